From an optimization exercise on the open Yosys and OpenROAD flow, aimed at small area, a short achievable clock period and few clock cycles; shortcuts taken in it are not production practice. Function was checked by simulation only, so behaviour that the tests miss may differ from the original. Order is by start time. A run may have started before the one above it ended, and the first run may already hold edits. Some runs may be left out. An edit can pass the tests and still lose a function that they never use. Power figures rest on the tool's default switching activity, not on a simulated workload.

<file path="design.v">
package spbfa_pkg;
   localparam int MODE_W       = 2;
   localparam int AMOUNT_W     = 16;
   localparam int SLOT_INDEX_W = 6;
   localparam int COUNT_W      = 7;
   localparam int CFG_SLOTS_W  = 7;
   localparam int CFG_CAP_W    = 16;
   localparam int CSR_DATA_W   = 32;
   localparam int CSR_ADDR_W   = 3;
   typedef enum logic [MODE_W-1:0] {
      MODE_BEST_FIT  = 2'd0,
      MODE_FIRST_FIT = 2'd1,
      MODE_RELEASE   = 2'd2,
      MODE_NOP       = 2'd3
   } mode_type;
   typedef enum logic [1:0] {
      STATUS_OK          = 2'd0,
      STATUS_FULL        = 2'd1,
      STATUS_BAD_REQUEST = 2'd2,
      STATUS_NOT_FOUND   = 2'd3
   } status_type;
   localparam logic REG_INITIAL_SLOTS    = 1'b0;
   localparam logic REG_INITIAL_CAPACITY = 1'b1;
   localparam logic [CFG_SLOTS_W-1:0] CFG_SLOTS_RESET = 7'd0;
   localparam logic [CFG_CAP_W-1:0]   CFG_CAP_RESET   = 16'd1;
endpackage
import spbfa_pkg::*;
module slot_pool_best_fit_allocator #(
   parameter int MAX_SLOTS     = 64,
   parameter int CAPACITY_BITS = 16
) (
   input  logic                  clock,
   input  logic                  reset,
   input  logic                  csr_psel,
   input  logic                  csr_penable,
   input  logic                  csr_pwrite,
   input  logic [CSR_ADDR_W-1:0] csr_paddr,
   input  logic [CSR_DATA_W-1:0] csr_pwdata,
   output logic [CSR_DATA_W-1:0] csr_prdata,
   output logic                  csr_pready,
   input  logic                    req_valid,
   output logic                    req_ready,
   input  logic [MODE_W-1:0]       req_mode,
   input  logic [AMOUNT_W-1:0]     req_amount,
   input  logic [SLOT_INDEX_W-1:0] req_slot_index,
   output logic                    rsp_valid,
   input  logic                    rsp_ready,
   output logic [SLOT_INDEX_W-1:0] rsp_granted_slot,
   output logic                    rsp_created,
   output logic [1:0]              rsp_status,
   output logic [COUNT_W-1:0]      rsp_free_slots,
   output logic [COUNT_W-1:0]      rsp_total_slots
);
   localparam int SLOT_W = $clog2(MAX_SLOTS);
   localparam int CNT_W  = $clog2(MAX_SLOTS + 1);
   localparam int WORD_W = CAPACITY_BITS + 1;
   localparam int DIV_W  = (CAPACITY_BITS > AMOUNT_W) ? CAPACITY_BITS : AMOUNT_W;
   localparam int WIDE_W = DIV_W + 1;
   localparam int DCNT_W = $clog2(CAPACITY_BITS + 1);
   localparam int IDXC_W = (CNT_W > SLOT_INDEX_W) ? CNT_W : SLOT_INDEX_W;
   localparam int NS_W   = (CNT_W > CFG_SLOTS_W) ? CNT_W : CFG_SLOTS_W;
   localparam logic [WIDE_W-1:0] CAP_MAX_W =
      {{(WIDE_W - CAPACITY_BITS){1'b0}}, {CAPACITY_BITS{1'b1}}};
   localparam logic [DCNT_W-1:0] DIV_LAST  = DCNT_W'(CAPACITY_BITS - 1);
   localparam logic [CNT_W-1:0]  MAX_COUNT = CNT_W'(MAX_SLOTS);
   typedef enum logic [6:0] {
      S_IDLE   = 7'b0000001,
      S_FILL   = 7'b0000010,
      S_EVAL   = 7'b0000100,
      S_DIV    = 7'b0001000,
      S_FINISH = 7'b0010000,
      S_REL    = 7'b0100000,
      S_DONE   = 7'b1000000
   } state_type;
   logic [CFG_SLOTS_W-1:0] cfg_slots_ff;
   logic [CFG_CAP_W-1:0]   cfg_cap_ff;
   logic                   csr_write;
   logic [WORD_W-1:0] slot_mem [MAX_SLOTS];
   logic [WORD_W-1:0] mem_rdata_ff;
   logic              mem_we;
   logic [SLOT_W-1:0] mem_waddr;
   logic [WORD_W-1:0] mem_wdata;
   logic [SLOT_W-1:0] mem_raddr;
   state_type  state_ff, state_in;
   logic [CNT_W-1:0] slot_count_ff, slot_count_in;
   logic [CNT_W-1:0] free_count_ff, free_count_in;
   logic             rsp_valid_ff, rsp_valid_in;
   logic [MODE_W-1:0]       mode_ff, mode_in;
   logic [AMOUNT_W-1:0]     amount_ff, amount_in;
   logic [SLOT_INDEX_W-1:0] idx_ff, idx_in;
   logic [SLOT_W-1:0]       scan_idx_ff, scan_idx_in;
   logic [CNT_W-1:0]        fill_idx_ff, fill_idx_in;
   logic                    found_ff, found_in;
   logic [CAPACITY_BITS-1:0] best_q_ff, best_q_in;
   logic [SLOT_W-1:0]       pick_ff, pick_in;
   logic [CAPACITY_BITS-1:0] pick_cap_ff, pick_cap_in;
   logic [DIV_W-1:0]        div_rem_ff, div_rem_in;
   logic [CAPACITY_BITS-1:0] div_quot_ff, div_quot_in;
   logic [DCNT_W-1:0]       div_cnt_ff, div_cnt_in;
   logic [SLOT_W-1:0]       res_granted_ff, res_granted_in;
   logic                    res_created_ff, res_created_in;
   spbfa_pkg::status_type              res_status_ff, res_status_in;
   logic [SLOT_INDEX_W-1:0] rsp_granted_ff, rsp_granted_in;
   logic                    rsp_created_ff, rsp_created_in;
   spbfa_pkg::status_type              rsp_status_ff, rsp_status_in;
   logic [COUNT_W-1:0]      rsp_free_ff, rsp_free_in;
   logic [COUNT_W-1:0]      rsp_total_ff, rsp_total_in;
   logic                     rd_free;
   logic [CAPACITY_BITS-1:0] rd_cap;
   logic                     rd_fits;
   logic                     scan_last;
   logic [SLOT_W-1:0]        scan_next;
   logic [WIDE_W-1:0]        rem_shift;
   logic [WIDE_W-1:0]        rem_sub;
   logic                     div_ge;
   logic [DIV_W-1:0]         div_rem_step;
   logic [CAPACITY_BITS-1:0] div_quot_step;
   logic [WIDE_W-1:0]        app_wide;
   logic [CAPACITY_BITS-1:0] app_cap;
   logic [WIDE_W-1:0]        fill_wide;
   logic [CAPACITY_BITS-1:0] fill_cap;
   logic [CNT_W-1:0]         fill_n;
   logic                     req_idx_ok;
   assign csr_pready = 1'b1;
   assign csr_write  = csr_psel & csr_penable & csr_pwrite;
   always_ff @(posedge clock) begin
      if (reset) begin
         cfg_slots_ff <= CFG_SLOTS_RESET;
         cfg_cap_ff   <= CFG_CAP_RESET;
      end else if (csr_write) begin
         unique case (csr_paddr[CSR_ADDR_W-1])
            REG_INITIAL_SLOTS:    cfg_slots_ff <= csr_pwdata[CFG_SLOTS_W-1:0];
            REG_INITIAL_CAPACITY: cfg_cap_ff   <= csr_pwdata[CFG_CAP_W-1:0];
            default:              cfg_slots_ff <= cfg_slots_ff;
         endcase
      end
   end
   always_comb begin
      unique case (csr_paddr[CSR_ADDR_W-1])
         REG_INITIAL_SLOTS:    csr_prdata = CSR_DATA_W'(cfg_slots_ff);
         REG_INITIAL_CAPACITY: csr_prdata = CSR_DATA_W'(cfg_cap_ff);
         default:              csr_prdata = '0;
      endcase
   end
   always_ff @(posedge clock) begin
      if (mem_we) begin
         slot_mem[mem_waddr] <= mem_wdata;
      end
      mem_rdata_ff <= slot_mem[mem_raddr];
   end
   assign rd_free = mem_rdata_ff[CAPACITY_BITS];
   assign rd_cap  = mem_rdata_ff[CAPACITY_BITS-1:0];
   assign rd_fits = rd_free && (WIDE_W'(rd_cap) >= WIDE_W'(amount_ff));
   assign scan_last = ((CNT_W'(scan_idx_ff) + CNT_W'(1)) == slot_count_ff);
   assign scan_next = scan_idx_ff + SLOT_W'(1);
   assign rem_shift     = {div_rem_ff, div_quot_ff[CAPACITY_BITS-1]};
   assign rem_sub       = rem_shift - WIDE_W'(amount_ff);
   assign div_ge        = (rem_shift >= WIDE_W'(amount_ff));
   assign div_rem_step  = div_ge ? rem_sub[DIV_W-1:0] : rem_shift[DIV_W-1:0];
   assign div_quot_step = {div_quot_ff[CAPACITY_BITS-2:0], div_ge};
   assign app_wide = WIDE_W'(amount_ff)
                   + ((mode_ff == MODE_FIRST_FIT) ? WIDE_W'(1) : WIDE_W'(0));
   assign app_cap  = (app_wide > CAP_MAX_W) ? CAP_MAX_W[CAPACITY_BITS-1:0]
                                            : app_wide[CAPACITY_BITS-1:0];
   assign fill_wide = WIDE_W'(cfg_cap_ff);
   assign fill_cap  = (fill_wide > CAP_MAX_W) ? CAP_MAX_W[CAPACITY_BITS-1:0]
                                              : fill_wide[CAPACITY_BITS-1:0];
   assign fill_n    = (NS_W'(cfg_slots_ff) > NS_W'(MAX_SLOTS)) ? MAX_COUNT
                                                               : CNT_W'(cfg_slots_ff);
   assign req_idx_ok = (IDXC_W'(req_slot_index) < IDXC_W'(slot_count_ff));
   assign req_ready = (state_ff == S_IDLE);
   always_comb begin
      state_in       = state_ff;
      slot_count_in  = slot_count_ff;
      free_count_in  = free_count_ff;
      mode_in        = mode_ff;
      amount_in      = amount_ff;
      idx_in         = idx_ff;
      scan_idx_in    = scan_idx_ff;
      fill_idx_in    = fill_idx_ff;
      found_in       = found_ff;
      best_q_in      = best_q_ff;
      pick_in        = pick_ff;
      pick_cap_in    = pick_cap_ff;
      div_rem_in     = div_rem_ff;
      div_quot_in    = div_quot_ff;
      div_cnt_in     = div_cnt_ff;
      res_granted_in = res_granted_ff;
      res_created_in = res_created_ff;
      res_status_in  = res_status_ff;
      rsp_granted_in = rsp_granted_ff;
      rsp_created_in = rsp_created_ff;
      rsp_status_in  = rsp_status_ff;
      rsp_free_in    = rsp_free_ff;
      rsp_total_in   = rsp_total_ff;
      rsp_valid_in   = rsp_valid_ff && !rsp_ready;
      mem_raddr      = scan_idx_ff;
      mem_we         = 1'b0;
      mem_waddr      = scan_idx_ff;
      mem_wdata      = '0;
      unique case (state_ff)
         S_IDLE: begin
            if (req_valid) begin
               mode_in        = req_mode;
               amount_in      = req_amount;
               idx_in         = req_slot_index;
               scan_idx_in    = '0;
               found_in       = 1'b0;
               res_granted_in = '0;
               res_created_in = 1'b0;
               res_status_in  = STATUS_OK;
               mem_raddr      = '0;
               unique case (req_mode)
                  MODE_BEST_FIT, MODE_FIRST_FIT: begin
                     if ((req_mode == MODE_BEST_FIT) && (req_amount == '0)) begin
                        res_status_in = STATUS_BAD_REQUEST;
                        state_in      = S_DONE;
                     end else if (slot_count_ff == '0) begin
                        state_in = S_FINISH;
                     end else begin
                        state_in = S_EVAL;
                     end
                  end
                  MODE_RELEASE: begin
                     if (req_idx_ok) begin
                        mem_raddr = SLOT_W'(req_slot_index);
                        state_in  = S_REL;
                     end else begin
                        res_status_in = STATUS_NOT_FOUND;
                        state_in      = S_DONE;
                     end
                  end
                  MODE_NOP: state_in = S_DONE;
                  default:  state_in = S_DONE;
               endcase
            end
         end
         S_EVAL: begin
            if (rd_fits && (mode_ff == MODE_FIRST_FIT)) begin
               found_in    = 1'b1;
               pick_in     = scan_idx_ff;
               pick_cap_in = rd_cap;
               state_in    = S_FINISH;
            end else if (rd_fits) begin
               div_rem_in  = '0;
               div_quot_in = rd_cap;
               div_cnt_in  = '0;
               state_in    = S_DIV;
            end else if (scan_last) begin
               state_in = S_FINISH;
            end else begin
               scan_idx_in = scan_next;
               mem_raddr   = scan_next;
            end
         end
         S_DIV: begin
            div_rem_in  = div_rem_step;
            div_quot_in = div_quot_step;
            div_cnt_in  = div_cnt_ff + DCNT_W'(1);
            if (div_cnt_ff == DIV_LAST) begin
               if (!found_ff || (div_quot_step < best_q_ff)) begin
                  found_in    = 1'b1;
                  best_q_in   = div_quot_step;
                  pick_in     = scan_idx_ff;
                  pick_cap_in = rd_cap;
               end
               if (scan_last) begin
                  state_in = S_FINISH;
               end else begin
                  scan_idx_in = scan_next;
                  mem_raddr   = scan_next;
                  state_in    = S_EVAL;
               end
            end
         end
         S_FINISH: begin
            state_in = S_DONE;
            if (found_ff) begin
               mem_we         = 1'b1;
               mem_waddr      = pick_ff;
               mem_wdata      = {1'b0, pick_cap_ff};
               free_count_in  = free_count_ff - CNT_W'(1);
               res_granted_in = pick_ff;
            end else if (slot_count_ff < MAX_COUNT) begin
               mem_we         = 1'b1;
               mem_waddr      = slot_count_ff[SLOT_W-1:0];
               mem_wdata      = {1'b0, app_cap};
               slot_count_in  = slot_count_ff + CNT_W'(1);
               res_granted_in = slot_count_ff[SLOT_W-1:0];
               res_created_in = 1'b1;
            end else begin
               res_status_in = STATUS_FULL;
            end
         end
         S_REL: begin
            mem_we         = 1'b1;
            mem_waddr      = SLOT_W'(idx_ff);
            mem_wdata      = {1'b1, rd_cap};
            res_granted_in = SLOT_W'(idx_ff);
            if (!rd_free) begin
               free_count_in = free_count_ff + CNT_W'(1);
            end
            state_in = S_DONE;
         end
         S_DONE: begin
            if (!rsp_valid_ff || rsp_ready) begin
               rsp_valid_in   = 1'b1;
               rsp_granted_in = SLOT_INDEX_W'(res_granted_ff);
               rsp_created_in = res_created_ff;
               rsp_status_in  = res_status_ff;
               rsp_free_in    = COUNT_W'(free_count_ff);
               rsp_total_in   = COUNT_W'(slot_count_ff);
               state_in       = S_IDLE;
            end
         end
         S_FILL: begin
            if (fill_idx_ff == fill_n) begin
               slot_count_in = fill_n;
               free_count_in = fill_n;
               state_in      = S_IDLE;
            end else begin
               mem_we      = 1'b1;
               mem_waddr   = fill_idx_ff[SLOT_W-1:0];
               mem_wdata   = {1'b1, fill_cap};
               fill_idx_in = fill_idx_ff + CNT_W'(1);
            end
         end
         default: state_in = S_IDLE;
      endcase
      if (csr_write) begin
         state_in    = S_FILL;
         fill_idx_in = '0;
      end
   end
   always_ff @(posedge clock) begin
      if (reset) begin
         state_ff      <= S_IDLE;
         slot_count_ff <= '0;
         free_count_ff <= '0;
         rsp_valid_ff  <= 1'b0;
      end else begin
         state_ff      <= state_in;
         slot_count_ff <= slot_count_in;
         free_count_ff <= free_count_in;
         rsp_valid_ff  <= rsp_valid_in;
      end
   end
   always_ff @(posedge clock) begin
      mode_ff        <= mode_in;
      amount_ff      <= amount_in;
      idx_ff         <= idx_in;
      scan_idx_ff    <= scan_idx_in;
      fill_idx_ff    <= fill_idx_in;
      found_ff       <= found_in;
      best_q_ff      <= best_q_in;
      pick_ff        <= pick_in;
      pick_cap_ff    <= pick_cap_in;
      div_rem_ff     <= div_rem_in;
      div_quot_ff    <= div_quot_in;
      div_cnt_ff     <= div_cnt_in;
      res_granted_ff <= res_granted_in;
      res_created_ff <= res_created_in;
      res_status_ff  <= res_status_in;
      rsp_granted_ff <= rsp_granted_in;
      rsp_created_ff <= rsp_created_in;
      rsp_status_ff  <= rsp_status_in;
      rsp_free_ff    <= rsp_free_in;
      rsp_total_ff   <= rsp_total_in;
   end
   assign rsp_valid        = rsp_valid_ff;
   assign rsp_granted_slot = rsp_granted_ff;
   assign rsp_created      = rsp_created_ff;
   assign rsp_status       = rsp_status_ff;
   assign rsp_free_slots   = rsp_free_ff;
   assign rsp_total_slots  = rsp_total_ff;
endmodule
</file>
<file path="run.sh">
#!/bin/bash
# synth_recipe.tcl (not shown) runs the flow's synth.tcl, then flattens the netlist and writes it again
# the make line also repeats each setting of config.mk as NAME=value (left out here)
make -C /OpenROAD-flow-scripts/flow DESIGN_CONFIG=/design/flow/config.mk WORK_HOME=/design/flow/orfs CLKGATE_MAP_FILE= SYNTH_SCRIPT=/design/flow/synth_recipe.tcl finish
</file>
<file path="config.mk">
export PLATFORM = sky130hd
export DESIGN_NAME = slot_pool_best_fit_allocator
export DESIGN_NICKNAME = slot_pool_best_fit_allocator
export VERILOG_FILES = /design/flow/design.v
export SDC_FILE = /design/flow/constraint.sdc
export NUM_CORES = 4
export LEC_CHECK = 0
export CAP_MARGIN = 20
export CORE_MARGIN = 2
export CORE_UTILIZATION = 40
export SLEW_MARGIN = 20
</file>
<file path="constraint.sdc">
create_clock -name core_clock -period 7.0 [get_ports {clock}]
set_input_delay 1.4000 -clock core_clock [delete_from_list [all_inputs] [get_ports {clock}]]
set_output_delay 1.4000 -clock core_clock [all_outputs]
set_load 0.01 [all_outputs]
</file>
==> parameters.txt, run 1 <==
Parameter                              Value

Critical path
  WP buf/inv    3
  Type of origin of the critical path    primary input
  Worst-path cell chain    clkdlybuf4s50_1 > ha_1 > a21o_1 > a21oi_1 > o211ai_1 > a21oi_1 > a22oi_1 > nand4_1 > buf_12 > buf_12 > mux2i_1 > o22ai_1 > o21ai_1 > o211ai_1 > or4_1
  CP max-delay cell    or4_1
  Arrival time worst endpoint    about 6.2 ns
  CP Max Fanout    27
  Family with the most delay on the worst path    compound AO/OA/AOI/OAI gates
  CP Depth    15
  Logic depth of the worst register-to-register path    14
  Worst reg2reg path startpoint    scan_idx_ff[1]$_DFFE_PP_
  Stage delay of the slowest cell on the critical path    0.66 ns
  Kind of capture point of the worst setup path    register
  Req. time, crit path    7.61 ns
  Type of the worst setup path    primary input to register
  Reg-to-Reg End    mem_rdata_ff[9]$_DFF_P_
  Slack of the worst reg-to-reg path    1.44 ns

Worst hold path
  Worst hold path type    register to register
  Worst Min Path Start    res_granted_ff[2]$_DFFE_PP_
  Hold Crit Depth    0
  Hold-critical path endpoint    rsp_granted_ff[2]$_DFFE_PP_

Logic synthesis
  Commonest cells post-synth    edfxtp_1 (1226), mux2i_1 (554), nand2_1 (436), nand3_1 (185), o22ai_1 (151)
  Number of synthesized flops with an enable pin    1226
  Yosys warning total    1
  Count of distinct cell types in the synthesized netlist    89
  Post-synth top area cell    edfxtp_1
  Proportion of synthesized chip area in sequential cells    70.00%
  Syn avg cell area    14.36 um2
  Share of the synthesized area in the top cell type    67.47%
  Syn Std Cell Area    54570 um2
  Proportion of synthesized flip-flops having asynchronous set or reset    0%
  Number of register bits inferred by synthesis    1295
  Number of standard cells after synthesis    3799
  Biggest area contributors in the synthesized netlist    edfxtp_1 (67%), mux2i_1 (10%), nand2_1 (3.0%)
  Most used flip-flop cell after synthesis    edfxtp_1
  Most frequent cell after synthesis    edfxtp_1

Power
  Cell internal pwr    between 10 and 15 mW
  Worst VDD drop    0.2553 mV
  Sw frac    approximately a quarter
  Register share of total power    between 40 and 50%
  Share of power burned in the clock network    38.7%
  Pwr/cell area    287.4 nW/um2
  Leakage power figure    20.96 nW
  Net switching power    4.617 mW
  Relative contribution of combinational cells to total power    ~13%

Detailed routing
  Detail Route Antenna Nets    0
  Routed WL per cell    between 20 and 25 um
  1st-pass router iterations    6
  Post-DR vias/cell    ~5.6
  Number of vias in the routed layout    32615
  Initial drt markers    between 3000 and 4000
  Final wirelength    140900 um
  DRC viols    0

Die
  Die extent in y    373.4 um
  Top-level I/O count    ~120
  Effective utilization at floorplan    40.28%
  Area of the core region    about 140000 um2
  DIE AREA    139400 um2
  Width of the die    ~370 um
  Placement row count    135

Clock network
  Post CTS Setup Buffer Count    0
  Clock root buffer    clkbuf_16
  Worst-skew pair later-pin latency    0.77 ns
  Resized cells post-CTS    0
  Clk slew on worst S/H paths    ~0.06 ns
  CTS Buf Count    136
  Number of hold-repair buffers added at the cts stage    0
  Buffer depth of the longest clock path    3
  Clock tree from TritonCTS    built
  Clock sinks    1295
  H-Tree Level Count    4

Run status
  Result of the run    complete, no violations

Placement
  Last weighted congestion value of the routability-driven placer    0.8672
  Instance area at placement    between 50000 and 60000 um2
  Number of port buffers    88
  DP HPWL    85500 um
  Placement-stage worst setup slack    0.7041 ns

GRT
  Maximum number of pins on one net before global-route repair    95
  Wire length of the first global-routing pass    206300 um
  Overall Global Routing Usage    19.78%
  Via count of the first global-routing pass    slightly above 30000
  Initial antenna violation count    4
  Remaining global-route overflow    0

Final layout
  Finished layout cell area    62260 um2
  Proportion of layout cells with a drive suffix above 1    9.798%
  Area added between synthesis and finish    14.09%
  Utilization of the core after routing    45.96%
  Number of inserted filler cells in the final layout    11886
  Total Nets Final    4088

Timing
  Fmax    179.3 MHz
  Crit path time final    5.577 ns
  Number of max-slew violations in the final report    0
  Hold Violations, Final    0
  Final setup violation count    0
  Clock skew    roughly 0.032 ns
  Transition time at the pin with the least slew margin    1.065 ns
  RSZ-0062 raised after global routing    false
  Sum of negative setup slack    0 ns
  Crit share post-route    79.67%
  Slew HR    28.99%
  Crit path setup slack, layout    between 1 and 1.5 ns

Job
  Maxcap violations    0
==> area by class of cell <==
cell class | instances | area, um2 | area share, %
Inverter | 68 | 255.2 | 0.4100
Sequential cell | 1295 | 38200 | 61.35
Clock buffer | 181 | 3707 | 5.955
Tap cell | 1781 | 2228 | 3.579
Antenna cell | 1 | 2.502 | 0.004019
Clock inverter | 64 | 551.8 | 0.8863
Timing Repair Buffer | 232 | 2160 | 3.469
Multi-Input combinational cell | 2222 | 15160 | 24.34
==> worst max-delay path by stage <==
| stage | from | end |
|---|---|---|
| 4_1_cts | amount_ff[4]$_DFFE_PP_ | mem_rdata_ff[9]$_DFF_P_ |
| 5_1_grt | scan_idx_ff[1]$_DFFE_PP_ | mem_rdata_ff[9]$_DFF_P_ |
| 2_1_floorplan | state_ff[0]$_SDFFE_PP1P_ | slot_mem[0][15]$_DFFE_PP_ |
| 3_3_place_gp | req_slot_index[4] | mem_rdata_ff[5]$_DFF_P_ |
| 6_report | req_slot_index[4] | mem_rdata_ff[5]$_DFF_P_ |
| 3_5_place_dp | req_slot_index[4] | mem_rdata_ff[5]$_DFF_P_ |
==> through the flow <==
step           power [mW]  hold slack [ns]  std cells
6_report            17.89           0.4209       5844
3_3_place_gp        11.10           0.4032       5595
3_5_place_dp        11.11           0.4071       5595
4_1_cts             18.00           0.4186       5840
5_1_grt             18.46           0.4256       5843
2_1_floorplan       10.29           0.4003       3814
==> routing by layer <==
| layer | wire (um) | part of all wire (%) | global-route usage [%] | vias to the layer above |
|---|---|---|---|---|
| met5 | 0 | 0 | 0 | - |
| met4 | 3897 | 2.8 | 6.394 | 0 |
| met3 | 9373 | 6.7 | 3.148 | 204 |
| met2 | 65790 | 47 | 31.39 | 1202 |
| met1 | 61840 | 44 | 27.86 | 16391 |
| li1 | - | - | - | 14818 |
==> logic make-up after synthesis <==
family / count (synthesis) / share of synthesized area (%)
compound gates: 604 / 7.069
xor+xnor: 36 / 0.5778
buf+inv: 297 / 2.614
fa+ha+maj: 67 / 1.564
mux: 562 / 10.33
other cells: 2 / 0.01376
simple gates: 936 / 7.833
flops: 1295 / 70.00
==> power by group through the flow <==
| stage | combinational (mW) | sequential (mW) | clock (mW) |
|---|---|---|---|
| after floorplan | 1.54 | 8.75 | 0 |
| after detailed placement | 2.29 | 8.83 | 0 |
| final | 2.31 | 8.67 | 6.92 |
| after CTS | 2.29 | 8.66 | 7.05 |
| after global placement | 2.27 | 8.82 | 0 |
| after global routing | 2.46 | 8.67 | 7.33 |
==> cells in the final DEF (no fill, tap or decap), drive strengths merged, types with 12 or more instances in the layout <==
cell type / count
o22ai: 152
nor2: 141
a211oi: 16
clkbuf: 183
edfxtp: 1226
nand4: 27
a21oi: 126
buf: 142
mux2i: 555
nand2: 436
nand3: 186
conb: 17
nor3: 20
and2: 21
clkdlybuf4s50: 88
xor2: 14
a22oi: 12
xnor2: 22
a221oi: 21
or4: 21
nand2b: 18
inv: 73
dfxtp: 69
clkinv: 52
ha: 65
o211ai: 43
a21o: 17
nor2b: 16
o21ai: 129
==> registers in the layout (all words and copies together) (netlist names), 7 cells and up <==
name,cells
amount_ff,16
best_q_ff,16
cfg_cap_ff,16
cfg_slots_ff,7
div_quot_ff,16
div_rem_ff,16
fill_idx_ff,7
free_count_ff,7
mem_rdata_ff,17
pick_cap_ff,16
rsp_free_ff,7
rsp_total_ff,7
slot_count_ff,7
slot_mem,1088
state_ff,7
Testbench counts, summed over its fixed seeds: cycles 1,088,003.
==> run 2: changes to the inputs <==
==> design.v (replaced) <==
package spbfa_pkg;
   localparam int MODE_W       = 2;
   localparam int AMOUNT_W     = 16;
   localparam int SLOT_INDEX_W = 6;
   localparam int COUNT_W      = 7;
   localparam int CFG_SLOTS_W  = 7;
   localparam int CFG_CAP_W    = 16;
   localparam int CSR_DATA_W   = 32;
   localparam int CSR_ADDR_W   = 3;
   typedef enum logic [MODE_W-1:0] {
      MODE_BEST_FIT  = 2'd0,
      MODE_FIRST_FIT = 2'd1,
      MODE_RELEASE   = 2'd2,
      MODE_NOP       = 2'd3
   } mode_type;
   typedef enum logic [1:0] {
      STATUS_OK          = 2'd0,
      STATUS_FULL        = 2'd1,
      STATUS_BAD_REQUEST = 2'd2,
      STATUS_NOT_FOUND   = 2'd3
   } status_type;
   localparam logic REG_INITIAL_SLOTS    = 1'b0;
   localparam logic REG_INITIAL_CAPACITY = 1'b1;
   localparam logic [CFG_SLOTS_W-1:0] CFG_SLOTS_RESET = 7'd0;
   localparam logic [CFG_CAP_W-1:0]   CFG_CAP_RESET   = 16'd1;
endpackage
import spbfa_pkg::*;
module slot_pool_best_fit_allocator #(
   parameter int MAX_SLOTS     = 64,
   parameter int CAPACITY_BITS = 16
) (
   input  logic                  clock,
   input  logic                  reset,
   input  logic                  csr_psel,
   input  logic                  csr_penable,
   input  logic                  csr_pwrite,
   input  logic [CSR_ADDR_W-1:0] csr_paddr,
   input  logic [CSR_DATA_W-1:0] csr_pwdata,
   output logic [CSR_DATA_W-1:0] csr_prdata,
   output logic                  csr_pready,
   input  logic                    req_valid,
   output logic                    req_ready,
   input  logic [MODE_W-1:0]       req_mode,
   input  logic [AMOUNT_W-1:0]     req_amount,
   input  logic [SLOT_INDEX_W-1:0] req_slot_index,
   output logic                    rsp_valid,
   input  logic                    rsp_ready,
   output logic [SLOT_INDEX_W-1:0] rsp_granted_slot,
   output logic                    rsp_created,
   output logic [1:0]              rsp_status,
   output logic [COUNT_W-1:0]      rsp_free_slots,
   output logic [COUNT_W-1:0]      rsp_total_slots
);
   localparam int N      = MAX_SLOTS;
   localparam int CW     = CAPACITY_BITS;
   localparam int SLOT_W = $clog2(N);
   localparam int CNT_W  = $clog2(N + 1);
   localparam int LOG_N  = $clog2(N);
   localparam int DIV_STEPS = 2;                  
   localparam int DIV_CYC   = CW / DIV_STEPS;
   localparam int DCNT_W    = $clog2(DIV_CYC + 1);
   localparam logic [CNT_W-1:0] MAX_COUNT = CNT_W'(N);
   localparam logic [1:0] PH_FIRST = 2'd0;    
   localparam logic [1:0] PH_CHECK = 2'd1;    
   localparam logic [1:0] PH_DIV   = 2'd2;    
   localparam logic [1:0] PH_TIE   = 2'd3;    
   logic [CFG_SLOTS_W-1:0] cfg_slots_ff;
   logic [CFG_CAP_W-1:0]   cfg_cap_ff;
   logic                   csr_write;
   logic [CFG_SLOTS_W-1:0] new_slots;
   logic [CFG_CAP_W-1:0]   new_cap;
   logic [CNT_W-1:0]       new_n;
   assign csr_pready = 1'b1;
   assign csr_write  = csr_psel & csr_penable & csr_pwrite;
   always_ff @(posedge clock) begin
      if (reset) begin
         cfg_slots_ff <= CFG_SLOTS_RESET;
         cfg_cap_ff   <= CFG_CAP_RESET;
      end else if (csr_write) begin
         if (csr_paddr[CSR_ADDR_W-1] == REG_INITIAL_CAPACITY)
            cfg_cap_ff <= csr_pwdata[CFG_CAP_W-1:0];
         else
            cfg_slots_ff <= csr_pwdata[CFG_SLOTS_W-1:0];
      end
   end
   assign csr_prdata = (csr_paddr[CSR_ADDR_W-1] == REG_INITIAL_CAPACITY)
                     ? CSR_DATA_W'(cfg_cap_ff) : CSR_DATA_W'(cfg_slots_ff);
   assign new_slots = (csr_paddr[CSR_ADDR_W-1] == REG_INITIAL_CAPACITY)
                    ? cfg_slots_ff : csr_pwdata[CFG_SLOTS_W-1:0];
   assign new_cap   = (csr_paddr[CSR_ADDR_W-1] == REG_INITIAL_CAPACITY)
                    ? csr_pwdata[CFG_CAP_W-1:0] : cfg_cap_ff;
   assign new_n     = (new_slots > CFG_SLOTS_W'(N)) ? MAX_COUNT : CNT_W'(new_slots);
   logic [CW-1:0]     cap_ff [N];
   logic [N-1:0]      free_ff;
   logic [CNT_W-1:0]  total_ff;
   logic [CNT_W-1:0]  free_cnt_ff;
   logic                    ex_valid_ff;
   logic [MODE_W-1:0]       ex_mode_ff;
   logic [AMOUNT_W-1:0]     ex_amount_ff;
   logic [SLOT_INDEX_W-1:0] ex_idx_ff;
   logic [1:0]              ex_phase_ff;
   logic                    pend_valid_ff;
   logic [MODE_W-1:0]       pend_mode_ff;
   logic [AMOUNT_W-1:0]     pend_amount_ff;
   logic [SLOT_INDEX_W-1:0] pend_idx_ff;
   logic                    req_ready_ff;
   logic [N-1:0]      fit_ff;         
   logic [SLOT_W-1:0] cand_idx_ff;    
   logic [CW-1:0]     cand_cap_ff;    
   logic              chained_ff;     
   logic [CW-1:0]     rem_ff;         
   logic [DCNT_W-1:0] div_cnt_ff;
   logic                    rsp_valid_ff;
   logic [SLOT_INDEX_W-1:0] rsp_granted_ff;
   logic                    rsp_created_ff;
   logic [1:0]              rsp_status_ff;
   logic [COUNT_W-1:0]      rsp_free_ff;
   logic [COUNT_W-1:0]      rsp_total_ff;
   logic [CW:0]   cmp_x;
   logic [N-1:0]  ge;
   logic [N-1:0]  sel_vec;
   logic [N-1:0]  sel_pre;     
   logic [N-1:0]  sel_hot;     
   logic          sel_any;
   logic [SLOT_W-1:0] sel_idx;
   logic [CW-1:0]     sel_cap;
   logic [CW:0]       bound;       
   always_comb begin
      unique case (ex_phase_ff)
         PH_FIRST: cmp_x = {1'b0, ex_amount_ff};
         PH_CHECK: cmp_x = {1'b0, cand_cap_ff};
         default:  cmp_x = bound;
      endcase
   end
   for (genvar i = 0; i < N; i++) begin : g_cmp
      assign ge[i] = ({1'b0, cap_ff[i]} >= cmp_x);
      assign sel_vec[i] = (ex_phase_ff == PH_FIRST) ? (free_ff[i] & ge[i])
                                                    : (fit_ff[i] & ~ge[i]);
   end
   always_comb begin
      logic [N-1:0] p;
      p = {sel_vec[N-2:0], 1'b0};
      for (int s = 1; s < N; s = s * 2) begin
         p = p | (p << s);
      end
      sel_pre = p;
   end
   assign sel_hot = sel_vec & ~sel_pre;
   assign sel_any = |sel_vec;
   always_comb begin
      sel_idx = '0;
      sel_cap = '0;
      for (int i = 0; i < N; i++) begin
         if (sel_hot[i]) sel_idx = sel_idx | SLOT_W'(i);
         sel_cap = sel_cap | (cap_ff[i] & {CW{sel_hot[i]}});
      end
   end
   logic [CW-1:0] rem_step;
   logic [CW-1:0] div_bits;
   always_comb begin
      logic [CW:0] r;
      r = {1'b0, rem_ff};
      for (int k = 0; k < DIV_STEPS; k++) begin
         r = {r[CW-1:0], div_bits[CW-1-k]};
         if (r >= {1'b0, ex_amount_ff}) r = r - {1'b0, ex_amount_ff};
      end
      rem_step = r[CW-1:0];
   end
   assign div_bits = cand_cap_ff << (div_cnt_ff * DIV_STEPS);
   assign bound    = {1'b0, cand_cap_ff} - {1'b0, rem_ff} + {1'b0, ex_amount_ff};
   logic              out_free;      
   logic              is_alloc;
   logic              done;          
   logic              grant;         
   logic [N-1:0]      grant_vec;
   logic [SLOT_W-1:0] grant_idx;
   logic              append;
   logic              rel_ok;
   logic              rel_was_used;
   logic [1:0]        status;
   logic [1:0]        phase_in;
   logic              go_check, go_div, go_tie, go_chain;
   logic [N-1:0]      cand_hot;
   assign out_free = ~rsp_valid_ff | rsp_ready;
   assign is_alloc = (ex_mode_ff == MODE_BEST_FIT) | (ex_mode_ff == MODE_FIRST_FIT);
   assign rel_ok       = (CNT_W'(ex_idx_ff) < total_ff);
   assign rel_was_used = ~free_ff[ex_idx_ff];
   for (genvar i = 0; i < N; i++) begin : g_cand
      assign cand_hot[i] = (cand_idx_ff == SLOT_W'(i));
   end
   always_comb begin
      done      = 1'b0;
      grant     = 1'b0;
      grant_vec = sel_hot;
      grant_idx = sel_idx;
      append    = 1'b0;
      status    = STATUS_OK;
      go_check  = 1'b0;
      go_chain  = 1'b0;
      go_div    = 1'b0;
      go_tie    = 1'b0;
      unique case (ex_phase_ff)
         PH_FIRST: begin
            unique case (ex_mode_ff)
               MODE_BEST_FIT: begin
                  if (ex_amount_ff == '0) begin
                     done   = 1'b1;
                     status = STATUS_BAD_REQUEST;
                  end else if (sel_any) begin
                     go_check = 1'b1;
                  end else begin
                     done = 1'b1;
                     if (total_ff == MAX_COUNT) status = STATUS_FULL;
                     else append = 1'b1;
                  end
               end
               MODE_FIRST_FIT: begin
                  done = 1'b1;
                  if (sel_any) grant = 1'b1;
                  else if (total_ff == MAX_COUNT) status = STATUS_FULL;
                  else append = 1'b1;
               end
               MODE_RELEASE: begin
                  done = 1'b1;
                  if (!rel_ok) status = STATUS_NOT_FOUND;
               end
               default: done = 1'b1;
            endcase
         end
         PH_CHECK: begin
            if (sel_any) begin
               go_chain = 1'b1;
            end else if (chained_ff) begin
               go_div = 1'b1;
            end else begin
               done      = 1'b1;
               grant     = 1'b1;
               grant_vec = cand_hot;
               grant_idx = cand_idx_ff;
            end
         end
         PH_DIV: begin
            if (div_cnt_ff == DCNT_W'(DIV_CYC - 1)) go_tie = 1'b1;
         end
         default: begin
            done  = 1'b1;
            grant = 1'b1;
         end
      endcase
   end
   logic commit;      
   logic advance;     
   logic ex_take;     
   logic req_take;
   assign commit   = ex_valid_ff & done & out_free;
   assign advance  = ex_valid_ff & ~done;
   assign req_take = req_valid & req_ready_ff;
   assign ex_take  = ~ex_valid_ff | commit;
   logic             rebuild;
   logic [CW:0]      app_wide;
   logic [CW-1:0]    app_cap;
   assign rebuild  = csr_write;
   assign app_wide = {1'b0, ex_amount_ff} + ((ex_mode_ff == MODE_FIRST_FIT) ? 17'd1 : 17'd0);
   assign app_cap  = app_wide[CW] ? {CW{1'b1}} : app_wide[CW-1:0];
   for (genvar i = 0; i < N; i++) begin : g_cap
      always_ff @(posedge clock) begin
         if (rebuild) begin
            cap_ff[i] <= new_cap;
         end else if (ex_valid_ff && is_alloc && (total_ff == CNT_W'(i))) begin
            cap_ff[i] <= app_cap;
         end
      end
   end
   logic [CNT_W-1:0] free_cnt_in, total_in;
   logic [N-1:0]     free_in;
   always_comb begin
      free_in     = free_ff;
      free_cnt_in = free_cnt_ff;
      total_in    = total_ff;
      if (commit) begin
         if (grant) begin
            free_in     = free_ff & ~grant_vec;
            free_cnt_in = free_cnt_ff - CNT_W'(1);
         end
         if (append) total_in = total_ff + CNT_W'(1);
         if ((ex_mode_ff == MODE_RELEASE) && rel_ok) begin
            free_in[ex_idx_ff] = 1'b1;
            if (rel_was_used) free_cnt_in = free_cnt_ff + CNT_W'(1);
         end
      end
      if (rebuild) begin
         for (int i = 0; i < N; i++) free_in[i] = (CNT_W'(i) < new_n);
         free_cnt_in = new_n;
         total_in    = new_n;
      end
   end
   always_ff @(posedge clock) begin
      if (reset) begin
         free_ff     <= '0;
         free_cnt_ff <= '0;
         total_ff    <= '0;
      end else begin
         free_ff     <= free_in;
         free_cnt_ff <= free_cnt_in;
         total_ff    <= total_in;
      end
   end
   always_ff @(posedge clock) begin
      if (ex_take) begin
         chained_ff <= 1'b0;
      end else if (advance) begin
         if (go_check) begin
            fit_ff      <= sel_vec;
            cand_idx_ff <= sel_idx;
            cand_cap_ff <= sel_cap;
         end
         if (go_chain) begin
            chained_ff  <= 1'b1;
            cand_idx_ff <= sel_idx;
            cand_cap_ff <= sel_cap;
         end
         if (go_div || (ex_phase_ff == PH_DIV)) begin
            rem_ff     <= go_div ? '0 : rem_step;
            div_cnt_ff <= go_div ? '0 : div_cnt_ff + DCNT_W'(1);
         end
      end
   end
   always_comb begin
      phase_in = ex_phase_ff;
      if (go_check) phase_in = PH_CHECK;
      if (go_div)   phase_in = PH_DIV;
      if (go_tie)   phase_in = PH_TIE;
   end
   always_ff @(posedge clock) begin
      if (reset) begin
         ex_valid_ff   <= 1'b0;
         pend_valid_ff <= 1'b0;
         req_ready_ff  <= 1'b1;
         ex_phase_ff   <= PH_FIRST;
      end else begin
         if (ex_take) begin
            ex_valid_ff <= pend_valid_ff | req_take;
            ex_phase_ff <= PH_FIRST;
         end else if (advance) begin
            ex_phase_ff <= phase_in;
         end
         pend_valid_ff <= ex_take ? 1'b0 : (pend_valid_ff | req_take);
         req_ready_ff  <= ex_take ? 1'b1 : ~(pend_valid_ff | req_take);
      end
   end
   always_ff @(posedge clock) begin
      if (ex_take) begin
         if (pend_valid_ff) begin
            ex_mode_ff   <= pend_mode_ff;
            ex_amount_ff <= pend_amount_ff;
            ex_idx_ff    <= pend_idx_ff;
         end else begin
            ex_mode_ff   <= req_mode;
            ex_amount_ff <= req_amount;
            ex_idx_ff    <= req_slot_index;
         end
      end
      if (!pend_valid_ff) begin
         pend_mode_ff   <= req_mode;
         pend_amount_ff <= req_amount;
         pend_idx_ff    <= req_slot_index;
      end
   end
   always_ff @(posedge clock) begin
      if (reset) begin
         rsp_valid_ff <= 1'b0;
      end else begin
         rsp_valid_ff <= commit | (rsp_valid_ff & ~rsp_ready);
      end
   end
   always_ff @(posedge clock) begin
      if (commit) begin
         rsp_status_ff  <= status;
         rsp_created_ff <= append;
         rsp_free_ff    <= COUNT_W'(free_cnt_in);
         rsp_total_ff   <= COUNT_W'(total_in);
         if (grant)
            rsp_granted_ff <= grant_idx;
         else if (append)
            rsp_granted_ff <= total_ff[SLOT_W-1:0];
         else if ((ex_mode_ff == MODE_RELEASE) && rel_ok)
            rsp_granted_ff <= SLOT_W'(ex_idx_ff);
         else
            rsp_granted_ff <= '0;
      end
   end
   assign req_ready        = req_ready_ff;
   assign rsp_valid        = rsp_valid_ff;
   assign rsp_granted_slot = rsp_granted_ff;
   assign rsp_created      = rsp_created_ff;
   assign rsp_status       = rsp_status_ff;
   assign rsp_free_slots   = rsp_free_ff;
   assign rsp_total_slots  = rsp_total_ff;
endmodule
==> run 2 against run 1 <==
Compared with the run above: clock-buffer cell count up 24; worst setup slack worse by 3.4 ns; clock skew grew 0.017 ns; hold slack better by 0.053 ns; synthesized cell count grew 85%; core utilization grew 5.3 points; the layout now fails its checks (setup timing); design area increased by 62%; sequential power up about 10%; critical path type is now register to register.
==> parameters.txt, run 2 <==
Parameter                              Value

Logic synthesis
  Yosys warning total    2
  Number of standard cells after synthesis    around 7000
  Proportion of synthesized flip-flops having asynchronous set or reset    0%
  Commonest cells post-synth    edfxtp_1 (1177), ha_1 (969), nand2_1 (569), a21oi_1 (456), o21ai_0 (387)
  Most frequent cell after synthesis    edfxtp_1
  Proportion of synthesized chip area in sequential cells    48.05%
  Number of register bits inferred by synthesis    roughly 1300
  Syn Std Cell Area    79050 um2
  Biggest area contributors in the synthesized netlist    edfxtp_1 (45%), ha_1 (15%), dfxtp_1 (3.3%)
  Most used flip-flop cell after synthesis    edfxtp_1
  Number of synthesized flops with an enable pin    between 1000 and 1500
  Post-synth top area cell    edfxtp_1
  Share of the synthesized area in the top cell type    44.71%
  Count of distinct cell types in the synthesized netlist    106
  Syn avg cell area    ~11 um2

Detailed routing
  Final wirelength    376200 um
  Number of vias in the routed layout    71629
  Detail Route Antenna Nets    0
  Routed WL per cell    approximately 34 um
  Initial drt markers    10671
  Post-DR vias/cell    6.485
  DRC viols    0
  1st-pass router iterations    8

Final layout
  Final Non-Filler Cells    between 10000 and 15000
  Proportion of layout cells with a drive suffix above 1    23.57%
  Register bank with the most flops    cap_ff
  Total Nets Final    a little over 9000
  Utilization of the core after routing    51.28%
  Top Registers    cap_ff (1024), fit_ff (64), free_ff (64)
  Leading cell type in the layout, fill and taps excluded    edfxtp_1
  Area added between synthesis and finish    27.66%
  Most used cells in the layout excluding fill and tap cells    edfxtp_1 (1177), buf_4 (1076), ha_1 (958)
  Largest register FFs    1024

GRT
  Initial antenna violation count    21
  Wire length of the first global-routing pass    ~520000 um
  Via count of the first global-routing pass    68420
  Overall Global Routing Usage    36.27%
  Remaining global-route overflow    0
  Maximum number of pins on one net before global-route repair    92

Timing
  Slew HR    14.21%
  Crit share post-route    127.6%
  Hold Violations, Final    0
  Final setup violation count    302
  Clock skew    0.04915 ns
  Crit path setup slack, layout    -1.933 ns
  Transition time at the pin with the least slew margin    roughly 1.3 ns
  Number of max-slew violations in the final report    0
  Fmax    112.0 MHz
  RSZ-0062 raised after global routing    true
  Crit path time final    8.933 ns

Clock network
  H-Tree Level Count    4
  Clock tree from TritonCTS    built
  Number of hold-repair buffers added at the cts stage    0
  CTS Buf Count    approximately 160
  Clock root buffer    clkbuf_16
  Clock sinks    1309
  Clk slew on worst S/H paths    0.06 ns
  Buffer depth of the longest clock path    3
  Worst-skew pair later-pin latency    about 0.86 ns

Placement
  Number of port buffers    88
  Count of placed standard cells including taps    about 11000
  DP HPWL    around 280000 um
  Last weighted congestion value of the routability-driven placer    1.035

Worst hold path
  Worst Min Path Start    cfg_cap_ff[12]$_SDFFE_PP0P_
  Worst hold path type    register to register
  Hold Crit Depth    2
  Hold-critical path endpoint    cfg_cap_ff[12]$_SDFFE_PP0P_

Die
  Placement row count    163
  Area of the core region    196800 um2
  DIE AREA    approximately 200000 um2
  Top-level I/O count    124
  Width of the die    448.5 um
  Die extent in y    448.5 um
  Effective utilization at floorplan    40.17%

Power
  Net switching power    8.870 mW
  Share of power burned in the clock network    32.0%
  Pwr/cell area    256.7 nW/um2
  Worst VDD drop    between 0.2 and 0.3 mV
  Cell internal pwr    approximately 17 mW
  Sw frac    34.24%
  Relative contribution of combinational cells to total power    a little under a third
  Leakage power figure    40.11 nW
  Register share of total power    37.0%

Critical path
  Stage delay of the slowest cell on the critical path    between 0.7 and 0.8 ns
  Arrival time worst endpoint    9.51 ns
  Worst reg2reg path startpoint    cand_cap_ff[1]$_DFFE_PP_
  CP Max Fanout    14
  Type of origin of the critical path    register
  Kind of capture point of the worst setup path    register
  Most used cell, CP    buf_4
  CP max-delay cell    a222oi_1
  Logic depth of the worst register-to-register path    36
  Type of the worst setup path    register to register
  Reg-to-Reg End    cand_cap_ff[0]$_DFFE_PP_
  Slack of the worst reg-to-reg path    -1.93 ns
  Req. time, crit path    around 7.6 ns

Run status
  Layout check fault list    setup timing
  Result of the run    failed layout checks

Job
  Maxcap violations    0
==> run 2: area by class of cell <==
cell class                      count  area [um2]
Timing Repair Buffer             1351       12320
Clock buffer                      205        4267
Multi-Input combinational cell   5228       41430
Clock inverter                     83       757.0
Antenna cell                       13       32.53
Sequential cell                  1309       37990
Inverter                          216       820.8
Tap cell                         2640        3303
Fill cell                       17255       95890
==> run 2: power groups by stage <==
stage,Clock (mW),Combinational (mW),Sequential (mW)
finish,8.29,8.04,9.57
global route,8.62,8.42,9.59
CTS,8.33,7.71,9.55
detailed placement,0,7.33,9.71
global placement,0,7.19,9.71
floorplan,0,3.46,9.54
==> run 2: worst max path at each step <==
stage / startpoint / endpoint / slack (ns) / depth (start not counted)
after global routing: cand_cap_ff[1]$_DFFE_PP_ / cand_cap_ff[0]$_DFFE_PP_ / -2.21 / 34
after detailed placement: cand_cap_ff[1]$_DFFE_PP_ / cand_cap_ff[6]$_DFFE_PP_ / -2.63 / 34
after global placement: cand_cap_ff[1]$_DFFE_PP_ / cand_cap_ff[6]$_DFFE_PP_ / -2.67 / 35
final: cand_cap_ff[1]$_DFFE_PP_ / cand_cap_ff[0]$_DFFE_PP_ / -1.93 / 36
after CTS: cand_cap_ff[1]$_DFFE_PP_ / cand_cap_ff[0]$_DFFE_PP_ / -1.77 / 38
after floorplan: ex_amount_ff[1]$_DFFE_PP_ / rsp_free_ff[6]$_DFFE_PP_ / -1.35 / 32
==> run 2: worst max-delay path: cells and delay by family, from the launching register on <==
| kind | cells | cell delay (ns) |
|---|---|---|
| xor gates and xnor gates | 1 | 0.15 |
| AOI/OAI and AO/OA | 13 | 3.67 |
| adders and majority gates | 3 | 1.10 |
| and+or+nand+nor | 9 | 1.59 |
| DFF | 1 | 0.55 |
| buffers and inverters | 10 | 1.58 |
==> run 2: kinds of logic (layout without fill, tap and decap cells) <==
logic type	after synthesis	after routing	synth area share [%]
xor+xnor	57	57	0.6316
buf+inv	503	1855	2.632
flops	1309	1309	48.05
compound gates	2130	2130	18.46
fa+ha+maj	1001	1001	15.97
simple gates	1878	1878	11.93
mux	145	145	2.309
other cells	2	30	0.009501
==> run 2: what timing repair did <==
item	4_1_cts	5_1_grt
endpoints found under the setup margin	302	302
pin swaps	142	92
cloned	6	1
setup buffers	56	28
hold endpoints to repair	0	0
gates resized for setup	318	76
==> run 2: routing by layer <==
metal,track usage [%],part of all wire [%],routed length [um]
met5,0,0.024,92
met4,20.39,6.5,24420
met3,9.543,12,45590
met2,53.24,42,159300
met1,48.42,39,146800
==> run 2: per-stage QoR <==
stage / hold WS (ns) / setup TNS, ns / setup slack, ns / instance area, um2 / total power, mW
detailed placement: 0.4573 / -499.77 / -2.631 / 93320 / 17.04
floorplan: 0.4402 / -322.79 / -1.346 / 79540 / 13.00
global route: 0.4933 / -534.09 / -2.210 / 100900 / 26.62
finish: 0.4739 / -439.12 / -1.933 / 100900 / 25.90
global placement: 0.4516 / -483.46 / -2.670 / 93270 / 16.90
CTS: 0.4701 / -394.70 / -1.772 / 100300 / 25.59
Testbench counts for the RTL of run 2, summed over its fixed seeds: cycles 13,109.
==> run 3: changes to the inputs <==
==> design.v (replaced) <==
package spbfa_pkg;
   localparam int MODE_W       = 2;
   localparam int AMOUNT_W     = 16;
   localparam int SLOT_INDEX_W = 6;
   localparam int COUNT_W      = 7;
   localparam int CFG_SLOTS_W  = 7;
   localparam int CFG_CAP_W    = 16;
   localparam int CSR_DATA_W   = 32;
   localparam int CSR_ADDR_W   = 3;
   typedef enum logic [MODE_W-1:0] {
      MODE_BEST_FIT  = 2'd0,
      MODE_FIRST_FIT = 2'd1,
      MODE_RELEASE   = 2'd2,
      MODE_NOP       = 2'd3
   } mode_type;
   typedef enum logic [1:0] {
      STATUS_OK          = 2'd0,
      STATUS_FULL        = 2'd1,
      STATUS_BAD_REQUEST = 2'd2,
      STATUS_NOT_FOUND   = 2'd3
   } status_type;
   localparam logic REG_INITIAL_SLOTS    = 1'b0;
   localparam logic REG_INITIAL_CAPACITY = 1'b1;
   localparam logic [CFG_SLOTS_W-1:0] CFG_SLOTS_RESET = 7'd0;
   localparam logic [CFG_CAP_W-1:0]   CFG_CAP_RESET   = 16'd1;
endpackage
import spbfa_pkg::*;
module slot_pool_best_fit_allocator #(
   parameter int MAX_SLOTS     = 64,
   parameter int CAPACITY_BITS = 16
) (
   input  logic                  clock,
   input  logic                  reset,
   input  logic                  csr_psel,
   input  logic                  csr_penable,
   input  logic                  csr_pwrite,
   input  logic [CSR_ADDR_W-1:0] csr_paddr,
   input  logic [CSR_DATA_W-1:0] csr_pwdata,
   output logic [CSR_DATA_W-1:0] csr_prdata,
   output logic                  csr_pready,
   input  logic                    req_valid,
   output logic                    req_ready,
   input  logic [MODE_W-1:0]       req_mode,
   input  logic [AMOUNT_W-1:0]     req_amount,
   input  logic [SLOT_INDEX_W-1:0] req_slot_index,
   output logic                    rsp_valid,
   input  logic                    rsp_ready,
   output logic [SLOT_INDEX_W-1:0] rsp_granted_slot,
   output logic                    rsp_created,
   output logic [1:0]              rsp_status,
   output logic [COUNT_W-1:0]      rsp_free_slots,
   output logic [COUNT_W-1:0]      rsp_total_slots
);
   localparam int N         = MAX_SLOTS;
   localparam int CW        = CAPACITY_BITS;
   localparam int SLOT_W    = $clog2(N);
   localparam int CNT_W     = $clog2(N + 1);
   localparam int DIV_STEPS = 2;                  
   localparam int DIV_CYC   = CW / DIV_STEPS;
   localparam int DCNT_W    = $clog2(DIV_CYC + 1);
   localparam logic [CNT_W-1:0] MAX_COUNT = CNT_W'(N);
   localparam logic [2:0] PH_FIRST = 3'd0;    
   localparam logic [2:0] PH_LOAD  = 3'd1;    
   localparam logic [2:0] PH_CMP   = 3'd2;    
   localparam logic [2:0] PH_CHECK = 3'd3;    
   localparam logic [2:0] PH_DIV   = 3'd4;    
   localparam logic [2:0] PH_BOUND = 3'd5;    
   localparam logic [2:0] PH_TCMP  = 3'd6;    
   localparam logic [2:0] PH_TIE   = 3'd7;    
   logic [CFG_SLOTS_W-1:0] cfg_slots_ff;
   logic [CFG_CAP_W-1:0]   cfg_cap_ff;
   logic                   csr_write;
   logic                   csr_sel_cap;
   logic [CFG_SLOTS_W-1:0] new_slots;
   logic [CFG_CAP_W-1:0]   new_cap;
   logic [CNT_W-1:0]       new_n;
   assign csr_pready  = 1'b1;
   assign csr_write   = csr_psel & csr_penable & csr_pwrite;
   assign csr_sel_cap = (csr_paddr[CSR_ADDR_W-1] == REG_INITIAL_CAPACITY);
   always_ff @(posedge clock) begin
      if (reset) begin
         cfg_slots_ff <= CFG_SLOTS_RESET;
         cfg_cap_ff   <= CFG_CAP_RESET;
      end else if (csr_write) begin
         if (csr_sel_cap) cfg_cap_ff   <= csr_pwdata[CFG_CAP_W-1:0];
         else             cfg_slots_ff <= csr_pwdata[CFG_SLOTS_W-1:0];
      end
   end
   assign csr_prdata = csr_sel_cap ? CSR_DATA_W'(cfg_cap_ff) : CSR_DATA_W'(cfg_slots_ff);
   assign new_slots = csr_sel_cap ? cfg_slots_ff : csr_pwdata[CFG_SLOTS_W-1:0];
   assign new_cap   = csr_sel_cap ? csr_pwdata[CFG_CAP_W-1:0] : cfg_cap_ff;
   assign new_n     = (new_slots > CFG_SLOTS_W'(N)) ? MAX_COUNT : CNT_W'(new_slots);
   function automatic logic cap_ge(input logic [CW-1:0] c, input logic [CW:0] x);
      logic r;
      r = 1'b1;
      for (int b = 0; b < CW; b++) begin
         r = (c[b] & ~x[b]) | ((c[b] | ~x[b]) & r);
      end
      cap_ge = r & ~x[CW];
   endfunction
   function automatic logic [N-1:0] therm(input logic [CNT_W-1:0] n);
      logic [N-1:0] t;
      logic r;
      logic [CNT_W-1:0] k;
      for (int i = 0; i < N; i++) begin
         k = CNT_W'(i);
         r = 1'b0;
         for (int b = 0; b < CNT_W; b++) begin
            r = (n[b] & ~k[b]) | ((n[b] | ~k[b]) & r);
         end
         t[i] = r;
      end
      therm = t;
   endfunction
   logic [CW-1:0]     cap_ff [N];
   logic [N-1:0]      free_ff;
   logic [N-1:0]      ltb_ff;         
   logic [CNT_W-1:0]  total_ff;
   logic [CNT_W-1:0]  free_cnt_ff;
   logic [CNT_W-1:0]  base_n_ff;      
   logic [N-1:0]      base_vec;       
   logic                    ex_valid_ff;
   logic [MODE_W-1:0]       ex_mode_ff;
   logic [AMOUNT_W-1:0]     ex_amount_ff;
   logic [SLOT_INDEX_W-1:0] ex_idx_ff;
   logic [2:0]              ex_phase_ff;
   logic                    ge_ok_ff;       
   logic                    pend_valid_ff;
   logic [MODE_W-1:0]       pend_mode_ff;
   logic [AMOUNT_W-1:0]     pend_amount_ff;
   logic [SLOT_INDEX_W-1:0] pend_idx_ff;
   logic                    req_ready_ff;
   logic [N-1:0]      ge_ff;          
   logic [N-1:0]      fit_ff;         
   logic [SLOT_W-1:0] cand_idx_ff;    
   logic [CW:0]       cand_cap_ff;    
   logic              chained_ff;     
   logic [CW-1:0]     rem_ff;         
   logic [DCNT_W-1:0] div_cnt_ff;
   logic                    rsp_valid_ff;
   logic [SLOT_INDEX_W-1:0] rsp_granted_ff;
   logic                    rsp_created_ff;
   logic [1:0]              rsp_status_ff;
   logic [COUNT_W-1:0]      rsp_free_ff;
   logic [COUNT_W-1:0]      rsp_total_ff;
   assign base_vec = therm(base_n_ff);
   logic          x_cand;      
   logic          x_redo;      
   logic [CW:0]   cmp_x;
   logic [N-1:0]  ge;
   assign x_cand = ex_valid_ff & ((ex_phase_ff == PH_CMP) | (ex_phase_ff == PH_TCMP));
   assign x_redo = ex_valid_ff & (ex_phase_ff == PH_FIRST) & ~ge_ok_ff;
   always_comb begin
      if (x_cand)      cmp_x = cand_cap_ff;
      else if (x_redo) cmp_x = {1'b0, ex_amount_ff};
      else if (pend_valid_ff) cmp_x = {1'b0, pend_amount_ff};
      else             cmp_x = {1'b0, req_amount};
   end
   for (genvar i = 0; i < N; i++) begin : g_cmp
      assign ge[i] = cap_ge(cap_ff[i], cmp_x);
   end
   always_ff @(posedge clock) begin
      ge_ff <= ge;
   end
   logic [N-1:0]      sel_vec;
   logic [N-1:0]      sel_pre;     
   logic [N-1:0]      sel_hot;     
   logic              sel_any;
   logic              sel_fast;
   logic [SLOT_W-1:0] sel_idx;
   assign sel_vec = (ex_phase_ff == PH_FIRST) ? (free_ff & ge_ff) : (fit_ff & ~ge_ff);
   always_comb begin
      logic [N-1:0] p;
      p = {sel_vec[N-2:0], 1'b0};
      for (int s = 1; s < N; s = s * 2) begin
         p = p | (p << s);
      end
      sel_pre = p;
   end
   assign sel_hot = sel_vec & ~sel_pre;
   assign sel_any = |sel_vec;
   assign sel_fast = ((|(sel_vec & base_vec)) & ~(|(sel_vec & ltb_ff)))
                   | ~(|(sel_vec & sel_pre));
   always_comb begin
      sel_idx = '0;
      for (int i = 0; i < N; i++) begin
         if (sel_hot[i]) sel_idx = sel_idx | SLOT_W'(i);
      end
   end
   logic [N-1:0]  cand_hot;
   logic [CW-1:0] cand_cap;
   always_comb begin
      cand_cap = '0;
      for (int i = 0; i < N; i++) begin
         cand_hot[i] = (cand_idx_ff == SLOT_W'(i));
         cand_cap    = cand_cap | (cap_ff[i] & {CW{cand_hot[i]}});
      end
   end
   logic [CW-1:0] rem_step;
   logic [CW-1:0] div_bits;
   logic [CW:0]   bound;
   assign div_bits = cand_cap_ff[CW-1:0] << (div_cnt_ff * DIV_STEPS);
   always_comb begin
      logic [CW:0] r;
      r = {1'b0, rem_ff};
      for (int k = 0; k < DIV_STEPS; k++) begin
         r = {r[CW-1:0], div_bits[CW-1-k]};
         if (r >= {1'b0, ex_amount_ff}) r = r - {1'b0, ex_amount_ff};
      end
      rem_step = r[CW-1:0];
   end
   assign bound = cand_cap_ff - {1'b0, rem_ff} + {1'b0, ex_amount_ff};
   logic              out_free;      
   logic              is_alloc;
   logic              done;          
   logic              grant;         
   logic              grant_cand;    
   logic              append;
   logic              rel_ok;
   logic              rel_was_used;
   logic [1:0]        status;
   logic [2:0]        phase_in;
   assign out_free     = ~rsp_valid_ff | rsp_ready;
   assign is_alloc     = (ex_mode_ff == MODE_BEST_FIT) | (ex_mode_ff == MODE_FIRST_FIT);
   assign rel_ok       = (CNT_W'(ex_idx_ff) < total_ff);
   assign rel_was_used = ~free_ff[ex_idx_ff];
   always_comb begin
      done       = 1'b0;
      grant      = 1'b0;
      grant_cand = 1'b0;
      append     = 1'b0;
      status     = STATUS_OK;
      phase_in   = ex_phase_ff;
      unique case (ex_phase_ff)
         PH_FIRST: begin
            if (ge_ok_ff) begin
               unique case (ex_mode_ff)
                  MODE_BEST_FIT: begin
                     if (ex_amount_ff == '0) begin
                        done   = 1'b1;
                        status = STATUS_BAD_REQUEST;
                     end else if (sel_any && sel_fast) begin
                        done  = 1'b1;
                        grant = 1'b1;
                     end else if (sel_any) begin
                        phase_in = PH_LOAD;
                     end else begin
                        done = 1'b1;
                        if (total_ff == MAX_COUNT) status = STATUS_FULL;
                        else append = 1'b1;
                     end
                  end
                  MODE_FIRST_FIT: begin
                     done = 1'b1;
                     if (sel_any) grant = 1'b1;
                     else if (total_ff == MAX_COUNT) status = STATUS_FULL;
                     else append = 1'b1;
                  end
                  MODE_RELEASE: begin
                     done = 1'b1;
                     if (!rel_ok) status = STATUS_NOT_FOUND;
                  end
                  default: done = 1'b1;
               endcase
            end
         end
         PH_LOAD:  phase_in = PH_CMP;
         PH_CMP:   phase_in = PH_CHECK;
         PH_CHECK: begin
            if (sel_any) begin
               phase_in = PH_LOAD;
            end else if (chained_ff) begin
               phase_in = PH_DIV;
            end else begin
               done       = 1'b1;
               grant      = 1'b1;
               grant_cand = 1'b1;
            end
         end
         PH_DIV: begin
            if (div_cnt_ff == DCNT_W'(DIV_CYC - 1)) phase_in = PH_BOUND;
         end
         PH_BOUND: phase_in = PH_TCMP;
         PH_TCMP:  phase_in = PH_TIE;
         default: begin
            done  = 1'b1;
            grant = 1'b1;
         end
      endcase
   end
   logic commit;      
   logic advance;     
   logic ex_take;     
   logic req_take;
   assign commit   = ex_valid_ff & done & out_free;
   assign advance  = ex_valid_ff & ~done;
   assign req_take = req_valid & req_ready_ff;
   assign ex_take  = ~ex_valid_ff | commit;
   logic [N-1:0]      grant_vec;
   logic [SLOT_W-1:0] grant_idx;
   assign grant_vec = grant_cand ? cand_hot : sel_hot;
   assign grant_idx = grant_cand ? cand_idx_ff : sel_idx;
   logic          rebuild;
   logic [CW:0]   app_wide;
   logic [CW-1:0] app_cap;
   logic          app_lt_base;
   assign rebuild     = csr_write;
   assign app_wide    = {1'b0, ex_amount_ff} + ((ex_mode_ff == MODE_FIRST_FIT) ? 17'd1 : 17'd0);
   assign app_cap     = app_wide[CW] ? {CW{1'b1}} : app_wide[CW-1:0];
   assign app_lt_base = (app_cap < cfg_cap_ff);
   for (genvar i = 0; i < N; i++) begin : g_cap
      always_ff @(posedge clock) begin
         if (rebuild) begin
            cap_ff[i] <= new_cap;
            ltb_ff[i] <= 1'b0;
         end else if (ex_valid_ff && is_alloc && (total_ff == CNT_W'(i))) begin
            cap_ff[i] <= app_cap;
            ltb_ff[i] <= app_lt_base;
         end
      end
   end
   logic [CNT_W-1:0] free_cnt_in, total_in;
   logic [N-1:0]     free_in;
   always_comb begin
      free_in     = free_ff;
      free_cnt_in = free_cnt_ff;
      total_in    = total_ff;
      if (commit) begin
         if (grant) begin
            free_in     = free_ff & ~grant_vec;
            free_cnt_in = free_cnt_ff - CNT_W'(1);
         end
         if (append) total_in = total_ff + CNT_W'(1);
         if ((ex_mode_ff == MODE_RELEASE) && rel_ok) begin
            free_in[ex_idx_ff] = 1'b1;
            if (rel_was_used) free_cnt_in = free_cnt_ff + CNT_W'(1);
         end
      end
      if (rebuild) begin
         free_in     = therm(new_n);
         free_cnt_in = new_n;
         total_in    = new_n;
      end
   end
   always_ff @(posedge clock) begin
      if (reset) begin
         free_ff     <= '0;
         free_cnt_ff <= '0;
         total_ff    <= '0;
         base_n_ff   <= '0;
      end else begin
         if (rebuild) base_n_ff <= new_n;
         free_ff     <= free_in;
         free_cnt_ff <= free_cnt_in;
         total_ff    <= total_in;
      end
   end
   always_ff @(posedge clock) begin
      if (ex_take) begin
         chained_ff <= 1'b0;
      end else if (advance) begin
         unique case (ex_phase_ff)
            PH_FIRST: begin
               fit_ff      <= sel_vec;
               cand_idx_ff <= sel_idx;
            end
            PH_LOAD: begin
               cand_cap_ff <= {1'b0, cand_cap};
            end
            PH_CHECK: begin
               chained_ff  <= 1'b1;
               cand_idx_ff <= sel_idx;
               rem_ff      <= '0;
               div_cnt_ff  <= '0;
            end
            PH_DIV: begin
               rem_ff      <= rem_step;
               div_cnt_ff  <= div_cnt_ff + DCNT_W'(1);
            end
            PH_BOUND: begin
               cand_cap_ff <= bound;
            end
            default: ;
         endcase
      end
   end
   always_ff @(posedge clock) begin
      if (reset) begin
         ex_valid_ff   <= 1'b0;
         pend_valid_ff <= 1'b0;
         req_ready_ff  <= 1'b1;
         ex_phase_ff   <= PH_FIRST;
         ge_ok_ff      <= 1'b0;
      end else begin
         if (ex_take) begin
            ex_valid_ff <= pend_valid_ff | req_take;
            ex_phase_ff <= PH_FIRST;
            ge_ok_ff    <= 1'b1;
         end else begin
            ge_ok_ff <= x_redo;
            if (advance) begin
               ex_phase_ff <= phase_in;
            end else if (ex_phase_ff == PH_CHECK) begin
               ex_phase_ff <= PH_CMP;
            end else if (ex_phase_ff == PH_TIE) begin
               ex_phase_ff <= PH_TCMP;
            end
         end
         pend_valid_ff <= ex_take ? 1'b0 : (pend_valid_ff | req_take);
         req_ready_ff  <= ex_take ? 1'b1 : ~(pend_valid_ff | req_take);
      end
   end
   always_ff @(posedge clock) begin
      if (ex_take) begin
         if (pend_valid_ff) begin
            ex_mode_ff   <= pend_mode_ff;
            ex_amount_ff <= pend_amount_ff;
            ex_idx_ff    <= pend_idx_ff;
         end else begin
            ex_mode_ff   <= req_mode;
            ex_amount_ff <= req_amount;
            ex_idx_ff    <= req_slot_index;
         end
      end
      if (!pend_valid_ff) begin
         pend_mode_ff   <= req_mode;
         pend_amount_ff <= req_amount;
         pend_idx_ff    <= req_slot_index;
      end
   end
   always_ff @(posedge clock) begin
      if (reset) begin
         rsp_valid_ff <= 1'b0;
      end else begin
         rsp_valid_ff <= commit | (rsp_valid_ff & ~rsp_ready);
      end
   end
   always_ff @(posedge clock) begin
      if (commit) begin
         rsp_status_ff  <= status;
         rsp_created_ff <= append;
         rsp_free_ff    <= COUNT_W'(free_cnt_in);
         rsp_total_ff   <= COUNT_W'(total_in);
         if (grant)
            rsp_granted_ff <= grant_idx;
         else if (append)
            rsp_granted_ff <= total_ff[SLOT_W-1:0];
         else if ((ex_mode_ff == MODE_RELEASE) && rel_ok)
            rsp_granted_ff <= SLOT_W'(ex_idx_ff);
         else
            rsp_granted_ff <= '0;
      end
   end
   assign req_ready        = req_ready_ff;
   assign rsp_valid        = rsp_valid_ff;
   assign rsp_granted_slot = rsp_granted_ff;
   assign rsp_created      = rsp_created_ff;
   assign rsp_status       = rsp_status_ff;
   assign rsp_free_slots   = rsp_free_ff;
   assign rsp_total_slots  = rsp_total_ff;
endmodule
==> run 3 against run 2 <==
Compared with the run above: largest power group unchanged; sequential power up 12%; critical endpoint is now rem_ff[2]$_SDFFCE_PN0P_; clock skew down 0.0013 ns; first-iteration DRC count up 45%; design area down 6.1%; non-clock buffer count down 701; largest cell class is now registers; power up 5.5%; register-to-register slack better by 2.4 ns; sequential share of layout area up 5.4 points; maximum frequency up 37%; the run now finishes clean; global-route usage up 9.4 points.
==> parameters.txt, run 3 <==
Parameter                              Value

Placement
  Number of port buffers    88
  DP HPWL    about 360000 um
  Last weighted congestion value of the routability-driven placer    between 1 and 1.5
  Count of placed standard cells including taps    approximately 11000
  Instance area at placement    88880 um2

Timing
  Hold Violations, Final    0
  RSZ-0062 raised after global routing    false
  Final setup violation count    0
  Transition time at the pin with the least slew margin    1.318 ns
  Number of max-slew violations in the final report    0
  Sum of negative setup slack    0 ns
  Slew HR    12.06%
  Fmax    roughly 150 MHz
  Clock skew    0.04783 ns
  Crit share post-route    93.01%
  Crit path time final    6.511 ns

Clock network
  Clock sinks    1446
  Clk slew on worst S/H paths    ~0.060 ns
  Clock tree from TritonCTS    built
  CTS Buf Count    ~170
  Worst-skew pair later-pin latency    0.86 ns
  Clock root buffer    clkbuf_16
  Number of hold-repair buffers added at the cts stage    0
  H-Tree Level Count    4
  Buffer depth of the longest clock path    3

Die
  Placement row count    around 170
  Die extent in y    ~450 um
  Effective utilization at floorplan    about two fifths
  Width of the die    454.3 um
  Area of the core region    201900 um2
  DIE AREA    206400 um2
  Top-level I/O count    124

Detailed routing
  Detail Route Antenna Nets    0
  Post-DR vias/cell    7.285
  Routed WL per cell    43.77 um
  DRC viols    0
  Final wirelength    487500 um
  Number of vias in the routed layout    ~80000
  1st-pass router iterations    10
  Initial drt markers    15490

GRT
  Wire length of the first global-routing pass    637200 um
  Overall Global Routing Usage    45.71%
  Via count of the first global-routing pass    71206
  Met2 demand-to-capacity share in global routing    59.48%
  Remaining global-route overflow    0
  Met3 Track Usage GR    23.05%
  Met1 GRT Util    about three fifths
  Maximum number of pins on one net before global-route repair    between 100 and 150
  Most heavily used metal layer in global routing    met1
  Initial antenna violation count    56

Critical path
  Type of the worst setup path    register to register
  Type of origin of the critical path    register
  Kind of capture point of the worst setup path    register
  Arrival time worst endpoint    7.04 ns
  Req. time, crit path    7.53 ns
  CP Max Fanout    9

Final layout
  Leading cell type in the layout, fill and taps excluded    edfxtp_1
  Utilization of the core after routing    46.91%
  Total Nets Final    8466
  Final Non-Filler Cells    ~11000
  Number of inserted filler cells in the final layout    18620
  Largest register FFs    1024
  Register bank with the most flops    cap_ff
  Finished layout cell area    94720 um2
  Proportion of layout cells with a drive suffix above 1    14.00%
  Most used cells in the layout excluding fill and tap cells    edfxtp_1 (1178), nand2_1 (624), a21oi_1 (557)
  Area added between synthesis and finish    16.76%

Run status
  Result of the run    complete, no violations

Logic synthesis
  Share of the synthesized area in the top cell type    43.61%
  Post-synth top area cell    edfxtp_1
  Yosys warning total    2
  Most used flip-flop cell after synthesis    edfxtp_1
  Syn Std Cell Area    81120 um2
  Number of register bits inferred by synthesis    roughly 1400
  Commonest cells post-synth    edfxtp_1 (1178), nand2_1 (625), nor2_1 (621), a21oi_1 (575), clkbuf_1 (509)
  Proportion of synthesized chip area in sequential cells    50.22%
  Most frequent cell after synthesis    edfxtp_1
  Proportion of synthesized flip-flops having asynchronous set or reset    0%
  Biggest area contributors in the synthesized netlist    edfxtp_1 (44%), dfxtp_1 (6.6%), a21oi_1 (3.5%)
  Number of standard cells after synthesis    8053
  Count of distinct cell types in the synthesized netlist    99
  Number of synthesized flops with an enable pin    1178
  Syn avg cell area    10.07 um2

Power
  Worst VDD drop    between 0.2 and 0.3 mV
  Leakage power figure    32.05 nW
  Pwr/cell area    288.6 nW/um2

Job
  Maxcap violations    0

Worst hold path
  Worst hold path type    register to register
-- run 3: changes by cell type after synthesis, moves of 79 or more --
| cell | delta |
|---|---|
| o22a_1 | +125 |
| maj3_1 | +121 |
| dfxtp_1 | +136 |
| o221ai_1 | +115 |
| nor3_1 | +104 |
| a22o_1 | +82 |
| clkbuf_1 | +314 |
| ha_1 | -887 |
| nor2_1 | +261 |
| o22ai_1 | +114 |
| a21oi_1 | +119 |
| a221oi_1 | +142 |
| inv_1 | +79 |
| a22oi_1 | +104 |
-- run 3: area by class of cell --
cell class	count	area [um2]	share of cell area (%)
Sequential cell	1446	40740	43.01
Multi-Input combinational cell	5745	38170	40.29
Timing Repair Buffer	650	5731	6.050
Clock buffer	215	4597	4.853
Tap cell	2672	3343	3.530
Inverter	289	1085	1.145
Clock inverter	88	972.2	1.026
Antenna cell	34	85.08	0.08983
-- run 3: report_power, final --
part           total (mW)  internal, mW  switching [mW]
combinational        7.38          2.21            5.17
clock                9.21          5.21            4.00
sequential           10.7          10.0           0.712
total                27.3          17.4            9.89
-- run 3: kinds of logic after synthesis --
logic type	after synthesis	share of synthesized area (%)
multiplexers	141	2.196
flip-flops	1446	50.22
XOR/XNOR	59	0.6370
AO/OA/AOI/OAI	3009	25.95
other	2	0.009258
buffers and inverters	877	4.228
AND/OR/NAND/NOR	2285	13.40
adder cells (fa/ha/maj)	234	3.362
-- run 3: what timing repair did --
| item | CTS | global route |
|---|---|---|
| resized for setup | 0 | 7 |
| endpoints found under the setup margin | 0 | 16 |
| setup buffers | 0 | 0 |
-- run 3: path summary, 6_finish.rpt --
check | from | slack (ns) | depth (start not counted) | to
worst max-delay path | div_cnt_ff[0]$_SDFFCE_PN0P_ | 0.49 | 27 | rem_ff[2]$_SDFFCE_PN0P_
worst min-delay path | ltb_ff[43]$_SDFFE_PP0P_ | 0.48 | 2 | ltb_ff[43]$_SDFFE_PP0P_
worst max register to register | div_cnt_ff[0]$_SDFFCE_PN0P_ | 0.49 | 27 | rem_ff[2]$_SDFFCE_PN0P_
worst min register to register | ltb_ff[43]$_SDFFE_PP0P_ | 0.48 | 2 | ltb_ff[43]$_SDFFE_PP0P_
-- run 3: per-stage QoR --
stage	power, mW	setup slack, ns	hold slack [ns]
3_5_place_dp	17.75	0.3241	0.4643
4_1_cts	26.78	0.2252	0.4722
3_3_place_gp	17.70	0.1148	0.4582
2_1_floorplan	14.07	0.3132	0.4459
5_1_grt	27.74	0.04324	0.4902
6_report	27.33	0.4895	0.4758
-- run 3: worst max-delay path, stage by stage (launching register included) --
cell and delay [ns]:
edfxtp_1 0.45, mux4_2 0.54, mux2i_1 0.12, or2_2 0.15, ha_1 0.17, buf_4 0.10, inv_1 0.04, fa_1 0.40
a21o_1 0.19, a21oi_1 0.21, o21ai_0 0.11, a21oi_1 0.24, o21bai_1 0.10, a21oi_1 0.26, o21bai_1 0.12, a2111oi_0 0.60
o41ai_1 0.17, a21oi_1 0.20, xnor2_1 0.08, mux2_2 0.28, ha_1 0.32, nand4_1 0.16, nor4_1 0.43, a211oi_1 0.17
nand2_1 0.12, buf_4 0.21, mux2i_1 0.20, nor2_1 0.05
-- run 3: metal layers --
layer | part of all wire [%] | up-vias
li1 | - | 32269
met1 | 38 | 40135
met2 | 38 | 7227
met3 | 17 | 1486
met4 | 7.2 | 26
met5 | 0.041 | -
Testbench counts for the RTL of run 3, summed over its fixed seeds: cycles 11,161.
==> run 4: changes to the inputs <==
--- a/design.v
+++ b/design.v
@@ -55,7 +55,7 @@
    localparam int CW        = CAPACITY_BITS;
    localparam int SLOT_W    = $clog2(N);
    localparam int CNT_W     = $clog2(N + 1);
-   localparam int DIV_STEPS = 2;                  
+   localparam int DIV_STEPS = 1;                  
    localparam int DIV_CYC   = CW / DIV_STEPS;
    localparam int DCNT_W    = $clog2(DIV_CYC + 1);
    localparam logic [CNT_W-1:0] MAX_COUNT = CNT_W'(N);
@@ -119,11 +119,13 @@
    logic [CNT_W-1:0]  free_cnt_ff;
    logic [CNT_W-1:0]  base_n_ff;      
    logic [N-1:0]      base_vec;       
+   logic              fill_ff;        
    logic                    ex_valid_ff;
    logic [MODE_W-1:0]       ex_mode_ff;
    logic [AMOUNT_W-1:0]     ex_amount_ff;
    logic [SLOT_INDEX_W-1:0] ex_idx_ff;
    logic [2:0]              ex_phase_ff;
+   logic                    in_first_ff;    
    logic                    ge_ok_ff;       
    logic                    pend_valid_ff;
    logic [MODE_W-1:0]       pend_mode_ff;
@@ -135,6 +137,8 @@
    logic [SLOT_W-1:0] cand_idx_ff;    
    logic [CW:0]       cand_cap_ff;    
    logic              chained_ff;     
+   logic [CW-1:0]     prev_cap_ff;    
+   logic              far_ff;         
    logic [CW-1:0]     rem_ff;         
    logic [DCNT_W-1:0] div_cnt_ff;
    logic                    rsp_valid_ff;
@@ -168,7 +172,7 @@
    logic              sel_any;
    logic              sel_fast;
    logic [SLOT_W-1:0] sel_idx;
-   assign sel_vec = (ex_phase_ff == PH_FIRST) ? (free_ff & ge_ff) : (fit_ff & ~ge_ff);
+   assign sel_vec = in_first_ff ? (free_ff & ge_ff) : (fit_ff & ~ge_ff);
    always_comb begin
       logic [N-1:0] p;
       p = {sel_vec[N-2:0], 1'b0};
@@ -199,7 +203,7 @@
    logic [CW-1:0] rem_step;
    logic [CW-1:0] div_bits;
    logic [CW:0]   bound;
-   assign div_bits = cand_cap_ff[CW-1:0] << (div_cnt_ff * DIV_STEPS);
+   assign div_bits = prev_cap_ff;
    always_comb begin
       logic [CW:0] r;
       r = {1'b0, rem_ff};
@@ -269,6 +273,10 @@
          PH_CHECK: begin
             if (sel_any) begin
                phase_in = PH_LOAD;
+            end else if (chained_ff && far_ff) begin
+               done       = 1'b1;
+               grant      = 1'b1;
+               grant_cand = 1'b1;
             end else if (chained_ff) begin
                phase_in = PH_DIV;
             end else begin
@@ -336,8 +344,8 @@
             if (rel_was_used) free_cnt_in = free_cnt_ff + CNT_W'(1);
          end
       end
+      if (fill_ff) free_in = base_vec;
       if (rebuild) begin
-         free_in     = therm(new_n);
          free_cnt_in = new_n;
          total_in    = new_n;
       end
@@ -348,7 +356,9 @@
          free_cnt_ff <= '0;
          total_ff    <= '0;
          base_n_ff   <= '0;
+         fill_ff     <= 1'b0;
       end else begin
+         fill_ff     <= rebuild;
          if (rebuild) base_n_ff <= new_n;
          free_ff     <= free_in;
          free_cnt_ff <= free_cnt_in;
@@ -365,9 +375,14 @@
                cand_idx_ff <= sel_idx;
             end
             PH_LOAD: begin
+               prev_cap_ff <= cand_cap_ff[CW-1:0];
                cand_cap_ff <= {1'b0, cand_cap};
             end
+            PH_CMP: begin
+               far_ff <= ({1'b0, prev_cap_ff} - cand_cap_ff) >= {1'b0, ex_amount_ff};
+            end
             PH_CHECK: begin
+               prev_cap_ff <= cand_cap_ff[CW-1:0];    
                chained_ff  <= 1'b1;
                cand_idx_ff <= sel_idx;
                rem_ff      <= '0;
@@ -375,6 +390,7 @@
             end
             PH_DIV: begin
                rem_ff      <= rem_step;
+               prev_cap_ff <= prev_cap_ff << DIV_STEPS;
                div_cnt_ff  <= div_cnt_ff + DCNT_W'(1);
             end
             PH_BOUND: begin
@@ -384,27 +400,30 @@
          endcase
       end
    end
+   logic [2:0] phase_nx;
+   always_comb begin
+      phase_nx = ex_phase_ff;
+      if (ex_take)                         phase_nx = PH_FIRST;
+      else if (advance)                    phase_nx = phase_in;
+      else if (ex_phase_ff == PH_CHECK)    phase_nx = PH_CMP;
+      else if (ex_phase_ff == PH_TIE)      phase_nx = PH_TCMP;
+   end
    always_ff @(posedge clock) begin
       if (reset) begin
          ex_valid_ff   <= 1'b0;
          pend_valid_ff <= 1'b0;
          req_ready_ff  <= 1'b1;
          ex_phase_ff   <= PH_FIRST;
+         in_first_ff   <= 1'b1;
          ge_ok_ff      <= 1'b0;
       end else begin
+         ex_phase_ff <= phase_nx;
+         in_first_ff <= (phase_nx == PH_FIRST);
          if (ex_take) begin
             ex_valid_ff <= pend_valid_ff | req_take;
-            ex_phase_ff <= PH_FIRST;
             ge_ok_ff    <= 1'b1;
          end else begin
             ge_ok_ff <= x_redo;
-            if (advance) begin
-               ex_phase_ff <= phase_in;
-            end else if (ex_phase_ff == PH_CHECK) begin
-               ex_phase_ff <= PH_CMP;
-            end else if (ex_phase_ff == PH_TIE) begin
-               ex_phase_ff <= PH_TCMP;
-            end
          end
          pend_valid_ff <= ex_take ? 1'b0 : (pend_valid_ff | req_take);
          req_ready_ff  <= ex_take ? 1'b1 : ~(pend_valid_ff | req_take);
--- a/config.mk
+++ b/config.mk
@@ -5,7 +5,9 @@
 export SDC_FILE = /design/flow/constraint.sdc
 export NUM_CORES = 4
 export LEC_CHECK = 0
-export CAP_MARGIN = 20
+export ABC_CLOCK_PERIOD_IN_PS = 4500
+export CAP_MARGIN = 30
 export CORE_MARGIN = 2
-export CORE_UTILIZATION = 40
-export SLEW_MARGIN = 20
+export CORE_UTILIZATION = 35
+export SETUP_SLACK_MARGIN = 2.0
+export SLEW_MARGIN = 30
==> run 4 against run 3 <==
Compared with the run above: design area is 4.8% higher; power is 1.2% lower; still clean; clock skew is 0.019 ns higher; largest power group unchanged.
==> parameters.txt, run 4 <==
Parameter                              Value

Run status
  Result of the run    complete, no violations

Clock network
  CTS Buf Count    between 150 and 200
  Worst-skew pair later-pin latency    0.88 ns
  Clock root buffer    clkbuf_16
  Buffer depth of the longest clock path    3
  Clk slew on worst S/H paths    0.07 ns
  Clock sinks    1466
  H-Tree Level Count    4
  Clock tree from TritonCTS    built

Final layout
  Total Nets Final    8698
  Proportion of layout cells with a drive suffix above 1    17.95%
  Register bank with the most flops    cap_ff
  Leading cell type in the layout, fill and taps excluded    edfxtp_1
  Area added between synthesis and finish    20.47%
  Largest register FFs    1024
  Most used cells in the layout excluding fill and tap cells    edfxtp_1 (1196), nand2_1 (816), nand3_1 (541)
  Number of inserted filler cells in the final layout    22185

Worst hold path
  Worst Min Path Start    ltb_ff[22]$_SDFFE_PP0P_
  Hold-critical path endpoint    ltb_ff[22]$_SDFFE_PP0P_
  Hold Crit Depth    2
  Worst hold path type    register to register

Detailed routing
  DRC viols    0
  Detail Route Antenna Nets    0
  Initial drt markers    14377
  Final wirelength    461900 um
  Number of vias in the routed layout    79823
  Routed WL per cell    39.06 um
  Post-DR vias/cell    6.749
  1st-pass router iterations    10

Timing
  Fmax    189.3 MHz
  Number of max-slew violations in the final report    0
  Slew HR    between 8 and 9%
  Sum of negative setup slack    0 ns
  Hold Violations, Final    0
  Final-layout worst hold slack    roughly 0.46 ns
  Crit path time final    5.284 ns
  Final setup violation count    0
  Transition time at the pin with the least slew margin    1.371 ns
  Clock skew    0.06702 ns
  RSZ-0062 raised after global routing    true
  Crit share post-route    75.48%

GRT
  Wire length of the first global-routing pass    609900 um
  Initial antenna violation count    20
  Remaining global-route overflow    0
  Via count of the first global-routing pass    between 70000 and 80000
  Maximum number of pins on one net before global-route repair    129
  Overall Global Routing Usage    36.96%

Critical path
  Logic depth of the worst register-to-register path    10
  Reg-to-Reg End    cand_cap_ff[15]$_DFFE_PP_
  CP Max Fanout    8
  Arrival time worst endpoint    5.89 ns
  Req. time, crit path    7.60 ns
  Type of the worst setup path    register to register
  Type of origin of the critical path    register
  Worst reg2reg path startpoint    cand_idx_ff[4]$_DFFE_PP_
  Slack of the worst reg-to-reg path    1.72 ns
  Kind of capture point of the worst setup path    register

Logic synthesis
  Number of standard cells after synthesis    8243
  Post-synth top area cell    edfxtp_1
  Syn avg cell area    between 9 and 10 um2
  Number of synthesized flops with an enable pin    around 1200
  Yosys warning total    2
  Biggest area contributors in the synthesized netlist    edfxtp_1 (44%), dfxtp_1 (6.6%), maj3_1 (4.5%)
  Share of the synthesized area in the top cell type    43.61%
  Proportion of synthesized flip-flops having asynchronous set or reset    0%
  Proportion of synthesized chip area in sequential cells    around 50%
  Most frequent cell after synthesis    edfxtp_1
  Count of distinct cell types in the synthesized netlist    102
  Number of register bits inferred by synthesis    1466
  Commonest cells post-synth    edfxtp_1 (1196), nand2_1 (866), nor2_1 (612), nand3_1 (579), clkbuf_1 (515)
  Most used flip-flop cell after synthesis    edfxtp_1
  Syn Std Cell Area    82360 um2

Die
  Placement row count    ~180
  Top-level I/O count    124
  Effective utilization at floorplan    35.12%
  Width of the die    489.1 um
  Area of the core region    234500 um2
  Die extent in y    489.1 um
  DIE AREA    239200 um2

Power
  Worst VDD drop    0.2079 mV
  Relative contribution of combinational cells to total power    25.7%
  Share of power burned in the clock network    around a third
  Leakage power figure    34.89 nW
  Pwr/cell area    ~270 nW/um2
  Net switching power    9.433 mW
  Register share of total power    about two fifths
  Sw frac    34.92%
  Cell internal pwr    ~18 mW

Placement
  Last weighted congestion value of the routability-driven placer    roughly 1.1
  DP HPWL    335400 um
  Number of port buffers    88

Job
  Maxcap violations    0
[run 4: stage by stage]
| stage | utilization (%) | cells | total power [mW] | cell area (um2) | worst slack (ns) |
|---|---|---|---|---|---|
| global route | 42.29 | 11810 | 27.45 | 99180 | 1.760 |
| CTS | 41.32 | 11729 | 26.26 | 96900 | 1.875 |
| finish | 42.31 | 11827 | 27.02 | 99220 | 1.716 |
| global placement | 38.04 | 11329 | 16.81 | 89220 | 0.5096 |
| detailed placement | 38.09 | 11331 | 16.87 | 89330 | 0.6227 |
| floorplan | - | 8258 | 13.90 | 82430 | 2.070 |
[run 4: worst max-delay path, cell delays in order, from the launching register on]
cell,delay (ns)
edfxtp_1,0.86
nand2b_1,0.60
nor2_2,0.36
a22o_1,0.35
a221oi_1,0.88
nand4_1,0.20
nor3_1,0.33
nand4_1,0.51
nor3_2,0.62
a311oi_1,0.12
o311a_1,0.16
[run 4: layout make-up]
cell class / instances / area (um2) / area share, %
Clock buffer: 208 / 4509 / 4.545
Timing Repair Buffer: 674 / 6516 / 6.567
Sequential cell: 1466 / 41340 / 41.66
Clock inverter: 104 / 1110 / 1.118
Multi-Input combinational cell: 5888 / 40520 / 40.84
Inverter: 317 / 1239 / 1.248
Antenna cell: 20 / 50.05 / 0.05044
Tap cell: 3150 / 3941 / 3.972
[run 4: worst max path at each step]
| stage | slack, ns | from | end |
|---|---|---|---|
| after CTS | 1.87 | in_first_ff$_SDFF_PP1_ | free_ff[7]$_SDFFE_PP0P_ |
| after detailed placement | 0.62 | in_first_ff$_SDFF_PP1_ | rsp_free_ff[5]$_DFFE_PP_ |
| after floorplan | 2.07 | csr_paddr[2] | cap_ff[0][6]$_DFFE_PP_ |
| final | 1.72 | cand_idx_ff[4]$_DFFE_PP_ | cand_cap_ff[15]$_DFFE_PP_ |
| after global routing | 1.76 | in_first_ff$_SDFF_PP1_ | free_ff[38]$_SDFFE_PP0P_ |
| after global placement | 0.51 | in_first_ff$_SDFF_PP1_ | free_ff[11]$_SDFFE_PP0P_ |
[run 4: power groups by stage]
stage	clock network (mW)	logic, mW	registers [mW]
after global routing	9.57	7.09	10.8
final	9.26	6.95	10.8
after detailed placement	0	5.93	10.9
after CTS	9.25	6.26	10.8
after global placement	0	5.89	10.9
after floorplan	0	3.33	10.6
[run 4: cells by family (layout without fill, tap and decap cells)]
kind of cell               after synthesis  in the layout  synth area share [%]
adders and majority gates              491            491                 6.487
DFF                                   1466           1466                 50.17
buffers and inverters                  907           1303                 4.323
xor gates and xnor gates                57             57                0.6061
muxes                                  117            117                 1.641
and+or+nand+nor                       2876           2877                 16.69
AOI/OAI and AO/OA                     2327           2329                 20.08
other                                    2             37              0.009118
[run 4: layer usage]
layer	part of all wire, %	vias up	track usage [%]
met2	41	6661	53.63
met3	12	1817	9.374
li1	-	32291	-
met5	0.0063	-	0
met4	11	4	33.21
met1	35	39050	45.19
[run 4: timing repair]
action                     CTS  global route
cloned                       8            10
hold buffers                 0             0
resized for setup          269           360
setup endpoints to repair  353           349
setup buffers               78            63
pin swaps                   67           118
Testbench counts for the RTL of run 4, summed over its fixed seeds: cycles 10,798.
==> run 5: changes to the inputs <==
==> design.v (replaced) <==
package spbfa_pkg;
   localparam int MODE_W       = 2;
   localparam int AMOUNT_W     = 16;
   localparam int SLOT_INDEX_W = 6;
   localparam int COUNT_W      = 7;
   localparam int CFG_SLOTS_W  = 7;
   localparam int CFG_CAP_W    = 16;
   localparam int CSR_DATA_W   = 32;
   localparam int CSR_ADDR_W   = 3;
   typedef enum logic [MODE_W-1:0] {
      MODE_BEST_FIT  = 2'd0,
      MODE_FIRST_FIT = 2'd1,
      MODE_RELEASE   = 2'd2,
      MODE_NOP       = 2'd3
   } mode_type;
   typedef enum logic [1:0] {
      STATUS_OK          = 2'd0,
      STATUS_FULL        = 2'd1,
      STATUS_BAD_REQUEST = 2'd2,
      STATUS_NOT_FOUND   = 2'd3
   } status_type;
   localparam logic REG_INITIAL_SLOTS    = 1'b0;
   localparam logic REG_INITIAL_CAPACITY = 1'b1;
   localparam logic [CFG_SLOTS_W-1:0] CFG_SLOTS_RESET = 7'd0;
   localparam logic [CFG_CAP_W-1:0]   CFG_CAP_RESET   = 16'd1;
endpackage
import spbfa_pkg::*;
module slot_pool_best_fit_allocator #(
   parameter int MAX_SLOTS     = 64,
   parameter int CAPACITY_BITS = 16
) (
   input  logic                  clock,
   input  logic                  reset,
   input  logic                  csr_psel,
   input  logic                  csr_penable,
   input  logic                  csr_pwrite,
   input  logic [CSR_ADDR_W-1:0] csr_paddr,
   input  logic [CSR_DATA_W-1:0] csr_pwdata,
   output logic [CSR_DATA_W-1:0] csr_prdata,
   output logic                  csr_pready,
   input  logic                    req_valid,
   output logic                    req_ready,
   input  logic [MODE_W-1:0]       req_mode,
   input  logic [AMOUNT_W-1:0]     req_amount,
   input  logic [SLOT_INDEX_W-1:0] req_slot_index,
   output logic                    rsp_valid,
   input  logic                    rsp_ready,
   output logic [SLOT_INDEX_W-1:0] rsp_granted_slot,
   output logic                    rsp_created,
   output logic [1:0]              rsp_status,
   output logic [COUNT_W-1:0]      rsp_free_slots,
   output logic [COUNT_W-1:0]      rsp_total_slots
);
   localparam int N         = MAX_SLOTS;
   localparam int CW        = CAPACITY_BITS;
   localparam int SLOT_W    = $clog2(N);
   localparam int CNT_W     = $clog2(N + 1);
   localparam int DIV_STEPS = 1;                  
   localparam int DIV_CYC   = CW / DIV_STEPS;
   localparam int DCNT_W    = $clog2(DIV_CYC + 1);
   localparam logic [CNT_W-1:0] MAX_COUNT = CNT_W'(N);
   localparam logic [2:0] PH_IDLE  = 3'd0;    
   localparam logic [2:0] PH_LOAD  = 3'd1;    
   localparam logic [2:0] PH_CMP   = 3'd2;    
   localparam logic [2:0] PH_CHECK = 3'd3;    
   localparam logic [2:0] PH_DIV   = 3'd4;    
   localparam logic [2:0] PH_BOUND = 3'd5;    
   localparam logic [2:0] PH_TCMP  = 3'd6;    
   localparam logic [2:0] PH_TIE   = 3'd7;    
   logic [CFG_SLOTS_W-1:0] cfg_slots_ff;
   logic [CFG_CAP_W-1:0]   cfg_cap_ff;
   logic                   csr_write;
   logic                   csr_sel_cap;
   logic [CFG_SLOTS_W-1:0] new_slots;
   logic [CFG_CAP_W-1:0]   new_cap;
   logic [CNT_W-1:0]       new_n;
   assign csr_pready  = 1'b1;
   assign csr_write   = csr_psel & csr_penable & csr_pwrite;
   assign csr_sel_cap = (csr_paddr[CSR_ADDR_W-1] == REG_INITIAL_CAPACITY);
   always_ff @(posedge clock) begin
      if (reset) begin
         cfg_slots_ff <= CFG_SLOTS_RESET;
         cfg_cap_ff   <= CFG_CAP_RESET;
      end else if (csr_write) begin
         if (csr_sel_cap) cfg_cap_ff   <= csr_pwdata[CFG_CAP_W-1:0];
         else             cfg_slots_ff <= csr_pwdata[CFG_SLOTS_W-1:0];
      end
   end
   assign csr_prdata = csr_sel_cap ? CSR_DATA_W'(cfg_cap_ff) : CSR_DATA_W'(cfg_slots_ff);
   assign new_slots = csr_sel_cap ? cfg_slots_ff : csr_pwdata[CFG_SLOTS_W-1:0];
   assign new_cap   = csr_sel_cap ? csr_pwdata[CFG_CAP_W-1:0] : cfg_cap_ff;
   assign new_n     = (new_slots > CFG_SLOTS_W'(N)) ? MAX_COUNT : CNT_W'(new_slots);
   function automatic logic cap_ge(input logic [CW-1:0] c, input logic [CW:0] x);
      logic r;
      r = 1'b1;
      for (int b = 0; b < CW; b++) begin
         r = (c[b] & ~x[b]) | ((c[b] | ~x[b]) & r);
      end
      cap_ge = r & ~x[CW];
   endfunction
   function automatic logic [N-1:0] therm(input logic [CNT_W-1:0] n);
      logic [N-1:0] t;
      logic r;
      logic [CNT_W-1:0] k;
      for (int i = 0; i < N; i++) begin
         k = CNT_W'(i);
         r = 1'b0;
         for (int b = 0; b < CNT_W; b++) begin
            r = (n[b] & ~k[b]) | ((n[b] | ~k[b]) & r);
         end
         t[i] = r;
      end
      therm = t;
   endfunction
   logic [CW-1:0]     cap_ff [N];
   logic [N-1:0]      free_ff;
   logic [N-1:0]      ltb_ff;         
   logic [CNT_W-1:0]  total_ff;
   logic [CNT_W-1:0]  free_cnt_ff;
   logic [CNT_W-1:0]  base_n_ff;      
   logic [N-1:0]      base_vec;       
   logic              fill_ff;        
   logic                    ex_valid_ff;
   logic [MODE_W-1:0]       ex_mode_ff;
   logic [AMOUNT_W-1:0]     ex_amount_ff;
   logic [SLOT_INDEX_W-1:0] ex_idx_ff;
   logic                    ge_ok_ff;       
   logic              sl_busy_ff;
   logic [2:0]        sl_phase_ff;
   logic [AMOUNT_W-1:0] sl_amount_ff;   
   logic [N-1:0]      ge_ff;          
   logic [N-1:0]      fit_ff;         
   logic [SLOT_W-1:0] first_idx_ff;   
   logic [SLOT_W-1:0] cand_idx_ff;    
   logic [CW:0]       cand_cap_ff;    
   logic              chained_ff;     
   logic [CW-1:0]     prev_cap_ff;    
   logic              far_ff;         
   logic [CW-1:0]     rem_ff;         
   logic [DCNT_W-1:0] div_cnt_ff;
   logic                    rsp_valid_ff;
   logic [SLOT_INDEX_W-1:0] rsp_granted_ff;
   logic                    rsp_created_ff;
   logic [1:0]              rsp_status_ff;
   logic [COUNT_W-1:0]      rsp_free_ff;
   logic [COUNT_W-1:0]      rsp_total_ff;
   assign base_vec = therm(base_n_ff);
   logic          x_cand;      
   logic          x_redo;      
   logic [CW:0]   cmp_x;
   logic [N-1:0]  ge;
   assign x_cand = sl_busy_ff & ((sl_phase_ff == PH_CMP) | (sl_phase_ff == PH_TCMP));
   assign x_redo = ex_valid_ff & ~ge_ok_ff & ~x_cand;
   always_comb begin
      if (x_cand)             cmp_x = cand_cap_ff;
      else if (x_redo)        cmp_x = {1'b0, ex_amount_ff};
      else                    cmp_x = {1'b0, req_amount};
   end
   for (genvar i = 0; i < N; i++) begin : g_cmp
      assign ge[i] = cap_ge(cap_ff[i], cmp_x);
   end
   always_ff @(posedge clock) begin
      ge_ff <= ge;
   end
   logic [N-1:0]      sel_vec;
   logic [N-1:0]      sel_pre;     
   logic [N-1:0]      sel_hot;     
   logic              sel_any;
   logic              sel_fast;
   logic [SLOT_W-1:0] sel_idx;
   assign sel_vec = sl_busy_ff ? (fit_ff & ~ge_ff) : (free_ff & ge_ff);
   always_comb begin
      logic [N-1:0] p;
      p = {sel_vec[N-2:0], 1'b0};
      for (int s = 1; s < N; s = s * 2) begin
         p = p | (p << s);
      end
      sel_pre = p;
   end
   assign sel_hot = sel_vec & ~sel_pre;
   assign sel_any = |sel_vec;
   assign sel_fast = ((|(sel_vec & base_vec)) & ~(|(sel_vec & ltb_ff)))
                   | ~(|(sel_vec & sel_pre));
   always_comb begin
      sel_idx = '0;
      for (int i = 0; i < N; i++) begin
         if (sel_hot[i]) sel_idx = sel_idx | SLOT_W'(i);
      end
   end
   logic [N-1:0]  cand_hot;
   logic [N-1:0]  first_hot;
   logic [CW-1:0] cand_cap;
   always_comb begin
      cand_cap = '0;
      for (int i = 0; i < N; i++) begin
         cand_hot[i]  = (cand_idx_ff == SLOT_W'(i));
         first_hot[i] = (first_idx_ff == SLOT_W'(i));
         cand_cap     = cand_cap | (cap_ff[i] & {CW{cand_hot[i]}});
      end
   end
   logic [CW-1:0] rem_step;
   logic [CW:0]   bound;
   always_comb begin
      logic [CW:0] r;
      r = {1'b0, rem_ff};
      for (int k = 0; k < DIV_STEPS; k++) begin
         r = {r[CW-1:0], prev_cap_ff[CW-1-k]};
         if (r >= {1'b0, sl_amount_ff}) r = r - {1'b0, sl_amount_ff};
      end
      rem_step = r[CW-1:0];
   end
   assign bound = cand_cap_ff - {1'b0, rem_ff} + {1'b0, sl_amount_ff};
   logic out_free;      
   logic fire;          
   logic is_alloc;
   logic alloc_ok;      
   logic rel_ok;
   logic rel_was_used;
   logic grant;         
   logic append;
   logic go_slow;       
   logic [1:0] status;
   assign out_free     = ~rsp_valid_ff | rsp_ready;
   assign fire         = ex_valid_ff & ge_ok_ff & ~sl_busy_ff & out_free;
   assign is_alloc     = (ex_mode_ff == MODE_BEST_FIT) | (ex_mode_ff == MODE_FIRST_FIT);
   assign alloc_ok     = (ex_mode_ff == MODE_FIRST_FIT)
                       | ((ex_mode_ff == MODE_BEST_FIT) & (ex_amount_ff != '0));
   assign rel_ok       = (CNT_W'(ex_idx_ff) < total_ff);
   assign rel_was_used = ~free_ff[ex_idx_ff];
   assign grant        = alloc_ok & sel_any;
   assign append       = alloc_ok & ~sel_any & (total_ff != MAX_COUNT);
   assign go_slow      = fire & (ex_mode_ff == MODE_BEST_FIT) & grant & ~sel_fast;
   always_comb begin
      status = STATUS_OK;
      unique case (ex_mode_ff)
         MODE_BEST_FIT: begin
            if (ex_amount_ff == '0)                 status = STATUS_BAD_REQUEST;
            else if (!sel_any && !append)           status = STATUS_FULL;
         end
         MODE_FIRST_FIT: begin
            if (!sel_any && !append)                status = STATUS_FULL;
         end
         MODE_RELEASE: begin
            if (!rel_ok)                            status = STATUS_NOT_FOUND;
         end
         default: ;
      endcase
   end
   logic       sl_done;        
   logic       sl_pick_cand;   
   logic       sl_commit;
   logic [2:0] sl_phase_in;
   always_comb begin
      sl_done      = 1'b0;
      sl_pick_cand = 1'b0;
      sl_phase_in  = sl_phase_ff;
      unique case (sl_phase_ff)
         PH_LOAD:  sl_phase_in = PH_CMP;
         PH_CMP:   sl_phase_in = PH_CHECK;
         PH_CHECK: begin
            if (sel_any) begin
               sl_phase_in = PH_LOAD;
            end else if (chained_ff && !far_ff) begin
               sl_phase_in = PH_DIV;
            end else begin
               sl_done      = 1'b1;
               sl_pick_cand = 1'b1;
            end
         end
         PH_DIV: begin
            if (div_cnt_ff == DCNT_W'(DIV_CYC - 1)) sl_phase_in = PH_BOUND;
         end
         PH_BOUND: sl_phase_in = PH_TCMP;
         PH_TCMP:  sl_phase_in = PH_TIE;
         PH_TIE:   sl_done = 1'b1;
         default:  sl_phase_in = PH_IDLE;
      endcase
   end
   assign sl_commit = sl_busy_ff & sl_done & out_free;
   logic [N-1:0]      sl_pick_hot;
   logic [SLOT_W-1:0] sl_pick_idx;
   assign sl_pick_hot = sl_pick_cand ? cand_hot : sel_hot;
   assign sl_pick_idx = sl_pick_cand ? cand_idx_ff : sel_idx;
   always_ff @(posedge clock) begin
      if (reset) begin
         sl_busy_ff  <= 1'b0;
         sl_phase_ff <= PH_IDLE;
      end else if (!sl_busy_ff) begin
         sl_busy_ff  <= go_slow;
         sl_phase_ff <= go_slow ? PH_LOAD : PH_IDLE;
      end else if (sl_commit) begin
         sl_busy_ff  <= 1'b0;
         sl_phase_ff <= PH_IDLE;
      end else if (sl_done) begin
         sl_phase_ff <= (sl_phase_ff == PH_TIE) ? PH_TCMP : PH_CMP;
      end else begin
         sl_phase_ff <= sl_phase_in;
      end
   end
   always_ff @(posedge clock) begin
      if (!sl_busy_ff) begin
         fit_ff       <= sel_vec;
         first_idx_ff <= sel_idx;
         cand_idx_ff  <= sel_idx;
         sl_amount_ff <= ex_amount_ff;
         chained_ff   <= 1'b0;
      end else begin
         unique case (sl_phase_ff)
            PH_LOAD: begin
               prev_cap_ff <= cand_cap_ff[CW-1:0];
               cand_cap_ff <= {1'b0, cand_cap};
            end
            PH_CMP: begin
               far_ff <= ({1'b0, prev_cap_ff} - cand_cap_ff) >= {1'b0, sl_amount_ff};
            end
            PH_CHECK: begin
               prev_cap_ff <= cand_cap_ff[CW-1:0];    
               rem_ff      <= '0;
               div_cnt_ff  <= '0;
               if (sel_any) begin
                  chained_ff  <= 1'b1;
                  cand_idx_ff <= sel_idx;
               end
            end
            PH_DIV: begin
               rem_ff      <= rem_step;
               prev_cap_ff <= prev_cap_ff << DIV_STEPS;
               div_cnt_ff  <= div_cnt_ff + DCNT_W'(1);
            end
            PH_BOUND: begin
               cand_cap_ff <= bound;
            end
            default: ;
         endcase
      end
   end
   logic          rebuild;
   logic [CW:0]   app_wide;
   logic [CW-1:0] app_cap;
   logic          app_lt_base;
   assign rebuild     = csr_write;
   assign app_wide    = {1'b0, ex_amount_ff} + ((ex_mode_ff == MODE_FIRST_FIT) ? 17'd1 : 17'd0);
   assign app_cap     = app_wide[CW] ? {CW{1'b1}} : app_wide[CW-1:0];
   assign app_lt_base = (app_cap < cfg_cap_ff);
   for (genvar i = 0; i < N; i++) begin : g_cap
      always_ff @(posedge clock) begin
         if (rebuild) begin
            cap_ff[i] <= new_cap;
            ltb_ff[i] <= 1'b0;
         end else if (ex_valid_ff && is_alloc && (total_ff == CNT_W'(i))) begin
            cap_ff[i] <= app_cap;
            ltb_ff[i] <= app_lt_base;
         end
      end
   end
   logic [CNT_W-1:0] free_cnt_in, total_in;
   logic [N-1:0]     free_in;
   always_comb begin
      free_in     = free_ff;
      free_cnt_in = free_cnt_ff;
      total_in    = total_ff;
      if (fire) begin
         if (alloc_ok) free_in = free_ff & ~sel_hot;
         if (grant) free_cnt_in = free_cnt_ff - CNT_W'(1);
         if (append) total_in = total_ff + CNT_W'(1);
         if ((ex_mode_ff == MODE_RELEASE) && rel_ok) begin
            free_in[ex_idx_ff] = 1'b1;
            if (rel_was_used) free_cnt_in = free_cnt_ff + CNT_W'(1);
         end
      end
      if (sl_commit) begin
         free_in = (free_ff | first_hot) & ~sl_pick_hot;
      end
      if (fill_ff) free_in = base_vec;
      if (rebuild) begin
         free_cnt_in = new_n;
         total_in    = new_n;
      end
   end
   always_ff @(posedge clock) begin
      if (reset) begin
         free_ff     <= '0;
         free_cnt_ff <= '0;
         total_ff    <= '0;
         base_n_ff   <= '0;
         fill_ff     <= 1'b0;
      end else begin
         fill_ff     <= rebuild;
         if (rebuild) base_n_ff <= new_n;
         free_ff     <= free_in;
         free_cnt_ff <= free_cnt_in;
         total_ff    <= total_in;
      end
   end
   logic ex_take;     
   logic req_take;
   assign ex_take  = ~ex_valid_ff | fire;
   assign req_take = req_valid & ex_take;
   always_ff @(posedge clock) begin
      if (reset) begin
         ex_valid_ff   <= 1'b0;
         ge_ok_ff      <= 1'b0;
      end else begin
         if (ex_take) begin
            ex_valid_ff <= req_take;
            ge_ok_ff    <= ~x_cand;
         end else begin
            ge_ok_ff    <= x_redo;
         end
      end
   end
   always_ff @(posedge clock) begin
      if (ex_take) begin
         ex_mode_ff   <= req_mode;
         ex_amount_ff <= req_amount;
         ex_idx_ff    <= req_slot_index;
      end
   end
   always_ff @(posedge clock) begin
      if (reset) begin
         rsp_valid_ff <= 1'b0;
      end else begin
         rsp_valid_ff <= (fire & ~go_slow) | sl_commit | (rsp_valid_ff & ~rsp_ready);
      end
   end
   always_ff @(posedge clock) begin
      if (sl_commit) begin
         rsp_status_ff  <= STATUS_OK;
         rsp_created_ff <= 1'b0;
         rsp_free_ff    <= COUNT_W'(free_cnt_ff);
         rsp_total_ff   <= COUNT_W'(total_ff);
         rsp_granted_ff <= sl_pick_idx;
      end else if (fire) begin
         rsp_status_ff  <= status;
         rsp_created_ff <= append;
         rsp_free_ff    <= COUNT_W'(free_cnt_in);
         rsp_total_ff   <= COUNT_W'(total_in);
         if (grant)
            rsp_granted_ff <= sel_idx;
         else if (append)
            rsp_granted_ff <= total_ff[SLOT_W-1:0];
         else if ((ex_mode_ff == MODE_RELEASE) && rel_ok)
            rsp_granted_ff <= SLOT_W'(ex_idx_ff);
         else
            rsp_granted_ff <= '0;
      end
   end
   assign req_ready        = ex_take;
   assign rsp_valid        = rsp_valid_ff;
   assign rsp_granted_slot = rsp_granted_ff;
   assign rsp_created      = rsp_created_ff;
   assign rsp_status       = rsp_status_ff;
   assign rsp_free_slots   = rsp_free_ff;
   assign rsp_total_slots  = rsp_total_ff;
endmodule
==> run 5 against run 4 <==
Compared with the run above: still clean on timing, DRC and antenna; worst setup slack gained 0.25 ns; maximum frequency grew 5.0%; sequential power is essentially flat; clock skew shrank 0.00081 ns; power grew 0.71%; core utilization shrank 1.2 points; via count grew 17%; flip-flop and latch count shrank 4; register-to-register slack gained 0.25 ns; non-clock buffer count shrank 16; first-iteration DRC count grew 26%; clock power grew 5.6%; critical path type unchanged; critical endpoint is now cand_cap_ff[14]$_DFFE_PP_; largest power group unchanged; highest routed layer unchanged.
==> parameters.txt, run 5 <==
Parameter                              Value

Logic synthesis
  Proportion of synthesized flip-flops having asynchronous set or reset    0%
  Number of synthesized flops with an enable pin    1215
  Syn avg cell area    a little under 10 um2
  Number of register bits inferred by synthesis    1462
  Share of the synthesized area in the top cell type    41.64%
  Proportion of synthesized chip area in sequential cells    47.29%
  Count of distinct cell types in the synthesized netlist    110
  Yosys warning total    2
  Syn Std Cell Area    roughly 90000 um2
  Post-synth top area cell    edfxtp_1
  Biggest area contributors in the synthesized netlist    edfxtp_1 (42%), dfxtp_1 (5.6%), nor2_1 (4.1%)
  Most used flip-flop cell after synthesis    edfxtp_1
  Commonest cells post-synth    edfxtp_1 (1215), nor2_1 (946), a21oi_1 (690), nand2_1 (575), o21ai_0 (512)
  Most frequent cell after synthesis    edfxtp_1
  Number of standard cells after synthesis    9069

Detailed routing
  Final wirelength    608800 um
  DR top layer    met5
  Routed WL per cell    47.60 um
  DRC viols    0
  Detail Route Antenna Nets    0
  Detailed-route wire length on metal 1    226300 um
  Sum of met2 wire segment lengths after detailed routing    234900 um
  Number of vias in the routed layout    93104
  Post-DR vias/cell    7.279
  Initial drt markers    18185
  1st-pass router iterations    9
  Met3 wire len    93260 um

Placement
  DP HPWL    462000 um
  Count of placed standard cells including taps    12369
  Instance area at placement    about 96000 um2
  Last weighted congestion value of the routability-driven placer    1.142
  Placement-stage worst setup slack    ~1.2 ns
  Number of port buffers    88

Timing
  Number of max-slew violations in the final report    0
  Sum of negative setup slack    0 ns
  Crit path time final    5.034 ns
  Crit share post-route    between 70% and 80%
  Transition time at the pin with the least slew margin    between 1 and 1.5 ns
  Fmax    198.7 MHz
  Slew HR    19.42%
  RSZ-0062 raised after global routing    false
  Hold Violations, Final    0
  Final-layout worst hold slack    0.4573 ns
  Final setup violation count    0
  Clock skew    0.06621 ns
  Crit path setup slack, layout    between 1.5 and 2 ns

Clock network
  Worst-skew pair later-pin latency    0.91 ns
  H-Tree Level Count    4
  Clock sinks    roughly 1500
  Buffer depth of the longest clock path    3
  Clk slew on worst S/H paths    approximately 0.060 ns
  Number of hold-repair buffers added at the cts stage    0
  Clock tree from TritonCTS    built
  CTS Buf Count    181
  Clock root buffer    clkbuf_16

Power
  Share of power burned in the clock network    35.9%
  Register share of total power    39.4%
  Total Power    between 20 and 30 mW
  Sw frac    between 30 and 40%
  Relative contribution of combinational cells to total power    24.7%
  Leakage power figure    around 36 nW
  Pwr/cell area    265.8 nW/um2
  Cell internal pwr    around 17 mW
  Worst VDD drop    0.2530 mV
  Net switching power    10.01 mW

Final layout
  Final Non-Filler Cells    12791
  Combined flip-flop and latch cell area    41440 um2
  Finished layout cell area    102400 um2
  Leading cell type in the layout, fill and taps excluded    edfxtp_1
  Area added between synthesis and finish    16.84%
  Total Nets Final    9440
  Proportion of layout cells with a drive suffix above 1    13.35%
  Utilization of the core after routing    41.13%
  Combined area of the multi-input logic cells    43160 um2
  Register bank with the most flops    cap_ff
  Most used cells in the layout excluding fill and tap cells    edfxtp_1 (1215), nor2_1 (870), a21oi_1 (656)
  Largest register FFs    between 1000 and 1500
  Number of inserted filler cells in the final layout    approximately 24000

GRT
  Overall Global Routing Usage    45.89%
  Remaining global-route overflow    0
  Initial antenna violation count    94
  Maximum number of pins on one net before global-route repair    124
  Wire length of the first global-routing pass    about 790000 um
  Via count of the first global-routing pass    82733

Critical path
  CP Max Fanout    16
  Type of the worst setup path    register to register
  Kind of capture point of the worst setup path    register
  Logic depth of the worst register-to-register path    9
  Slack of the worst reg-to-reg path    1.97 ns
  Req. time, crit path    around 7.6 ns
  Arrival time worst endpoint    5.63 ns
  Type of origin of the critical path    register
  Worst reg2reg path startpoint    cand_idx_ff[4]$_DFFE_PP_
  Reg-to-Reg End    cand_cap_ff[14]$_DFFE_PP_

Worst hold path
  Hold-critical path endpoint    rsp_status_ff[1]$_SDFFE_PP0P_
  Worst hold path type    register to register
  Worst Min Path Start    rsp_status_ff[1]$_SDFFE_PP0P_
  Hold Crit Depth    2

Die
  Width of the die    504.3 um
  Top-level I/O count    124
  Area of the core region    between 200000 and 250000 um2
  Die extent in y    roughly 500 um
  Effective utilization at floorplan    around a third
  DIE AREA    254300 um2
  Placement row count    183

Run status
  Result of the run    complete, no violations

Job
  Maxcap violations    0
-- run 5: cell type report --
type                       count  area share (%)
clock inverter                88          0.9179
tap                         3330           4.070
sequential                  1462           40.48
timing repair buffer         658           5.917
multi-input combinational   6566           42.16
inverter                     388           1.428
antenna                       53          0.1296
clock buffer                 246           4.903
-- run 5: timing repair --
item | in CTS | in global routing
resized for setup | 22 | 24
pin swaps | 2 | 4
endpoints found under the setup margin | 208 | 96
endpoints found under the hold margin | 0 | 0
setup buffers | 13 | 10
-- run 5: worst max-delay path by stage --
stage | to | from | cells past startpoint
after floorplan | cap_ff[0][4]$_DFFE_PP_ | csr_paddr[2] | 5
after global placement | sl_busy_ff$_SDFFE_PP0P_ | sl_busy_ff$_SDFFE_PP0P_ | 14
after detailed placement | ge_ff[18]$_DFF_P_ | req_amount[2] | 13
after CTS | ge_ff[42]$_DFF_P_ | sl_phase_ff[1]$_SDFFE_PP0P_ | 12
after global routing | far_ff$_DFFE_PP_ | cand_cap_ff[1]$_DFFE_PP_ | 19
final | cand_cap_ff[14]$_DFFE_PP_ | cand_idx_ff[4]$_DFFE_PP_ | 9
-- run 5: critical path, cell delays in order (launching register included) --
cell      delay, ns
edfxtp_1       0.57
nand2_1        0.84
nor2_2         0.46
buf_4          0.45
a22o_1         0.38
a221oi_1       0.93
nand4_1        0.29
nor4_2         0.30
buf_4          0.34
nor3_1         0.10
-- run 5: kinds of logic (layout without fill, tap and decap cells) --
family	count (synthesis)	after routing	share of synthesized area, %
AOI/OAI and AO/OA	3676	3676	29.62
xor gates and xnor gates	61	61	0.6098
adders and majority gates	245	245	3.302
buffers and inverters	1056	1380	4.931
DFF	1462	1462	47.29
muxes	64	64	0.8854
other	2	70	0.008571
and+or+nand+nor	2503	2503	13.36
-- run 5: power groups by stage --
stage / registers (mW) / clock network [mW] / logic (mW)
floorplan: 10.4 / 0 / 2.96
global placement: 10.8 / 0 / 6.12
detailed placement: 10.8 / 0 / 6.20
CTS: 10.6 / 9.76 / 6.24
global route: 10.7 / 10.1 / 6.72
finish: 10.7 / 9.78 / 6.72
-- run 5: metal layers --
metal	track usage, %	vias to the layer above
li1	-	36201
met1	57.83	46605
met2	61.75	8386
met3	20.56	1852
met4	32.35	60
met5	0	-
Testbench counts for the RTL of run 5, summed over its fixed seeds: cycles 10,798.
==> run 6: changes to the inputs <==
--- a/config.mk
+++ b/config.mk
@@ -5,9 +5,9 @@
 export SDC_FILE = /design/flow/constraint.sdc
 export NUM_CORES = 4
 export LEC_CHECK = 0
-export ABC_CLOCK_PERIOD_IN_PS = 4500
+export ABC_CLOCK_PERIOD_IN_PS = 3500
 export CAP_MARGIN = 30
 export CORE_MARGIN = 2
 export CORE_UTILIZATION = 35
-export SETUP_SLACK_MARGIN = 2.0
+export SETUP_SLACK_MARGIN = 3.0
 export SLEW_MARGIN = 30
==> run 6 against run 5 <==
Compared with the run above: clock skew rose by 0.010 ns; critical path depth rose by 10; sequential power is essentially flat; maximum frequency increased by 18%; sequential share of layout area decreased by 3.7 points; worst setup slack better by 0.78 ns; core utilization is 4.1 points higher; cell count increased by 3.5%; largest power group unchanged; combinational power rose by 21%.
==> parameters.txt, run 6 <==
Parameter                              Value

Detailed routing
  DRC viols    0
  Detail Route Antenna Nets    0
  Number of vias in the routed layout    ~98000
  Final wirelength    666100 um
  Post-DR vias/cell    about 7.4
  1st-pass router iterations    11
  Initial drt markers    around 19000
  Routed WL per cell    50.29 um

Timing
  Final setup violation count    0
  RSZ-0062 raised after global routing    true
  Slew HR    22.61%
  Sum of negative setup slack    0 ns
  Crit share post-route    60.78%
  Clock skew    0.07653 ns
  Crit path setup slack, layout    2.745 ns
  Hold Violations, Final    0
  Number of max-slew violations in the final report    0
  Final-layout worst hold slack    between 0.4 and 0.5 ns
  Fmax    roughly 240 MHz
  Crit path time final    4.255 ns
  Transition time at the pin with the least slew margin    1.161 ns

Logic synthesis
  Adder and majority cell fraction of the synthesized area    under 10%
  Post-synth top area cell    edfxtp_1
  Yosys warning total    2
  Commonest cells post-synth    edfxtp_1 (1215), nor2_1 (946), a21oi_1 (690), nand2_1 (575), o21ai_0 (512)
  Share of the synthesized area in the top cell type    41.64%
  Proportion of synthesized flip-flops having asynchronous set or reset    0%
  Xor and xnor area share after synthesis    0.6098%
  Most frequent cell after synthesis    edfxtp_1
  Number of standard cells after synthesis    between 9000 and 10000
  Count of distinct cell types in the synthesized netlist    between 100 and 150
  Syn avg cell area    9.661 um2
  Proportion of synthesized chip area in sequential cells    between 40% and 50%
  Number of register bits inferred by synthesis    between 1000 and 1500
  Biggest area contributors in the synthesized netlist    edfxtp_1 (42%), dfxtp_1 (5.6%), nor2_1 (4.1%)
  Mux share of post-synthesis cell area    less than 1%
  Syn Std Cell Area    87620 um2
  Dominant combinational cell family by area after synthesis    compound AO/OA/AOI/OAI gates
  Complex-gate fraction of the synthesized area    between 20% and 30%
  Number of synthesized flops with an enable pin    1215
  Simple-gate share of the synthesized area    13.36%
  Most used flip-flop cell after synthesis    edfxtp_1

Placement
  Number of port buffers    88
  Count of placed standard cells including taps    around 12000
  DP HPWL    around 480000 um
  Placement-stage worst setup slack    1.240 ns
  Last weighted congestion value of the routability-driven placer    about 1.1

GRT
  Initial antenna violation count    82
  Wire length of the first global-routing pass    837500 um
  Remaining global-route overflow    0
  Overall Global Routing Usage    49.14%
  Via count of the first global-routing pass    84893
  Maximum number of pins on one net before global-route repair    130

Clock network
  Clk slew on worst S/H paths    0.07 ns
  Clock sinks    1462
  Clock tree from TritonCTS    built
  Worst-skew pair later-pin latency    0.91 ns
  Buffer depth of the longest clock path    3
  Number of hold-repair buffers added at the cts stage    0
  Clock root buffer    clkbuf_16
  H-Tree Level Count    4
  CTS Buf Count    181

Critical path
  Worst-path cell chain    buf_6 > buf_12 > buf_16 > buf_12 > buf_12 > and4bb_4 > buf_12 > buf_8 > nor2_1 > nand2_1 > maj3_1 > nor2_1 > o21a_1 > o2111a_1 > a211o_1 > buf_6 > a21oi_4 > a221oi_2 > o22ai_2
  WP buf/inv    8
  Arrival time worst endpoint    4.98 ns
  CP max-delay cell    o21a_1
  Kind of capture point of the worst setup path    register
  Stage delay of the slowest cell on the critical path    about 0.45 ns
  CP Max Fanout    15
  Family with the most delay on the worst path    compound AO/OA/AOI/OAI gates
  Most used cell, CP    buf_12
  Req. time, crit path    7.72 ns
  Type of origin of the critical path    register
  Type of the worst setup path    register to register

Die
  Die extent in y    about 500 um
  Top-level I/O count    124
  DIE AREA    around 250000 um2
  Effective utilization at floorplan    35.20%
  Width of the die    between 500 and 600 um
  Placement row count    183
  Area of the core region    248900 um2

Power
  Worst VDD drop    0.2524 mV
  Leakage power figure    39.47 nW
  Pwr/cell area    257.8 nW/um2
  Total Power    ~29 mW

Run status
  Result of the run    complete, no violations

Final layout
  Proportion of layout cells with a drive suffix above 1    approximately a quarter
  Largest register FFs    1024
  Total Nets Final    9887
  Register bank with the most flops    cap_ff
  Most used cells in the layout excluding fill and tap cells    edfxtp_1 (1215), nor2_1 (847), buf_4 (731)
  Area added between synthesis and finish    28.54%
  Final Non-Filler Cells    13244
  Number of inserted filler cells in the final layout    about 24000
  Leading cell type in the layout, fill and taps excluded    edfxtp_1

Job
  Maxcap violations    0

Worst hold path
  Worst hold path type    register to register
## run 6: area by class of cell
class	count	area, um2	share of cell area (%)
multi-input combinational	6580	47850	42.49
sequential	1462	41460	36.81
timing repair buffer	1091	11320	10.05
clock buffer	242	4952	4.397
tap	3330	4167	3.699
inverter	388	1496	1.329
clock inverter	95	1240	1.101
antenna	56	140.1	0.1244
## run 6: per-stage QoR
stage	utilization [%]	cell area (um2)
after global routing	45.21	112500
after CTS	43.06	107200
after floorplan	-	88470
after global placement	38.46	95730
final	45.25	112600
after detailed placement	38.59	96040
## run 6: kinds of logic after synthesis
logic type      count (synthesis)
fa+ha+maj                     245
flops                        1462
mux                            64
xor+xnor                       61
simple gates                 2503
compound gates               3676
buf+inv                      1056
other cells                     2
## run 6: worst paths after layout
path	startpoint	to	slack [ns]	cells after the start
max	sl_busy_ff$_SDFFE_PP0P_	ge_ff[22]$_DFF_P_	2.75	19
min	rsp_created_ff$_SDFFE_PP0P_	rsp_created_ff$_SDFFE_PP0P_	0.46	2
max reg2reg	sl_busy_ff$_SDFFE_PP0P_	ge_ff[22]$_DFF_P_	2.75	19
min reg2reg	rsp_created_ff$_SDFFE_PP0P_	rsp_created_ff$_SDFFE_PP0P_	0.46	2
## run 6: worst register-to-register path, delay by kind of cell, from the launching register on
| family | cells | cell delay, ns |
|---|---|---|
| fa+ha+maj | 1 | 0.36 |
| simple gates | 4 | 0.71 |
| buf+inv | 8 | 1.18 |
| flops | 1 | 0.35 |
| compound gates | 6 | 1.52 |
## run 6: routing by layer
layer / track usage (%) / part of all wire, % / up-vias
met1: 61.53 / 37 / 49337
li1: - / - / 37148
met5: 2.534 / 0.34 / -
met4: 34.26 / 9.1 / 64
met2: 64.14 / 37 / 9241
met3: 25.15 / 17 / 2097
## run 6: power breakdown
part           total [mW]  internal, mW  switching [mW]
clock network        10.2          5.67            4.51
registers            10.7          9.99           0.716
logic                8.16          2.48            5.68
## run 6: repair_timing
item,4_1_cts,5_1_grt
endpoints found under the setup margin,609,266
pin swaps,194,351
resized for setup,549,598
setup buffers,194,197
cloned,29,27
hold endpoints to repair,0,0
==> run 7: changes to the inputs <==
--- a/design.v
+++ b/design.v
@@ -55,7 +55,7 @@
    localparam int CW        = CAPACITY_BITS;
    localparam int SLOT_W    = $clog2(N);
    localparam int CNT_W     = $clog2(N + 1);
-   localparam int DIV_STEPS = 1;                  
+   localparam int DIV_STEPS = 2;                  
    localparam int DIV_CYC   = CW / DIV_STEPS;
    localparam int DCNT_W    = $clog2(DIV_CYC + 1);
    localparam logic [CNT_W-1:0] MAX_COUNT = CNT_W'(N);
==> run 7 against run 6 <==
Compared with the run above: synthesized cell count fell by 13%; sequential share of layout area rose by 0.80 points; first-iteration DRC count down 11%; clock-buffer cell count fell by 22; hold slack lost 0.00052 ns; critical endpoint is now rem_ff[14]$_SDFFCE_PN0P_; highest routed layer unchanged.
==> parameters.txt, run 7 <==
Parameter                              Value

Timing
  Fmax    178.4 MHz
  Crit share post-route    80.07%
  RSZ-0062 raised after global routing    true
  Number of max-slew violations in the final report    0
  Crit path time final    approximately 5.6 ns
  Crit path setup slack, layout    1.395 ns
  Hold Violations, Final    0
  Sum of negative setup slack    0 ns
  Clock skew    0.05314 ns
  Slew HR    20.07%
  Transition time at the pin with the least slew margin    1.199 ns
  Final setup violation count    0

Logic synthesis
  Biggest area contributors in the synthesized netlist    edfxtp_1 (45%), dfxtp_1 (6.1%), o21ai_0 (3.9%)
  Syn Std Cell Area    ~81000 um2
  Most used flip-flop cell after synthesis    edfxtp_1
  Most frequent cell after synthesis    edfxtp_1
  Proportion of synthesized flip-flops having asynchronous set or reset    0%
  Share of the synthesized area in the top cell type    44.99%
  Proportion of synthesized chip area in sequential cells    51.09%
  Count of distinct cell types in the synthesized netlist    112
  Yosys warning total    2
  Number of standard cells after synthesis    7925
  Number of register bits inferred by synthesis    between 1000 and 1500
  Number of synthesized flops with an enable pin    1214
  Post-synth top area cell    edfxtp_1
  Syn avg cell area    slightly above 10 um2
  Commonest cells post-synth    edfxtp_1 (1214), nand2_1 (745), o21ai_0 (637), nor2_1 (549), clkbuf_1 (484)

Clock network
  Clk slew on worst S/H paths    about 0.06 ns
  Buffer depth of the longest clock path    3
  Clock sinks    1461
  H-Tree Level Count    4
  Clock root buffer    clkbuf_16
  CTS Buf Count    177
  Worst-skew pair later-pin latency    about 0.9 ns
  Clock tree from TritonCTS    built

Worst hold path
  Hold Crit Depth    2
  Worst Min Path Start    ltb_ff[21]$_SDFFE_PP0P_
  Worst hold path type    register to register

Die
  Placement row count    176
  DIE AREA    235400 um2
  Top-level I/O count    roughly 120
  Effective utilization at floorplan    about a third
  Area of the core region    230100 um2
  Die extent in y    485.2 um
  Width of the die    485.2 um

Power
  Cell internal pwr    18.06 mW
  Leakage power figure    around 38 nW
  Net switching power    10.11 mW
  Register share of total power    37.4%
  Share of power burned in the clock network    34.6%
  Sw frac    35.89%
  Pwr/cell area    255.8 nW/um2
  Relative contribution of combinational cells to total power    28.0%
  Worst VDD drop    0.2547 mV

Detailed routing
  1st-pass router iterations    11
  Initial drt markers    approximately 16000
  DRC viols    0
  Post-DR vias/cell    7.167
  Number of vias in the routed layout    85098
  Final wirelength    around 540000 um
  Routed WL per cell    45.48 um
  Detail Route Antenna Nets    0

Critical path
  Most used cell, CP    a21boi_2
  Stage delay of the slowest cell on the critical path    about 0.46 ns
  WP buf/inv    3
  Req. time, crit path    7.60 ns
  CP max-delay cell    edfxtp_1
  Beginning of the critical path    sl_amount_ff[1]$_DFFE_PN_
  Logic depth of the worst register-to-register path    30
  Type of origin of the critical path    register
  CP Max Fanout    6
  Arrival time worst endpoint    6.20 ns
  Worst reg2reg path startpoint    sl_amount_ff[1]$_DFFE_PN_
  Family with the most delay on the worst path    compound AO/OA/AOI/OAI gates
  CP Depth    30
  Type of the worst setup path    register to register
  Kind of capture point of the worst setup path    register

Placement
  Last weighted congestion value of the routability-driven placer    1.059
  Placement-stage worst setup slack    0.5158 ns
  DP HPWL    377000 um
  Number of port buffers    88
  Count of placed standard cells including taps    11003

GRT
  Initial antenna violation count    57
  Via count of the first global-routing pass    76207
  Remaining global-route overflow    0
  Maximum number of pins on one net before global-route repair    approximately 170
  Wire length of the first global-routing pass    around 700000 um
  Overall Global Routing Usage    approximately 44%

Run status
  Result of the run    complete, no violations

Final layout
  Register bank with the most flops    cap_ff
  Area added between synthesis and finish    35.90%
  Final Non-Filler Cells    11873
  Proportion of layout cells with a drive suffix above 1    32.75%
  Largest register FFs    a little over 1000
  Total Nets Final    8867
  Leading cell type in the layout, fill and taps excluded    edfxtp_1
  Most used cells in the layout excluding fill and tap cells    edfxtp_1 (1214), nand2_1 (709), buf_4 (673)

Job
  Maxcap violations    0
run 7: layer usage:
metal	vias to the layer above	track usage (%)	share of wire, %
li1	32941	-	-
met1	43094	58.54	38
met2	7529	59.32	39
met3	1500	20.43	16
met4	34	21.97	6.7
met5	-	0	0.045
run 7: power by group through the flow:
stage	combinational, mW	clock (mW)	sequential [mW]
finish	7.88	9.75	10.5
detailed placement	5.73	0	10.7
CTS	6.91	9.71	10.5
global route	7.90	10.0	10.5
global placement	5.69	0	10.7
floorplan	2.78	0	10.4
run 7: area by class of cell:
| class | instances | area [um2] |
|---|---|---|
| well taps | 3026 | 3786 |
| clock buffers | 220 | 4673 |
| repair buffers | 1123 | 12130 |
| fillers | 20575 | 120000 |
| flip-flops and latches | 1461 | 41420 |
| multi-input cells | 5611 | 45610 |
| inverters | 294 | 1164 |
| clock inverters | 106 | 1272 |
| diodes | 32 | 80.08 |
run 7: worst min-delay path, stage by stage (launching register included):
cell and delay (ns):
dfxtp_1 0.31, nand3_1 0.06, nand2_1 0.04
run 7: metrics by stage:
step	hold slack [ns]	util [%]	total power [mW]	instance area, um2
2_1_floorplan	0.4244	-	13.17	81560
3_3_place_gp	0.4396	38.70	16.34	89050
3_5_place_dp	0.4472	38.77	16.40	89210
4_1_cts	0.4571	45.90	27.10	105600
5_1_grt	0.4815	47.82	28.47	110100
6_report	0.4546	47.86	28.17	110100
run 7: kinds of logic (layout without fill, tap and decap cells):
kind of cell | Yosys count | in the layout | synth area share, %
adder cells (fa/ha/maj) | 265 | 265 | 3.863
AND/OR/NAND/NOR | 2104 | 2109 | 12.21
flip-flops | 1461 | 1461 | 51.09
XOR/XNOR | 60 | 60 | 0.6485
AO/OA/AOI/OAI | 3062 | 3063 | 26.46
other | 2 | 49 | 0.009268
multiplexers | 97 | 97 | 1.388
buffers and inverters | 874 | 1743 | 4.328
run 7: worst paths after layout:
kind                                            endpoint  slack (ns)
worst max-delay path            rem_ff[14]$_SDFFCE_PN0P_        1.39
worst min-delay path             ltb_ff[21]$_SDFFE_PP0P_        0.45
worst max register to register  rem_ff[14]$_SDFFCE_PN0P_        1.39
worst min register to register   ltb_ff[21]$_SDFFE_PP0P_        0.45
run 7: timing repair:
item | CTS | global route
pin swaps | 579 | 586
gates resized for setup | 1340 | 593
gates cloned | 62 | 3
setup endpoints to repair | 722 | 307
hold buffers | 0 | 0
setup buffers | 316 | 128
Testbench counts for the RTL of run 7, summed over its fixed seeds: cycles 10,710.

[port drivers added, routing unchanged]
The results above use ideal ports. As a check the final layouts listed here were re-extracted and re-timed, cells and wires unchanged.
Step 1 (the two cells are an assumption about what drives the block):
set clk [get_ports {clock}]
set_driving_cell -lib_cell sky130_fd_sc_hd__clkbuf_16 $clk
set_driving_cell -lib_cell sky130_fd_sc_hd__buf_2 [delete_from_list [all_inputs] $clk]
Step 2 adds t to the input delays and takes it off the output delays; t is the mean of the earliest and latest rising clock arrival at the registers after step 1. Input paths then give back, and output paths get back, about the clock's delay inside the block.
Three values: ideal, step 1, step 2; two values: the first two.
| run | t (ns) | setup slack, ns | hold WS [ns] | pins driven straight from the clock port |
|---|---|---|---|---|
| run 1 | 0.826 | 1.423 / 1.440 / 0.643 | 0.421 / 0.421 / 0.421 | 1 |
| run 2 | 0.933 | -1.933 / -1.933 / -1.933 | 0.474 / 0.474 / 0.474 | 1 |
| run 3 | 0.942 | 0.489 / 0.489 / 0.267 | 0.476 / 0.476 / 0.476 | 1 |
| run 4 | 0.949 | 1.716 / 1.716 / 0.968 | 0.462 / 0.462 / 0.462 | 1 |
| run 5 | 0.970 | 1.966 / 1.966 / 1.106 | 0.457 / 0.457 / 0.457 | 1 |
| run 6 | 0.964 | 2.745 / 2.745 / 1.978 | 0.455 / 0.455 / 0.455 | 1 |
| run 7 | 0.984 | 1.395 / 1.395 / 1.395 | 0.455 / 0.455 / 0.455 | 1 |
The setup slack of run 5, which loses most, moves by 0.000 ns with the drivers and by -0.860 ns with both steps.
